From an optimization exercise on the open Yosys and OpenROAD flow, aimed at a short achievable clock period and few clock cycles per item; shortcuts taken in it are not production practice.
In this exercise RTL edits were held to simulation tests only and were not proved equivalent to the original.
The runs stand in the order in which they began. Some may have run side by side, so a run need not build on the results above it, and the first need not be the original design.
Not every run is shown, and edits may drop behaviour that the tests do not exercise.

[flow/config.mk]
export PLATFORM = sky130hd
export DESIGN_NAME = deadline_timer_queue
export DESIGN_NICKNAME = deadline_timer_queue
export VERILOG_FILES = /design/flow/design.v
export SDC_FILE = /design/flow/constraint.sdc
export NUM_CORES = 4
export LEC_CHECK = 0
export CAP_MARGIN = 20
export CORE_MARGIN = 2
export CORE_UTILIZATION = 40
export SLEW_MARGIN = 20
[flow/constraint.sdc]
create_clock -name core_clock -period 7.0 [get_ports {clk}]
set_input_delay 1.4000 -clock core_clock [delete_from_list [all_inputs] [get_ports {clk}]]
set_output_delay 1.4000 -clock core_clock [all_outputs]
set_load 0.01 [all_outputs]
[flow/design.v]
`timescale 1ns / 1ps
package dtq_pkg;
  localparam int QUEUE_DEPTH  = 16;
  localparam int RESULT_LIMIT = 16;
  localparam int TIME_W       = 48;
  localparam int HANDLE_W     = 8;
  localparam int CNT_W        = $clog2(QUEUE_DEPTH + 1);
  localparam int REL_W        = $clog2(RESULT_LIMIT);
  localparam int FIFO_DEPTH   = 2;
  localparam int FIFO_PTR_W   = $clog2(FIFO_DEPTH);
  localparam int FIFO_CNT_W   = $clog2(FIFO_DEPTH + 1);
  typedef enum logic {
    OP_ADD  = 1'b0,
    OP_TICK = 1'b1
  } op_t;
  typedef enum logic {
    ST_RELEASED = 1'b0,
    ST_REJECTED = 1'b1
  } status_t;
  typedef struct packed {
    op_t                 op;
    logic [TIME_W-1:0]   key;
    logic [HANDLE_W-1:0] handle;
  } cmd_t;
  typedef struct packed {
    logic             releasing;
    logic [CNT_W-1:0] count;
  } back_status_t;
endpackage
`timescale 1ns / 1ps
import dtq_pkg::*;
module dtq_front (
  input  logic                clk,
  input  logic                rst,
  input  logic                item_valid,
  output logic                item_stall,
  input  logic                kind,
  input  logic [TIME_W-1:0]   deadline,
  input  logic [HANDLE_W-1:0] handle,
  input  logic [TIME_W-1:0]   current_time,
  output logic                cmd_valid,
  output dtq_pkg::cmd_t                cmd,
  input  logic                cmd_take
);
  logic [TIME_W+HANDLE_W:0] fifo [FIFO_DEPTH];
  logic [FIFO_PTR_W-1:0] wr_ptr;
  logic [FIFO_PTR_W-1:0] rd_ptr;
  logic [FIFO_CNT_W-1:0] fill;
  dtq_pkg::cmd_t                  cmd_in;
  logic                  push;
  logic                  pop;
  always_comb begin
    cmd_in.op     = dtq_pkg::op_t'(kind);
    cmd_in.key    = kind ? current_time : deadline;
    cmd_in.handle = handle;
  end
  assign item_stall = (fill == FIFO_CNT_W'(FIFO_DEPTH));
  assign push       = item_valid && !item_stall;
  assign pop        = cmd_take && cmd_valid;
  assign cmd_valid  = (fill != '0);
  assign cmd        = fifo[rd_ptr];
  always_ff @(posedge clk) begin
    if (push) begin
      fifo[wr_ptr] <= cmd_in;
    end
  end
  always_ff @(posedge clk) begin
    if (rst) begin
      wr_ptr <= '0;
      rd_ptr <= '0;
      fill   <= '0;
    end else begin
      if (push) begin
        wr_ptr <= wr_ptr + FIFO_PTR_W'(1);
      end
      if (pop) begin
        rd_ptr <= rd_ptr + FIFO_PTR_W'(1);
      end
      if (push && !pop) begin
        fill <= fill + FIFO_CNT_W'(1);
      end else if (pop && !push) begin
        fill <= fill - FIFO_CNT_W'(1);
      end
    end
  end
endmodule
`timescale 1ns / 1ps
import dtq_pkg::*;
module dtq_back (
  input  logic                clk,
  input  logic                rst,
  input  logic                cmd_valid,
  input  dtq_pkg::cmd_t                cmd,
  output logic                cmd_take,
  output logic                result_valid,
  input  logic                result_stall,
  output logic                status,
  output logic [HANDLE_W-1:0] out_handle,
  output logic [TIME_W-1:0]   out_deadline,
  output logic                last,
  output dtq_pkg::back_status_t        bstat
);
  typedef enum logic {
    S_IDLE,
    S_REL
  } state_t;
  state_t              state;
  logic [CNT_W-1:0]    count;
  logic [REL_W-1:0]    rel_n;
  logic [TIME_W-1:0]   now_r;
  logic [TIME_W-1:0]   cell_dl [QUEUE_DEPTH];
  logic [HANDLE_W-1:0] cell_hd [QUEUE_DEPTH];
  logic [QUEUE_DEPTH-1:0] gt;
  logic [QUEUE_DEPTH-1:0] prev_gt;
  logic out_free;
  logic full;
  logic do_insert;
  logic do_reject;
  logic do_start;
  logic head_exp;
  logic next_exp;
  logic do_pop;
  assign out_free  = !result_valid || !result_stall;
  assign full      = (count == CNT_W'(QUEUE_DEPTH));
  assign cmd_take  = (state == S_IDLE) && cmd_valid && out_free;
  assign do_insert = cmd_take && (cmd.op == OP_ADD) && !full;
  assign do_reject = cmd_take && (cmd.op == OP_ADD) && full;
  assign do_start  = cmd_take && (cmd.op == OP_TICK);
  assign head_exp = (count != '0) && (cell_dl[0] <= now_r);
  assign next_exp = (count > CNT_W'(1)) && (cell_dl[1] <= now_r) &&
                    (rel_n != REL_W'(RESULT_LIMIT - 1));
  assign do_pop   = (state == S_REL) && head_exp && out_free;
  assign bstat.releasing = (state == S_REL);
  assign bstat.count     = count;
  genvar gi;
  generate
    for (gi = 0; gi < QUEUE_DEPTH; gi++) begin : g_cell
      assign gt[gi] = (count > CNT_W'(gi)) && (cell_dl[gi] > cmd.key);
      if (gi == 0) begin : g_first
        assign prev_gt[gi] = 1'b0;
      end else begin : g_rest
        assign prev_gt[gi] = gt[gi-1];
      end
      always_ff @(posedge clk) begin
        if (do_insert) begin
          if (prev_gt[gi]) begin
            cell_dl[gi] <= cell_dl[(gi == 0) ? 0 : gi - 1];
            cell_hd[gi] <= cell_hd[(gi == 0) ? 0 : gi - 1];
          end else if (gt[gi] || (count == CNT_W'(gi))) begin
            cell_dl[gi] <= cmd.key;
            cell_hd[gi] <= cmd.handle;
          end
        end else if (do_pop && (gi < QUEUE_DEPTH - 1)) begin
          cell_dl[gi] <= cell_dl[(gi < QUEUE_DEPTH - 1) ? gi + 1 : gi];
          cell_hd[gi] <= cell_hd[(gi < QUEUE_DEPTH - 1) ? gi + 1 : gi];
        end
      end
    end
  endgenerate
  always_ff @(posedge clk) begin
    if (rst) begin
      state        <= S_IDLE;
      count        <= '0;
      rel_n        <= '0;
      result_valid <= 1'b0;
    end else begin
      unique case (state)
        S_IDLE: begin
          if (do_start) begin
            state <= S_REL;
            rel_n <= '0;
            now_r <= cmd.key;
          end
        end
        S_REL: begin
          if (!head_exp) begin
            state <= S_IDLE;
          end else if (do_pop) begin
            rel_n <= rel_n + REL_W'(1);
            if (!next_exp) begin
              state <= S_IDLE;
            end
          end
        end
        default: state <= S_IDLE;
      endcase
      if (do_insert) begin
        count <= count + CNT_W'(1);
      end else if (do_pop) begin
        count <= count - CNT_W'(1);
      end
      if (do_reject) begin
        result_valid <= 1'b1;
        status       <= ST_REJECTED;
        out_handle   <= cmd.handle;
        out_deadline <= cmd.key;
        last         <= 1'b1;
      end else if (do_pop) begin
        result_valid <= 1'b1;
        status       <= ST_RELEASED;
        out_handle   <= cell_hd[0];
        out_deadline <= cell_dl[0];
        last         <= !next_exp;
      end else if (!result_stall) begin
        result_valid <= 1'b0;
      end
    end
  end
endmodule
`timescale 1ns / 1ps
import dtq_pkg::*;
module deadline_timer_queue (
  input  logic                clk,
  input  logic                rst,
  input  logic                item_valid,
  output logic                item_stall,
  input  logic                kind,
  input  logic [TIME_W-1:0]   deadline,
  input  logic [HANDLE_W-1:0] handle,
  input  logic [TIME_W-1:0]   current_time,
  output logic                result_valid,
  input  logic                result_stall,
  output logic                status,
  output logic [HANDLE_W-1:0] out_handle,
  output logic [TIME_W-1:0]   out_deadline,
  output logic                last
);
  logic         cmd_valid;
  dtq_pkg::cmd_t         cmd;
  logic         cmd_take;
  dtq_pkg::back_status_t bstat;
  dtq_front u_front (
    .clk          (clk),
    .rst          (rst),
    .item_valid   (item_valid),
    .item_stall   (item_stall),
    .kind         (kind),
    .deadline     (deadline),
    .handle       (handle),
    .current_time (current_time),
    .cmd_valid    (cmd_valid),
    .cmd          (cmd),
    .cmd_take     (cmd_take)
  );
  dtq_back u_back (
    .clk          (clk),
    .rst          (rst),
    .cmd_valid    (cmd_valid),
    .cmd          (cmd),
    .cmd_take     (cmd_take),
    .result_valid (result_valid),
    .result_stall (result_stall),
    .status       (status),
    .out_handle   (out_handle),
    .out_deadline (out_deadline),
    .last         (last),
    .bstat        (bstat)
  );
endmodule
[flow/run.sh]
#!/bin/bash
# synth_recipe.tcl (not shown) runs the flow's synth.tcl, then flattens the netlist and writes it again
# the make line also repeats each setting of config.mk as NAME=value (left out here)
make -C /OpenROAD-flow-scripts/flow DESIGN_CONFIG=/design/flow/config.mk WORK_HOME=/design/flow/orfs CLKGATE_MAP_FILE= SYNTH_SCRIPT=/design/flow/synth_recipe.tcl finish
==> impl_metrics.py, run 1 <==
metrics = {
    "outcome": {
        "outcome": "no timing/DRC/antenna violations",
    },
    "placement": {
        "place_inst": 9057,
        "hpwl_um": 195900,
        "preCtsSetupSlack_ps": 867.2,
        "place_congestion": 0.9701,
        "io_buffers": 168,
    },
    "routing": {
        "postRouteAntennaNets": 0,
        "drc": 0,
        "via_per_inst": 6.322,
        "drtIter0Drc": 7157,
        "vias": 58830,
        "wl_per_cell_um": 28.48,
        "dr.pass1.iters": 6,
        "routed_wl_um": 265100,
    },
    "floorplanning": {
        "start_util_pct": 40.19,
        "fp.dieH_um": 427.2,
        "die_area_um2": 182500,
        "rows": 155,
        "fp.coreArea_um2": 178200,
        "die_w_um": 427.2,
        "io_pins": 169,
    },
    "setup_path": {
        "cp_max_fo": 39,
        "reg2reg_depth": 13,
        "critical_path.cell_chain": "buf_4, mux2i_4, ha_1, nand4_1, or3_1, nor4_1, nand3_1, o21ba_2, a31oi_4, buf_4, a211oi_1, a21oi_4, buf_12",
        "critPathCaptureType": "flop",
        "cp-start-kind": "flop",
        "r2r_end": "u_back.cell_hd[3][1]",
        "cp_top_family": "simple AND/OR/NAND/NOR gates",
        "cp_data_required_time_ps": 7480,
        "critPathSlowestCell": "nor4_1",
        "cp.buffers_inverters": 3,
        "cp.arrival_ps": 6730,
        "regToRegSetupSlack_ps": 750,
        "crit_top_cell": "buf_4",
        "critical_path_class": "flop to flop",
        "max_stage_delay_ps": 920,
    },
    "min_path": {
        "hp-class": "flop to flop",
        "hold_path_end": "u_back.rel_n[3]",
        "hp-start": "u_back.rel_n[3]",
        "worstHoldPathCells": 2,
    },
    "synth": {
        "ys_seq_area_share_pct": 47.23,
        "yosys_register_bits": 1132,
        "yosysUniqueCellTypes": 79,
        "ys_warn_count": 4,
        "ys.flop_type": "edfxtp_1",
        "synth-async-reset-ratio_pct": 0,
        "syn_nets": 7696,
        "synth_area_um2": 71630,
        "synthCells": 6716,
        "avgSynthCellArea_um2": 10.67,
        "synth-edff-count": 1116,
    },
    "clock_tree": {
        "clk_pin_slew_ps": 60,
        "post_cts_buffers": 0,
        "h-tree-depth": 4,
        "cts_resized": 0,
        "cts_buffers": 135,
        "clkSinkCount": 1132,
        "clockBufferDepth": 3,
        "insertion_delay_ps": 820,
        "cts-root-buf": "clkbuf_16",
        "cts_hold_buf": 0,
        "cts_tree": "done",
    },
    "timing": {
        "period_minus_slack_ps": 6253,
        "fin_crit_sh_pct": 89.33,
        "relSlewSlack_pct": 21.23,
        "final-hold-violation-count": 0,
        "holdWs_ps": 497.2,
        "finalWorstSetupSlack_ps": 746.8,
        "maxSlewViolCount": 0,
        "fmax_mhz": 159.9,
        "worst_slew_pin_slew_ps": 1152,
        "finalSetupTns_ps": 0,
        "finalSetupViolCount": 0,
        "finClkSkew_ps": 36.94,
        "rsz0062_at_grt": "no",
    },
    "flow_run": {
        "max_cap_violations": 0,
    },
    "global_routing": {
        "antenna_found_initial": 5,
        "overflow": 0,
        "grt.total_usage_pct": 28.66,
        "first_global_vias": 56420,
        "grt_first_pass_wirelength_um": 387600,
        "grt_max_degree": 252,
    },
    "finish": {
        "final_cells": 9306,
        "nFillCells": 16520,
        "area_growth_pct": 13.73,
        "nets": 7820,
        "drive_above_1_share_pct": 7.977,
    },
}
## final cells by class
type / instances / area [µm²] / share of cell area [%]
Inverter: 161 / 604.3 / 0.7418
Tap cell: 2355 / 2947 / 3.617
Sequential cell: 1132 / 33840 / 41.53
Multi-Input combinational cell: 5050 / 36450 / 44.74
Clock buffer: 170 / 3562 / 4.373
Timing Repair Buffer: 360 / 3418 / 4.196
Antenna cell: 6 / 15.01 / 0.01843
Clock inverter: 72 / 630.6 / 0.7741
## how the worst max path moves through the flow
stage | end | slack (ps) | depth (start not counted)
floorplan | u_back.cell_dl[13][0] | -410 | 13
global route | u_back.cell_dl[3][16] | 510 | 13
global placement | u_back.cell_dl[15][47] | -790 | 12
finish | u_back.cell_hd[3][1] | 750 | 13
detailed placement | u_back.cell_hd[3][6] | 870 | 13
CTS | u_back.cell_dl[3][26] | 850 | 13
## synth_stat cells (91+ instances only)
| library cell | count | share of area (%) |
|---|---|---|
| a21o_1 | 138 | 1.4 |
| a21oi_1 | 355 | 2.5 |
| nand3_1 | 394 | 2.8 |
| edfxtp_1 | 1116 | 47 |
| nand4_1 | 209 | 1.8 |
| ha_1 | 871 | 15 |
| clkbuf_1 | 221 | 1.2 |
| mux2i_1 | 305 | 4.3 |
| nor3_1 | 91 | 0.64 |
| inv_1 | 113 | 0.59 |
| nor2_1 | 235 | 1.2 |
| nand2_1 | 1046 | 5.5 |
| o21ai_0 | 366 | 2.6 |
| buf_2 | 105 | 0.73 |
| a221o_1 | 140 | 2.0 |
| o211ai_1 | 397 | 4.2 |
## cell usage in the layout (no fill, tap or decap), types with 167 or more instances in the layout
master and instances:
mux2i_1 257, buf_4 168, nand4_1 209, edfxtp_1 1116
nand2_1 1045, o211ai_1 397, a21oi_1 344, ha_1 871
nor2_1 230, nand3_1 393, clkdlybuf4s50_1 167, o21ai_0 363
## sequential cells by signal (all words and copies together) (netlist names), named ones only
name and cells:
u_back.state 1, u_front.fill 2, u_back.cell_dl 768, u_back.out_deadline 48
u_back.last 1, u_back.result_valid 1, u_back.cell_hd 128, u_front.fifo 114
u_front.wr_ptr 1, u_back.rel_n 4, u_back.out_handle 8, u_front.rd_ptr 1
u_back.now_r 48, u_back.status 1, u_back.count 5
## cells by family (layout without fill, tap and decap cells)
logic type,Yosys count,in the layout,share of synthesized area [%]
compound gates,1683,1683,15.65
xor+xnor,7,7,0.08560
flops,1132,1132,47.23
mux,365,365,5.206
other cells,0,6,0
simple gates,2124,2124,13.42
buf+inv,534,763,3.190
fa+ha+maj,871,871,15.21
## tightest hold or removal path, delay by kind of cell (launching register included)
| kind | cells | cell delay (ps) |
|---|---|---|
| DFF | 1 | 310 |
| AOI/OAI and AO/OA | 2 | 130 |
## through the flow
step	instance area, µm²	utilization (%)
after detailed placement	77250	43.34
after CTS	81440	45.70
after global placement	77180	43.30
final	81460	45.71
after floorplan	71680	-
after global routing	81450	45.70
## routing by layer
metal  vias up  wire length [µm]  track usage, %  share of wire [%]
met3       546             22280           5.220                8.4
met5         -                 7               0             0.0026
met2      2897            116400           43.60                 44
met1     29130            108800           38.26                 41
met4         2             17550           16.60                6.6
li1      26260                 -               -                  -
Testbench counts, summed over its fixed seeds: cycles 33,678, items 19,216.
Power of run 1 is not shown: the default activity estimate is doubtful for this run.
==> inputs of run 2 (changes only) <==
==> flow/design.v (replaced) <==
`timescale 1ns / 1ps
package dtq_pkg;
  localparam int QUEUE_DEPTH  = 16;
  localparam int RESULT_LIMIT = 16;
  localparam int TIME_W       = 48;
  localparam int HANDLE_W     = 8;
  localparam int CNT_W        = $clog2(QUEUE_DEPTH + 1);
  localparam int REL_W        = $clog2(RESULT_LIMIT);
  localparam int FIFO_DEPTH   = 2;
  localparam int FIFO_PTR_W   = $clog2(FIFO_DEPTH);
  localparam int FIFO_CNT_W   = $clog2(FIFO_DEPTH + 1);
  typedef enum logic {
    OP_ADD  = 1'b0,
    OP_TICK = 1'b1
  } op_t;
  typedef enum logic {
    ST_RELEASED = 1'b0,
    ST_REJECTED = 1'b1
  } status_t;
  typedef struct packed {
    op_t                 op;
    logic [TIME_W-1:0]   key;
    logic [HANDLE_W-1:0] handle;
  } cmd_t;
  typedef struct packed {
    logic             releasing;
    logic [CNT_W-1:0] count;
  } back_status_t;
endpackage
`timescale 1ns / 1ps
import dtq_pkg::*;
module dtq_front (
  input  logic                clk,
  input  logic                rst,
  input  logic                item_valid,
  output logic                item_stall,
  input  logic                kind,
  input  logic [TIME_W-1:0]   deadline,
  input  logic [HANDLE_W-1:0] handle,
  input  logic [TIME_W-1:0]   current_time,
  output logic                cmd_valid,
  output dtq_pkg::cmd_t       cmd,
  input  logic                cmd_take
);
  logic                     hd_v;
  logic                     sp_v;
  logic [TIME_W+HANDLE_W:0] hd_q;
  logic [TIME_W+HANDLE_W:0] sp_q;
  dtq_pkg::cmd_t            cmd_in;
  logic                     push;
  logic                     pop;
  always_comb begin
    cmd_in.op     = dtq_pkg::op_t'(kind);
    cmd_in.key    = kind ? current_time : deadline;
    cmd_in.handle = handle;
  end
  assign item_stall = sp_v;
  assign push       = item_valid && !sp_v;
  assign pop        = cmd_take && hd_v;
  assign cmd_valid  = hd_v;
  assign cmd        = hd_q;
  always_ff @(posedge clk) begin
    if (rst) begin
      hd_v <= 1'b0;
      sp_v <= 1'b0;
    end else begin
      if (sp_v) begin
        if (pop) begin
          hd_v <= 1'b1;
          sp_v <= 1'b0;
        end
      end else if (!hd_v || pop) begin
        hd_v <= push;
      end else begin
        sp_v <= push;
      end
    end
  end
  always_ff @(posedge clk) begin
    if (sp_v) begin
      if (pop) hd_q <= sp_q;
    end else if (!hd_v || pop) begin
      if (push) hd_q <= cmd_in;
    end else begin
      if (push) sp_q <= cmd_in;
    end
  end
endmodule
`timescale 1ns / 1ps
import dtq_pkg::*;
module dtq_back (
  input  logic                clk,
  input  logic                rst,
  input  logic                cmd_valid,
  input  dtq_pkg::cmd_t       cmd,
  output logic                cmd_take,
  output logic                result_valid,
  input  logic                result_stall,
  output logic                status,
  output logic [HANDLE_W-1:0] out_handle,
  output logic [TIME_W-1:0]   out_deadline,
  output logic                last
);
  localparam int N = QUEUE_DEPTH;
  logic [N-1:0]        c_v;
  logic [N-1:0]        c_f;      
  logic [N-1:0]        c_l;      
  logic [TIME_W-1:0]   c_dl [N];
  logic [HANDLE_W-1:0] c_hd [N];
  logic                o_v;
  logic                k_v;
  logic [TIME_W+HANDLE_W+1:0] o_q;    
  logic [TIME_W+HANDLE_W+1:0] k_q;
  logic [N-1:0] gtc;     
  logic [N-1:0] g;       
  logic [N-1:0] e;       
  logic [N:0]   ins_at;  
  logic is_add, is_tick, full, pop, do_ins, do_rej, do_tick;
  logic beat_v;
  logic [TIME_W+HANDLE_W+1:0] beat_q;
  logic [N:0]        a_v, a_f, a_l;
  logic [TIME_W-1:0]   a_dl [N+1];
  logic [HANDLE_W-1:0] a_hd [N+1];
  assign is_add  = cmd_valid && (cmd.op == OP_ADD);
  assign is_tick = cmd_valid && (cmd.op == OP_TICK);
  assign full    = c_v[N-1] && !c_f[0];
  assign pop     = c_f[0] && !k_v;
  assign do_rej  = is_add && full && !k_v;
  assign do_ins  = is_add && !full && (!c_v[N-1] || pop);
  assign do_tick = is_tick;
  assign cmd_take = do_rej || do_ins || do_tick;
  genvar gi;
  generate
    for (gi = 0; gi < N; gi++) begin : g_cmp
      assign gtc[gi] = c_dl[gi] > cmd.key;
      assign g[gi]   = c_v[gi] && !c_f[gi] && gtc[gi];
      assign e[gi]   = c_v[gi] && !c_f[gi] && !gtc[gi];
    end
  endgenerate
  always_comb begin
    for (int j = 0; j <= N; j++) begin
      logic gp, gj, vp, vj;
      gp = (j == 0) ? 1'b0 : g[(j == 0) ? 0 : j-1];
      gj = (j == N) ? 1'b0 : g[(j == N) ? 0 : j];
      vp = (j == 0) ? 1'b1 : c_v[(j == 0) ? 0 : j-1];
      vj = (j == N) ? 1'b0 : c_v[(j == N) ? 0 : j];
      ins_at[j] = !gp && (gj || (!vj && vp));
    end
  end
  always_comb begin
    for (int j = 0; j <= N; j++) begin
      logic          cv, cf, cl, ce, ce1;
      logic [TIME_W-1:0]   cdl;
      logic [HANDLE_W-1:0] chd;
      cv  = (j == N) ? 1'b0 : c_v[(j == N) ? 0 : j];
      cf  = (j == N) ? 1'b0 : c_f[(j == N) ? 0 : j];
      cl  = (j == N) ? 1'b0 : c_l[(j == N) ? 0 : j];
      ce  = (j == N) ? 1'b0 : e[(j == N) ? 0 : j];
      ce1 = (j >= N-1) ? 1'b0 : e[(j >= N-1) ? 0 : j+1];
      cdl = (j == N) ? '0 : c_dl[(j == N) ? 0 : j];
      chd = (j == N) ? '0 : c_hd[(j == N) ? 0 : j];
      a_v[j]  = cv;
      a_f[j]  = cf;
      a_l[j]  = cl;
      a_dl[j] = cdl;
      a_hd[j] = chd;
      if (do_ins) begin
        if (j > 0 && g[(j == 0) ? 0 : j-1]) begin
          a_v[j]  = 1'b1;
          a_f[j]  = 1'b0;
          a_l[j]  = 1'b0;
          a_dl[j] = c_dl[(j == 0) ? 0 : j-1];
          a_hd[j] = c_hd[(j == 0) ? 0 : j-1];
        end else if (ins_at[j]) begin
          a_v[j]  = 1'b1;
          a_f[j]  = 1'b0;
          a_l[j]  = 1'b0;
          a_dl[j] = cmd.key;
          a_hd[j] = cmd.handle;
        end
      end else if (do_tick) begin
        if (ce) begin
          a_f[j] = 1'b1;
          a_l[j] = !ce1;
        end
      end
    end
  end
  always_ff @(posedge clk) begin
    for (int i = 0; i < N; i++) begin
      if (pop) begin
        c_dl[i] <= a_dl[i+1];
        c_hd[i] <= a_hd[i+1];
      end else if (do_ins) begin
        c_dl[i] <= a_dl[i];
        c_hd[i] <= a_hd[i];
      end
    end
  end
  always_ff @(posedge clk) begin
    if (rst) begin
      c_v <= '0;
      c_f <= '0;
      c_l <= '0;
    end else if (pop) begin
      c_v <= a_v[N:1];
      c_f <= a_f[N:1];
      c_l <= a_l[N:1];
    end else begin
      c_v <= a_v[N-1:0];
      c_f <= a_f[N-1:0];
      c_l <= a_l[N-1:0];
    end
  end
  assign beat_v = pop || do_rej;
  assign beat_q = do_rej ? {ST_REJECTED, cmd.handle, cmd.key, 1'b1}
                         : {ST_RELEASED, c_hd[0], c_dl[0], c_l[0]};
  always_ff @(posedge clk) begin
    if (rst) begin
      o_v <= 1'b0;
      k_v <= 1'b0;
    end else if (k_v) begin
      if (!result_stall) begin
        o_v <= 1'b1;
        k_v <= 1'b0;
      end
    end else if (beat_v) begin
      if (!o_v || !result_stall) o_v <= 1'b1;
      else                       k_v <= 1'b1;
    end else if (!result_stall) begin
      o_v <= 1'b0;
    end
  end
  always_ff @(posedge clk) begin
    if (k_v) begin
      if (!result_stall) o_q <= k_q;
    end else if (beat_v) begin
      if (!o_v || !result_stall) o_q <= beat_q;
      else                       k_q <= beat_q;
    end
  end
  assign result_valid = o_v;
  assign {status, out_handle, out_deadline, last} = o_q;
endmodule
`timescale 1ns / 1ps
import dtq_pkg::*;
module deadline_timer_queue (
  input  logic                clk,
  input  logic                rst,
  input  logic                item_valid,
  output logic                item_stall,
  input  logic                kind,
  input  logic [TIME_W-1:0]   deadline,
  input  logic [HANDLE_W-1:0] handle,
  input  logic [TIME_W-1:0]   current_time,
  output logic                result_valid,
  input  logic                result_stall,
  output logic                status,
  output logic [HANDLE_W-1:0] out_handle,
  output logic [TIME_W-1:0]   out_deadline,
  output logic                last
);
  logic          cmd_valid;
  dtq_pkg::cmd_t cmd;
  logic          cmd_take;
  dtq_front u_front (
    .clk          (clk),
    .rst          (rst),
    .item_valid   (item_valid),
    .item_stall   (item_stall),
    .kind         (kind),
    .deadline     (deadline),
    .handle       (handle),
    .current_time (current_time),
    .cmd_valid    (cmd_valid),
    .cmd          (cmd),
    .cmd_take     (cmd_take)
  );
  dtq_back u_back (
    .clk          (clk),
    .rst          (rst),
    .cmd_valid    (cmd_valid),
    .cmd          (cmd),
    .cmd_take     (cmd_take),
    .result_valid (result_valid),
    .result_stall (result_stall),
    .status       (status),
    .out_handle   (out_handle),
    .out_deadline (out_deadline),
    .last         (last)
  );
endmodule
==> run 2 against run 1 <==
Sequential share of layout area decreased by 4.9 points. Global-route usage up 7.3 points. Register-to-register slack got worse by 540 ps. Clock skew rose by 24 ps. Critical endpoint is now u_back.c_dl[11][17].
==> impl_metrics.py, run 2 <==
metrics = {
    "setup_path": {
        "cp_data_required_time_ps": 7540,
        "cp-start-kind": "flop",
        "critPathCaptureType": "flop",
        "cp.arrival_ps": 7330,
        "critical_path_class": "flop to flop",
        "cp_max_fo": 37,
    },
    "synth": {
        "synth_area_um2": 82700,
        "syn_nets": 8773,
        "synthCells": 7896,
        "synth-async-reset-ratio_pct": 0,
        "yosysUniqueCellTypes": 95,
        "avgSynthCellArea_um2": 10.47,
        "ys_seq_area_share_pct": 42.15,
        "synth_commonest_cells": "edfxtp_1 (1126), ha_1 (768), a21oi_1 (627), clkbuf_1 (504), nand2_1 (491)",
        "synth.most_common_cell": "edfxtp_1",
        "ys.flop_type": "edfxtp_1",
        "synth_area_leaders": "edfxtp_1 (41%), ha_1 (12%), mux2i_1 (4.7%)",
        "synth-edff-count": 1126,
        "yosys_register_bits": 1178,
        "yosys.area.top_type": "edfxtp_1",
        "ys_warn_count": 6,
        "synth_top_area_share_pct": 40.89,
    },
    "finish": {
        "regMostFlops": "u_back.c_dl",
        "final_common_cell": "edfxtp_1",
        "nFillCells": 18960,
        "top_regs": "u_back.c_dl (768), u_back.c_hd (128)",
        "nets": 8955,
        "drive_above_1_share_pct": 12.68,
        "largest_reg_flops": 768,
        "area_growth_pct": 15.09,
        "layout_common_cells": "edfxtp_1 (1126), ha_1 (768), a21oi_1 (620), nand2_1 (488), buf_4 (458)",
        "final_cells": 10890,
    },
    "timing": {
        "maxSlewViolCount": 0,
        "worst_slew_pin_slew_ps": 1328,
        "fmax_mhz": 147.3,
        "relSlewSlack_pct": 10.86,
        "finClkSkew_ps": 61.05,
        "period_minus_slack_ps": 6789,
        "holdWs_ps": 524.2,
        "finalSetupTns_ps": 0,
        "rsz0062_at_grt": "no",
        "finalSetupViolCount": 0,
        "fin_crit_sh_pct": 96.99,
        "final-hold-violation-count": 0,
    },
    "floorplanning": {
        "io_pins": 169,
        "die_w_um": 458.7,
        "rows": 166,
        "fp.coreArea_um2": 205000,
        "start_util_pct": 40.34,
        "die_area_um2": 210400,
        "fp.dieH_um": 458.7,
    },
    "routing": {
        "wl_per_cell_um": 35.95,
        "vias": 78810,
        "routed_wl_um": 391400,
        "drc": 0,
        "dr.pass1.iters": 9,
        "drtIter0Drc": 13330,
        "via_per_inst": 7.239,
        "postRouteAntennaNets": 0,
    },
    "placement": {
        "place_congestion": 1.033,
        "place_inst": 10610,
        "io_buffers": 168,
        "hpwl_um": 289300,
    },
    "global_routing": {
        "grt.total_usage_pct": 35.94,
        "overflow": 0,
        "antenna_found_initial": 16,
        "grt_max_degree": 154,
        "grt_first_pass_wirelength_um": 550100,
        "first_global_vias": 75450,
    },
    "clock_tree": {
        "clockBufferDepth": 3,
        "cts_tree": "done",
        "clk_pin_slew_ps": 60,
        "h-tree-depth": 4,
        "cts_buffers": 148,
        "clkSinkCount": 1178,
        "cts-root-buf": "clkbuf_16",
        "insertion_delay_ps": 880,
    },
    "outcome": {
        "outcome": "no timing/DRC/antenna violations",
    },
    "min_path": {
        "hp-class": "flop to flop",
    },
    "flow_run": {
        "max_cap_violations": 0,
    },
}
-- run 2: cell count changes after synthesis, sizes merged, moves of 150 or more --
cell,change
o211ai,-316
nand2,-555
a222oi,+197
and3,+204
clkbuf,+283
o22ai,+150
nand3,-220
a21oi,+275
a221oi,+272
-- run 2: worst paths after layout --
check	start	end	slack, ps	cells past startpoint
setup / recovery	u_front.hd_q[25]	u_back.c_dl[11][17]	210	14
hold / removal	u_front.sp_q[5]	u_front.hd_q[5]	520	1
setup reg to reg	u_front.hd_q[25]	u_back.c_dl[11][17]	210	14
hold reg to reg	u_front.sp_q[5]	u_front.hd_q[5]	520	1
-- run 2: layout make-up --
| cell class | count | area [µm²] | share of cell area, % |
|---|---|---|---|
| clock buffers | 182 | 3923 | 4.121 |
| well taps | 2688 | 3363 | 3.534 |
| multi-input cells | 5912 | 45240 | 47.53 |
| clock inverters | 86 | 1035 | 1.087 |
| repair buffers | 678 | 6153 | 6.465 |
| flip-flops and latches | 1178 | 34860 | 36.63 |
| diodes | 3 | 7.507 | 0.007888 |
| inverters | 160 | 600.6 | 0.6310 |
-- run 2: timing repair --
item                                    CTS  global route
hold buffers                              0             0
endpoints found under the setup margin    0             2
setup buffers                             0             3
gates resized for setup                   0             1
-- run 2: layer usage --
layer	share of wire, %	vias up	global-route usage, %
met3	11	1150	7.475
met2	43	5595	53.47
met1	39	39190	47.57
met5	0.031	-	0
met4	7.4	16	22.59
li1	-	32860	-
-- run 2: worst max-delay path: stages, from the launching register on --
cell	delay [ps]
edfxtp_1	740
inv_1	570
buf_4	380
ha_1	320
nand4_1	330
nor4_1	420
nand2_1	300
a41oi_1	800
a211oi_1	100
buf_4	280
o21ai_1	510
o21ai_4	220
buf_12	290
a221oi_1	990
mux2i_1	180
-- run 2: kinds of logic (layout without fill, tap and decap cells) --
group | count (synthesis) | in the layout | share of synthesized area, %
compound gates | 2858 | 2858 | 24.82
fa+ha+maj | 768 | 768 | 11.62
buf+inv | 806 | 1106 | 3.873
flops | 1178 | 1178 | 42.15
mux | 554 | 554 | 6.961
other cells | 0 | 3 | 0
simple gates | 1732 | 1732 | 10.58
-- run 2: per-stage QoR --
stage          cell area [µm²]  utilization, %  setup slack (ps)
3_5_place_dp             90160           43.98             231.8
3_3_place_gp             90110           43.96             100.7
4_1_cts                  95110           46.40             176.4
6_report                 95180           46.43             210.7
5_1_grt                  95170           46.42             232.2
2_1_floorplan            82710               -             816.5
Testbench counts for the RTL of run 2, summed over its fixed seeds: cycles 19,311, items 19,216.
Power of run 2 is not shown: the default activity estimate is doubtful for this run.
==> inputs of run 3 (changes only) <==
--- a/flow/design.v
+++ b/flow/design.v
@@ -115,24 +115,35 @@
   logic [N-1:0] g;       
   logic [N-1:0] e;       
   logic [N:0]   ins_at;  
+  logic                h_v;
+  logic                h_op;
+  logic [TIME_W-1:0]   h_key;
+  logic [HANDLE_W-1:0] h_hd;
+  logic [N-1:0]        h_gt;    
+  logic                h_take;
+  logic [N-1:0]        r_gt;    
+  logic                r_new;   
+  logic [N:0]          a_x;
   logic is_add, is_tick, full, pop, do_ins, do_rej, do_tick;
   logic beat_v;
   logic [TIME_W+HANDLE_W+1:0] beat_q;
   logic [N:0]        a_v, a_f, a_l;
   logic [TIME_W-1:0]   a_dl [N+1];
   logic [HANDLE_W-1:0] a_hd [N+1];
-  assign is_add  = cmd_valid && (cmd.op == OP_ADD);
-  assign is_tick = cmd_valid && (cmd.op == OP_TICK);
+  assign is_add  = h_v && (h_op == OP_ADD);
+  assign is_tick = h_v && (h_op == OP_TICK);
   assign full    = c_v[N-1] && !c_f[0];
   assign pop     = c_f[0] && !k_v;
   assign do_rej  = is_add && full && !k_v;
   assign do_ins  = is_add && !full && (!c_v[N-1] || pop);
   assign do_tick = is_tick;
-  assign cmd_take = do_rej || do_ins || do_tick;
+  assign h_take  = do_rej || do_ins || do_tick;
+  assign cmd_take = !h_v || h_take;
   genvar gi;
   generate
     for (gi = 0; gi < N; gi++) begin : g_cmp
-      assign gtc[gi] = c_dl[gi] > cmd.key;
+      assign gtc[gi] = h_gt[gi];
+      assign r_gt[gi] = c_dl[gi] > cmd.key;
       assign g[gi]   = c_v[gi] && !c_f[gi] && gtc[gi];
       assign e[gi]   = c_v[gi] && !c_f[gi] && !gtc[gi];
     end
@@ -164,19 +175,22 @@
       a_l[j]  = cl;
       a_dl[j] = cdl;
       a_hd[j] = chd;
+      a_x[j]  = (j == N) ? 1'b0 : r_gt[(j == N) ? 0 : j];
       if (do_ins) begin
         if (j > 0 && g[(j == 0) ? 0 : j-1]) begin
           a_v[j]  = 1'b1;
           a_f[j]  = 1'b0;
           a_l[j]  = 1'b0;
           a_dl[j] = c_dl[(j == 0) ? 0 : j-1];
+          a_x[j]  = r_gt[(j == 0) ? 0 : j-1];
           a_hd[j] = c_hd[(j == 0) ? 0 : j-1];
         end else if (ins_at[j]) begin
           a_v[j]  = 1'b1;
           a_f[j]  = 1'b0;
           a_l[j]  = 1'b0;
-          a_dl[j] = cmd.key;
-          a_hd[j] = cmd.handle;
+          a_dl[j] = h_key;
+          a_hd[j] = h_hd;
+          a_x[j]  = r_new;
         end
       end else if (do_tick) begin
         if (ce) begin
@@ -212,8 +226,24 @@
       c_l <= a_l[N-1:0];
     end
   end
+  assign r_new = h_key > cmd.key;
+  always_ff @(posedge clk) begin
+    if (rst) begin
+      h_v <= 1'b0;
+    end else if (cmd_take) begin
+      h_v <= cmd_valid;
+    end
+  end
+  always_ff @(posedge clk) begin
+    if (cmd_take && cmd_valid) begin
+      h_op  <= cmd.op;
+      h_key <= cmd.key;
+      h_hd  <= cmd.handle;
+      h_gt  <= pop ? a_x[N:1] : a_x[N-1:0];
+    end
+  end
   assign beat_v = pop || do_rej;
-  assign beat_q = do_rej ? {ST_REJECTED, cmd.handle, cmd.key, 1'b1}
+  assign beat_q = do_rej ? {ST_REJECTED, h_hd, h_key, 1'b1}
                          : {ST_RELEASED, c_hd[0], c_dl[0], c_l[0]};
   always_ff @(posedge clk) begin
     if (rst) begin
--- a/flow/config.mk
+++ b/flow/config.mk
@@ -5,7 +5,9 @@
 export SDC_FILE = /design/flow/constraint.sdc
 export NUM_CORES = 4
 export LEC_CHECK = 0
+export ABC_CLOCK_PERIOD_IN_PS = 3000
 export CAP_MARGIN = 20
 export CORE_MARGIN = 2
 export CORE_UTILIZATION = 40
+export SETUP_SLACK_MARGIN = 4.0
 export SLEW_MARGIN = 20
==> run 3 against run 2 <==
Final cell count is 4.5% higher. Sequential share of layout area up 1.3 points. Via count down 6.5%. Routed wire length is 13% lower.
==> impl_metrics.py, run 3 <==
metrics = {
    "outcome": {
        "outcome": "no timing/DRC/antenna violations",
    },
    "setup_path": {
        "cp.arrival_ps": 4020,
        "cp_max_fo": 13,
        "critical_path_class": "flop to flop",
        "crit_end": "u_back.h_gt[12]",
        "r2r_end": "u_back.h_gt[12]",
        "cp_data_required_time_ps": 7690,
        "rr_startpoint": "u_front.hd_q[39]",
        "reg2reg_depth": 12,
        "regToRegSetupSlack_ps": 3670,
        "cp-start-kind": "flop",
        "critPathCaptureType": "flop",
        "crit_start": "u_front.hd_q[39]",
    },
    "clock_tree": {
        "cts_hold_buf": 0,
        "cts_buffers": 153,
        "clk_pin_slew_ps": 60,
        "cts_tree": "done",
        "insertion_delay_ps": 850,
        "clkSinkCount": 1252,
        "clockBufferDepth": 3,
        "cts-root-buf": "clkbuf_16",
        "h-tree-depth": 4,
    },
    "routing": {
        "postRouteAntennaNets": 0,
        "wl_per_cell_um": 29.97,
        "drc": 0,
        "vias": 73690,
        "drtIter0Drc": 9543,
        "via_per_inst": 6.480,
        "routed_wl_um": 340900,
        "dr.pass1.iters": 8,
    },
    "floorplanning": {
        "die_area_um2": 211900,
        "fp.coreArea_um2": 207100,
        "fp.dieH_um": 460.4,
        "rows": 167,
        "start_util_pct": 40.23,
        "die_w_um": 460.4,
        "io_pins": 169,
    },
    "synth": {
        "yosysUniqueCellTypes": 64,
        "yosys.area.top_type": "edfxtp_1",
        "synth_area_leaders": "edfxtp_1 (43%), ha_1 (12%), mux2i_1 (9.6%)",
        "synth_area_um2": 83310,
        "synth-async-reset-ratio_pct": 0,
        "ys_warn_count": 6,
        "synth_commonest_cells": "nand2_1 (1387), edfxtp_1 (1199), o21ai_0 (1053), o22ai_1 (851), ha_1 (816)",
        "yosys_register_bits": 1252,
        "ys_seq_area_share_pct": 44.49,
        "ys.flop_type": "edfxtp_1",
        "synthCells": 8344,
        "syn_nets": 9269,
        "synth_top_area_share_pct": 43.22,
        "synth.most_common_cell": "nand2_1",
        "synth-edff-count": 1199,
        "avgSynthCellArea_um2": 9.984,
    },
    "finish": {
        "top_regs": "u_back.c_dl (768), u_back.c_hd (128)",
        "nets": 9382,
        "regMostFlops": "u_back.c_dl",
        "final_common_cell": "nand2_1",
        "nFillCells": 19030,
        "drive_above_1_share_pct": 13.17,
        "largest_reg_flops": 768,
        "area_growth_pct": 17.24,
        "layout_common_cells": "nand2_1 (1361), edfxtp_1 (1199), o21ai_0 (987), o22ai_1 (851), mux2i_1 (798)",
    },
    "timing": {
        "finalSetupTns_ps": 0,
        "rsz0062_at_grt": "yes",
        "finalSetupViolCount": 0,
        "fin_crit_sh_pct": 47.53,
        "relSlewSlack_pct": 15.62,
        "finClkSkew_ps": 40.53,
        "final-hold-violation-count": 0,
        "maxSlewViolCount": 0,
        "worst_slew_pin_slew_ps": 1266,
        "fmax_mhz": 300.6,
        "period_minus_slack_ps": 3327,
    },
    "global_routing": {
        "grt_max_degree": 213,
        "grt.total_usage_pct": 31.07,
        "grt_first_pass_wirelength_um": 487200,
        "first_global_vias": 69600,
        "overflow": 0,
        "antenna_found_initial": 21,
    },
    "flow_run": {
        "max_cap_violations": 0,
    },
    "placement": {
        "io_buffers": 168,
        "place_congestion": 0.9839,
        "hpwl_um": 214600,
    },
    "min_path": {
        "hp-class": "flop to flop",
    },
}
## run 3: logic make-up (layout without fill, tap and decap cells)
kind of cell             count (synthesis)  after routing  share of synthesized area, %
AO/OA/AOI/OAI                         2572           2575                         17.82
buffers and inverters                  753            980                         3.411
multiplexers                           962            962                         11.80
adder cells (fa/ha/maj)                816            816                         12.26
flip-flops                            1252           1252                         44.49
AND/OR/NAND/NOR                       1989           1997                         10.22
other                                    0              3                             0
## run 3: through the flow
| stage | setup WS (ps) | instances | instance area (µm²) | hold slack, ps | utilization [%] |
|---|---|---|---|---|---|
| detailed placement | 2539 | 10840 | 88020 | 404.5 | 42.51 |
| floorplan | 2171 | 8344 | 83390 | 400.3 | - |
| global route | 3577 | 11370 | 97660 | 426.5 | 47.16 |
| CTS | 3742 | 11330 | 96800 | 415.9 | 46.75 |
| global placement | 1630 | 10830 | 87890 | 404.0 | 42.45 |
| finish | 3673 | 11370 | 97670 | 417.7 | 47.17 |
## run 3: layer usage
layer / vias to the layer above / wire length, µm / GRT usage [%]
li1: 32360 / - / -
met5: - / 91 / 0
met1: 35930 / 131700 / 39.87
met4: 14 / 21900 / 17.81
met3: 986 / 36030 / 6.943
met2: 4402 / 151100 / 48.15
## run 3: repair_timing
action                                   CTS  global route
pin swaps                                137            45
cloned                                    18             3
setup buffers                            197            34
resized for setup                        461           130
endpoints found under the setup margin  1983           658
## run 3: final cells by class
cell class | count | area, µm² | share of cell area, %
multi-input cells | 6350 | 45640 | 46.73
repair buffers | 598 | 6098 | 6.244
repair inverters | 1 | 7.507 | 0.007686
clock buffers | 195 | 4089 | 4.187
well taps | 2788 | 3488 | 3.572
diodes | 3 | 7.507 | 0.007686
clock inverters | 85 | 792.0 | 0.8109
flip-flops and latches | 1252 | 37070 | 37.96
inverters | 101 | 473.0 | 0.4842
## run 3: critical path: stages (launching register included)
cell,delay [ps]
edfxtp_1,390
clkinvlp_4,110
buf_12,160
buf_4,150
ha_1,310
nand4_1,250
or3_1,500
nor4_2,450
o311a_1,260
nor3_1,50
nor2_1,200
o221ai_1,180
mux2i_1,180
## run 3: worst min path at each step
stage	start	endpoint	slack, ps	depth (start not counted)
after global routing	u_front.hd_q[2]	u_back.h_hd[2]	430	0
final	u_front.hd_q[6]	u_back.h_hd[6]	420	0
after global placement	u_front.hd_q[6]	u_back.h_hd[6]	400	0
after CTS	u_front.hd_q[2]	u_back.h_hd[2]	420	0
after detailed placement	u_front.hd_q[6]	u_back.h_hd[6]	400	0
after floorplan	u_front.hd_q[0]	u_back.h_hd[0]	400	0
Testbench counts for the RTL of run 3, summed over its fixed seeds: cycles 19,319, items 19,216.
Power of run 3 is not shown: the default activity estimate is doubtful for this run.
==> inputs of run 4 (changes only) <==
==> flow/design.v (replaced) <==
`timescale 1ns / 1ps
package dtq_pkg;
  localparam int QUEUE_DEPTH  = 16;
  localparam int RESULT_LIMIT = 16;
  localparam int TIME_W       = 48;
  localparam int HANDLE_W     = 8;
  localparam int CNT_W        = $clog2(QUEUE_DEPTH + 1);
  localparam int REL_W        = $clog2(RESULT_LIMIT);
  localparam int FIFO_DEPTH   = 2;
  localparam int FIFO_PTR_W   = $clog2(FIFO_DEPTH);
  localparam int FIFO_CNT_W   = $clog2(FIFO_DEPTH + 1);
  typedef enum logic {
    OP_ADD  = 1'b0,
    OP_TICK = 1'b1
  } op_t;
  typedef enum logic {
    ST_RELEASED = 1'b0,
    ST_REJECTED = 1'b1
  } status_t;
  typedef struct packed {
    op_t                 op;
    logic [TIME_W-1:0]   key;
    logic [HANDLE_W-1:0] handle;
  } cmd_t;
  typedef struct packed {
    logic             releasing;
    logic [CNT_W-1:0] count;
  } back_status_t;
endpackage
`timescale 1ns / 1ps
import dtq_pkg::*;
module dtq_front (
  input  logic                clk,
  input  logic                rst,
  input  logic                item_valid,
  output logic                item_stall,
  input  logic                kind,
  input  logic [TIME_W-1:0]   deadline,
  input  logic [HANDLE_W-1:0] handle,
  input  logic [TIME_W-1:0]   current_time,
  output logic                cmd_valid,
  output dtq_pkg::cmd_t       cmd,
  input  logic                cmd_take
);
  localparam int RW = 1 + TIME_W + HANDLE_W + TIME_W;
  logic          hd_v;
  logic          sp_v;
  logic [RW-1:0] hd_q;      
  logic [RW-1:0] sp_q;
  logic [RW-1:0] raw_in;
  logic          push;
  logic          pop;
  logic          c_v;
  dtq_pkg::cmd_t c_q;
  logic          c_load;
  assign raw_in     = {kind, deadline, handle, current_time};
  assign item_stall = sp_v;
  assign push       = item_valid && !sp_v;
  assign c_load     = !c_v || cmd_take;
  assign pop        = c_load && hd_v;
  assign cmd_valid  = c_v;
  assign cmd        = c_q;
  always_ff @(posedge clk) begin
    if (rst) begin
      hd_v <= 1'b0;
      sp_v <= 1'b0;
      c_v  <= 1'b0;
    end else begin
      if (sp_v) begin
        if (pop) begin
          hd_v <= 1'b1;
          sp_v <= 1'b0;
        end
      end else if (!hd_v || pop) begin
        hd_v <= push;
      end else begin
        sp_v <= push;
      end
      if (c_load) c_v <= hd_v;
    end
  end
  always_ff @(posedge clk) begin
    if (sp_v) begin
      if (pop) hd_q <= sp_q;
    end else if (!hd_v || pop) begin
      hd_q <= raw_in;
    end else begin
      sp_q <= raw_in;
    end
  end
  always_ff @(posedge clk) begin
    if (c_load) begin
      c_q.op     <= dtq_pkg::op_t'(hd_q[RW-1]);
      c_q.key    <= hd_q[RW-1] ? hd_q[TIME_W-1:0] : hd_q[RW-2 -: TIME_W];
      c_q.handle <= hd_q[TIME_W +: HANDLE_W];
    end
  end
endmodule
`timescale 1ns / 1ps
import dtq_pkg::*;
module dtq_back (
  input  logic                clk,
  input  logic                rst,
  input  logic                cmd_valid,
  input  dtq_pkg::cmd_t       cmd,
  output logic                cmd_take,
  output logic                result_valid,
  input  logic                result_stall,
  output logic                status,
  output logic [HANDLE_W-1:0] out_handle,
  output logic [TIME_W-1:0]   out_deadline,
  output logic                last
);
  localparam int N  = QUEUE_DEPTH;
  localparam int NC = 8;              
  localparam int CW = TIME_W / NC;
  localparam int BW = TIME_W + HANDLE_W + 2;    
  logic [N-1:0]        c_v;
  logic [N-1:0]        c_f;      
  logic [N-1:0]        c_l;      
  logic [TIME_W-1:0]   c_dl [N];
  logic [HANDLE_W-1:0] c_hd [N];
  logic                h_v;
  logic                h_op;
  logic [TIME_W-1:0]   h_key;
  logic [HANDLE_W-1:0] h_hd;
  logic [N-1:0]        h_gt;     
  logic                h_take;
  logic                q_v;
  logic                q_op;
  logic [TIME_W-1:0]   q_key;
  logic [HANDLE_W-1:0] q_hd;
  logic [N-1:0]        q_cg [NC];    
  logic [N-1:0]        q_ce [NC];    
  logic [NC-1:0]       q_xg, q_xe;   
  logic                q_move;
  logic [N-1:0]        p_cg [NC];
  logic [N-1:0]        p_ce [NC];
  logic [NC-1:0]       p_hg, p_he;   
  logic [NC-1:0]       p_qg, p_qe;   
  logic                p_move;
  logic [BW-1:0]       r_e [2];
  logic                r_rd;
  logic                r_wr;
  logic [1:0]          r_n;
  logic                r_room;
  logic                r_take;
  logic                o_v;
  logic [BW-1:0]       o_q;
  logic [N-1:0] g;       
  logic [N-1:0] e;       
  logic [N-1:0] q_gt;
  logic         q_gx;
  logic is_add, is_tick, full, pop, do_ins, do_rej, do_tick;
  logic beat_v;
  logic [BW-1:0] beat_q;
  logic [N:0] sh, nw;
  assign is_add  = h_v && (h_op == OP_ADD);
  assign is_tick = h_v && (h_op == OP_TICK);
  assign full    = c_v[N-1] && !c_f[0];
  assign r_room  = !r_n[1];
  assign pop     = c_f[0] && r_room;
  assign do_rej  = is_add && full && r_room;
  assign do_ins  = is_add && !full && (!c_v[N-1] || pop);
  assign do_tick = is_tick;
  assign h_take  = (h_op == OP_TICK) || !c_v[N-1] || r_room;
  assign q_move   = !h_v || h_take;
  assign p_move   = q_move;
  assign cmd_take = p_move;
  genvar gi;
  generate
    for (gi = 0; gi < N; gi++) begin : g_cmp
      assign g[gi] = c_v[gi] && !c_f[gi] && h_gt[gi];
      assign e[gi] = c_v[gi] && !c_f[gi] && !h_gt[gi];
      for (genvar ci = 0; ci < NC; ci++) begin : g_ch
        assign p_cg[ci][gi] = c_dl[gi][ci*CW +: CW] >  cmd.key[ci*CW +: CW];
        assign p_ce[ci][gi] = c_dl[gi][ci*CW +: CW] == cmd.key[ci*CW +: CW];
      end
    end
    for (gi = 0; gi < NC; gi++) begin : g_chx
      assign p_hg[gi] = h_key[gi*CW +: CW] >  cmd.key[gi*CW +: CW];
      assign p_he[gi] = h_key[gi*CW +: CW] == cmd.key[gi*CW +: CW];
      assign p_qg[gi] = q_key[gi*CW +: CW] >  cmd.key[gi*CW +: CW];
      assign p_qe[gi] = q_key[gi*CW +: CW] == cmd.key[gi*CW +: CW];
    end
  endgenerate
  function automatic logic chunk_gt (input logic [NC-1:0] cg, input logic [NC-1:0] ce);
    logic [NC-1:0] g, e;
    g = cg;
    e = ce;
    for (int w = 1; w < NC; w = w * 2) begin
      for (int c = 0; c + w < NC; c = c + 2 * w) begin
        g[c] = g[c+w] || (e[c+w] && g[c]);
        e[c] = e[c+w] && e[c];
      end
    end
    chunk_gt = g[0];
  endfunction
  always_comb begin
    for (int i = 0; i < N; i++) begin
      logic [NC-1:0] cg, ce;
      for (int c = 0; c < NC; c++) begin
        cg[c] = q_cg[c][i];
        ce[c] = q_ce[c][i];
      end
      q_gt[i] = chunk_gt(cg, ce);
    end
  end
  assign q_gx = chunk_gt(q_xg, q_xe);
  always_comb begin
    for (int j = 0; j <= N; j++) begin
      logic gp, gj, vp, vj;
      gp = (j == 0) ? 1'b0 : g[(j == 0) ? 0 : j-1];
      gj = (j == N) ? 1'b0 : g[(j == N) ? 0 : j];
      vp = (j == 0) ? 1'b1 : c_v[(j == 0) ? 0 : j-1];
      vj = (j == N) ? 1'b0 : c_v[(j == N) ? 0 : j];
      sh[j] = do_ins && gp;
      nw[j] = do_ins && !gp && (gj || (!vj && vp));
    end
  end
  function automatic logic [N-1:0] upd (input logic [N-1:0] f, input logic fn,
                                        input logic [N:0] s, input logic [N:0] n,
                                        input logic p);
    logic [N:0] a;
    logic [N:0] fx;
    fx = {1'b0, f};
    for (int j = 0; j <= N; j++) begin
      a[j] = s[j] ? fx[(j == 0) ? 0 : j-1] : n[j] ? fn : fx[j];
    end
    upd = p ? a[N:1] : a[N-1:0];
  endfunction
  logic [N-1:0] f_t, l_t;
  always_comb begin
    f_t = c_f;
    l_t = c_l;
    if (do_tick) begin
      for (int i = 0; i < N; i++) begin
        if (e[i]) begin
          f_t[i] = 1'b1;
          l_t[i] = (i == N-1) ? 1'b1 : !e[(i == N-1) ? 0 : i+1];
        end
      end
    end
  end
  always_ff @(posedge clk) begin
    if (rst) begin
      c_v <= '0;
      c_f <= '0;
      c_l <= '0;
    end else begin
      c_v <= upd(c_v, 1'b1, sh, nw, pop);
      c_f <= upd(f_t, 1'b0, sh, nw, pop);
      c_l <= upd(l_t, 1'b0, sh, nw, pop);
    end
  end
  always_ff @(posedge clk) begin
    for (int i = 0; i < N; i++) begin
      if (pop) begin
        if (sh[i+1]) begin
          c_dl[i] <= c_dl[i];
          c_hd[i] <= c_hd[i];
        end else if (nw[i+1]) begin
          c_dl[i] <= h_key;
          c_hd[i] <= h_hd;
        end else if (i < N-1) begin
          c_dl[i] <= c_dl[(i == N-1) ? i : i+1];
          c_hd[i] <= c_hd[(i == N-1) ? i : i+1];
        end
      end else if (do_ins) begin
        if (i > 0 && sh[i]) begin
          c_dl[i] <= c_dl[(i == 0) ? 0 : i-1];
          c_hd[i] <= c_hd[(i == 0) ? 0 : i-1];
        end else if (nw[i]) begin
          c_dl[i] <= h_key;
          c_hd[i] <= h_hd;
        end
      end
    end
  end
  always_ff @(posedge clk) begin
    if (rst) h_v <= 1'b0;
    else if (q_move) h_v <= q_v;
  end
  always_ff @(posedge clk) begin
    if (q_move) begin
      h_op  <= q_op;
      h_key <= q_key;
      h_hd  <= q_hd;
      h_gt  <= upd(q_gt, q_gx, sh, nw, pop);
    end
  end
  always_ff @(posedge clk) begin
    if (rst) q_v <= 1'b0;
    else if (p_move) q_v <= cmd_valid;
  end
  always_ff @(posedge clk) begin
    if (p_move) begin
      q_op  <= cmd.op;
      q_key <= cmd.key;
      q_hd  <= cmd.handle;
      for (int c = 0; c < NC; c++) begin
        q_cg[c] <= upd(p_cg[c], p_hg[c], sh, nw, pop);
        q_ce[c] <= upd(p_ce[c], p_he[c], sh, nw, pop);
      end
      q_xg  <= p_qg;
      q_xe  <= p_qe;
    end
  end
  assign beat_v = pop || do_rej;
  assign beat_q = do_rej ? {ST_REJECTED, h_hd, h_key, 1'b1}
                         : {ST_RELEASED, c_hd[0], c_dl[0], c_l[0]};
  assign r_take = o_v && !result_stall;
  always_ff @(posedge clk) begin
    if (rst) begin
      r_rd <= 1'b0;
      r_wr <= 1'b0;
      r_n  <= 2'd0;
      o_v  <= 1'b0;
    end else begin
      r_rd <= r_rd ^ r_take;
      r_wr <= r_wr ^ beat_v;
      r_n  <= r_n + {1'b0, beat_v} - {1'b0, r_take};
      o_v  <= (r_n != 2'd0 && !(r_n == 2'd1 && r_take)) || beat_v;
    end
  end
  always_ff @(posedge clk) begin
    if (beat_v) r_e[r_wr] <= beat_q;
  end
  logic [BW-1:0] o_keep, o_next;
  assign o_keep = (r_n == 2'd0) ? beat_q : r_e[r_rd];
  assign o_next = r_n[1] ? r_e[!r_rd] : beat_q;
  always_ff @(posedge clk) begin
    o_q <= r_take ? o_next : o_keep;
  end
  assign result_valid = o_v;
  assign {status, out_handle, out_deadline, last} = o_q;
endmodule
`timescale 1ns / 1ps
import dtq_pkg::*;
module deadline_timer_queue (
  input  logic                clk,
  input  logic                rst,
  input  logic                item_valid,
  output logic                item_stall,
  input  logic                kind,
  input  logic [TIME_W-1:0]   deadline,
  input  logic [HANDLE_W-1:0] handle,
  input  logic [TIME_W-1:0]   current_time,
  output logic                result_valid,
  input  logic                result_stall,
  output logic                status,
  output logic [HANDLE_W-1:0] out_handle,
  output logic [TIME_W-1:0]   out_deadline,
  output logic                last
);
  logic          cmd_valid;
  dtq_pkg::cmd_t cmd;
  logic          cmd_take;
  dtq_front u_front (
    .clk          (clk),
    .rst          (rst),
    .item_valid   (item_valid),
    .item_stall   (item_stall),
    .kind         (kind),
    .deadline     (deadline),
    .handle       (handle),
    .current_time (current_time),
    .cmd_valid    (cmd_valid),
    .cmd          (cmd),
    .cmd_take     (cmd_take)
  );
  dtq_back u_back (
    .clk          (clk),
    .rst          (rst),
    .cmd_valid    (cmd_valid),
    .cmd          (cmd),
    .cmd_take     (cmd_take),
    .result_valid (result_valid),
    .result_stall (result_stall),
    .status       (status),
    .out_handle   (out_handle),
    .out_deadline (out_deadline),
    .last         (last)
  );
endmodule
--- a/flow/config.mk
+++ b/flow/config.mk
@@ -5,9 +5,9 @@
 export SDC_FILE = /design/flow/constraint.sdc
 export NUM_CORES = 4
 export LEC_CHECK = 0
-export ABC_CLOCK_PERIOD_IN_PS = 3000
+export ABC_CLOCK_PERIOD_IN_PS = 2500
 export CAP_MARGIN = 20
 export CORE_MARGIN = 2
 export CORE_UTILIZATION = 40
-export SETUP_SLACK_MARGIN = 4.0
+export SETUP_SLACK_MARGIN = 4.3
 export SLEW_MARGIN = 20
==> run 4 against run 3 <==
Final area increased by 33%. Sequential share of layout area increased by 2.5 points. Non-clock buffer count increased by 201. Routed wire length grew 37%. Global-route usage rose by 0.34 points. Setup slack better by 500 ps. Via count rose by 27%. Synthesized cell count increased by 16%. Critical path type unchanged. Critical endpoint is now u_back.q_ce[5][8].
==> impl_metrics.py, run 4 <==
metrics = {
    "outcome": {
        "outcome": "no timing/DRC/antenna violations",
    },
    "clock_tree": {
        "insertion_delay_ps": 930,
        "cts_tree": "done",
        "cts_buffers": 216,
        "clk_pin_slew_ps": 60,
        "clkSinkCount": 1780,
        "cts-root-buf": "clkbuf_16",
        "h-tree-depth": 4,
        "cts_hold_buf": 0,
        "clockBufferDepth": 4,
    },
    "timing": {
        "fmax_mhz": 354.2,
        "relSlewSlack_pct": 16.75,
        "finalSetupViolCount": 0,
        "period_minus_slack_ps": 2823,
        "worst_slew_pin_slew_ps": 1214,
        "fin_crit_sh_pct": 40.33,
        "finClkSkew_ps": 70.22,
        "finalSetupTns_ps": 0,
        "final-hold-violation-count": 0,
        "maxSlewViolCount": 0,
        "rsz0062_at_grt": "yes",
    },
    "floorplanning": {
        "die_w_um": 526.5,
        "fp.coreArea_um2": 271200,
        "fp.dieH_um": 526.5,
        "rows": 191,
        "die_area_um2": 277200,
        "start_util_pct": 40.26,
        "io_pins": 169,
    },
    "synth": {
        "synthAdderAreaFrac_pct": 9.945,
        "synth.area.mux_share_pct": 11.16,
        "synth.most_common_cell": "edfxtp_1",
        "synth_commonest_cells": "edfxtp_1 (1664), mux2i_1 (932), ha_1 (868), o22ai_1 (645), nand2_1 (630)",
        "ys_seq_area_share_pct": 47.88,
        "yosys_register_bits": 1780,
        "synthCells": 9704,
        "yosys.area.top_type": "edfxtp_1",
        "ys.flop_type": "edfxtp_1",
        "synth-simple-area-share_pct": 8.037,
        "ys_warn_count": 8,
        "synth_comb_area_leader": "compound AO/OA/AOI/OAI gates",
        "synth-async-reset-ratio_pct": 0,
        "syn_nets": 10680,
        "synth-edff-count": 1664,
        "synth_top_area_share_pct": 45.75,
        "yosysUniqueCellTypes": 80,
        "avgSynthCellArea_um2": 11.25,
        "synth_area_leaders": "edfxtp_1 (46%), ha_1 (9.9%), mux2i_1 (8.5%)",
        "synth_area_um2": 109200,
        "synth-compound-area-share_pct": 19.01,
        "synth_xor_area_share_pct": 0.02406,
    },
    "flow_run": {
        "max_cap_violations": 0,
    },
    "placement": {
        "hpwl_um": 278100,
        "io_buffers": 168,
        "place_congestion": 0.9804,
    },
    "min_path": {
        "hp-class": "flop to flop",
        "worstHoldPathCells": 0,
        "hp-start": "u_front.hd_q[51]",
        "hold_path_end": "u_front.c_q[3]",
    },
    "setup_path": {
        "reg2reg_depth": 5,
        "regToRegSetupSlack_ps": 4180,
        "critical_path_class": "flop to flop",
        "rr_startpoint": "u_back.h_gt[8]",
        "critical_path.cell_chain": "and3b_1, buf_4, o21ai_4, a21oi_1, mux2_2",
        "critPathCaptureType": "flop",
        "cp.arrival_ps": 3490,
        "critPathSlowestCell": "o21ai_4",
        "cp-start-kind": "flop",
        "cp_max_fo": 18,
        "r2r_end": "u_back.q_ce[5][8]",
        "cp_data_required_time_ps": 7670,
        "cp_top_family": "compound AO/OA/AOI/OAI gates",
        "max_stage_delay_ps": 840,
        "cp.buffers_inverters": 1,
    },
    "global_routing": {
        "overflow": 0,
        "first_global_vias": 87550,
        "grt_max_degree": 116,
        "grt.total_usage_pct": 31.41,
        "grt_first_pass_wirelength_um": 640000,
        "antenna_found_initial": 39,
    },
    "routing": {
        "via_per_inst": 6.808,
        "routed_wl_um": 465800,
        "postRouteAntennaNets": 0,
        "vias": 93590,
        "drc": 0,
        "wl_per_cell_um": 33.89,
        "dr.pass1.iters": 15,
        "drtIter0Drc": 15940,
    },
    "finish": {
        "multi_input_area_um2": 54990,
        "nFillCells": 24280,
        "final_common_cell": "edfxtp_1",
        "top_regs": "u_back.c_dl (768), u_back.c_hd (128), u_back.q_cg (128)",
        "nets": 10940,
        "drive_above_1_share_pct": 16.44,
        "area_growth_pct": 18.62,
        "largest_reg_flops": 768,
        "regMostFlops": "u_back.c_dl",
        "area.sequential_um2": 52360,
        "layout_common_cells": "edfxtp_1 (1664), mux2i_1 (928), ha_1 (862), o22ai_1 (639), nand2_1 (606)",
    },
}
## run 4: cell type report
| type | count | share of cell area, % |
|---|---|---|
| Tap cell | 3570 | 3.448 |
| Inverter | 283 | 0.8770 |
| Clock buffer | 279 | 4.514 |
| Clock inverter | 109 | 0.8441 |
| Antenna cell | 39 | 0.07533 |
| Timing Repair Buffer | 799 | 7.380 |
| Sequential cell | 1780 | 40.42 |
| Multi-Input combinational cell | 6887 | 42.45 |
## run 4: worst max-delay path by stage
stage	startpoint	end	slack (ps)	cells after the start
finish	u_back.h_gt[8]	u_back.q_ce[5][8]	4180	5
global route	u_back.o_q[34]	out_deadline[33]	4190	1
CTS	u_back.o_q[34]	out_deadline[33]	4170	1
detailed placement	u_back.r_n[1]	u_back.c_hd[3][4]	2470	7
global placement	u_back.h_op	u_back.o_q[1]	2290	10
floorplan	u_back.h_op	u_front.sp_q[0]	1780	6
## run 4: repair_timing
item	4_1_cts	5_1_grt
hold endpoints to repair	0	0
pin swaps	57	71
setup buffers	166	150
gates cloned	52	25
setup endpoints to repair	2889	1513
resized for setup	734	286
## run 4: routing by layer
layer	vias to the layer above	global-route usage (%)	wire [µm]
met5	-	0	297
met4	22	17.92	33060
met3	1595	10.43	63960
met2	6761	46.01	194100
met1	45930	40.45	174400
li1	39280	-	-
## run 4: cells by family after synthesis
logic type | Yosys count
AOI/OAI and AO/OA | 2993
xor gates and xnor gates | 3
adders and majority gates | 868
buffers and inverters | 1060
DFF | 1780
muxes | 1186
and+or+nand+nor | 1814
## run 4: worst reg2reg max path, delay by kind of cell (launching register included)
kind / cells / cell delay, ps
compound gates: 2 / 1130
simple gates: 1 / 250
mux: 1 / 350
buf+inv: 1 / 360
flops: 1 / 480
## run 4: per-stage QoR
| step | worst slack [ps] | hold WS (ps) | util [%] | cell area, µm² | instances |
|---|---|---|---|---|---|
| global route | 4188 | 394.8 | 47.73 | 129500 | 13710 |
| global placement | 2294 | 405.8 | 42.30 | 114700 | 12930 |
| floorplan | 1777 | 400.3 | - | 109300 | 9704 |
| finish | 4177 | 396.7 | 47.76 | 129600 | 13750 |
| detailed placement | 2471 | 404.5 | 42.32 | 114800 | 12930 |
| CTS | 4171 | 390.0 | 46.59 | 126400 | 13530 |
Testbench counts for the RTL of run 4, summed over its fixed seeds: cycles 19,335, items 19,216.
Power of run 4 is not shown: the default activity estimate is doubtful for this run.
==> inputs of run 5 (changes only) <==
--- a/flow/design.v
+++ b/flow/design.v
@@ -125,6 +125,8 @@
   logic [TIME_W-1:0]   h_key;
   logic [HANDLE_W-1:0] h_hd;
   logic [N-1:0]        h_gt;     
+  logic [N-1:0]        h_g;      
+  logic [N:0]          h_n;      
   logic                h_take;
   logic                q_v;
   logic                q_op;
@@ -147,7 +149,6 @@
   logic                r_take;
   logic                o_v;
   logic [BW-1:0]       o_q;
-  logic [N-1:0] g;       
   logic [N-1:0] e;       
   logic [N-1:0] q_gt;
   logic         q_gx;
@@ -155,6 +156,8 @@
   logic beat_v;
   logic [BW-1:0] beat_q;
   logic [N:0] sh, nw;
+  logic [N-1:0] v_nx, f_nx, gt_nx, g_nx;
+  logic [N:0]   n_nx;
   assign is_add  = h_v && (h_op == OP_ADD);
   assign is_tick = h_v && (h_op == OP_TICK);
   assign full    = c_v[N-1] && !c_f[0];
@@ -170,7 +173,6 @@
   genvar gi;
   generate
     for (gi = 0; gi < N; gi++) begin : g_cmp
-      assign g[gi] = c_v[gi] && !c_f[gi] && h_gt[gi];
       assign e[gi] = c_v[gi] && !c_f[gi] && !h_gt[gi];
       for (genvar ci = 0; ci < NC; ci++) begin : g_ch
         assign p_cg[ci][gi] = c_dl[gi][ci*CW +: CW] >  cmd.key[ci*CW +: CW];
@@ -210,12 +212,9 @@
   always_comb begin
     for (int j = 0; j <= N; j++) begin
       logic gp, gj, vp, vj;
-      gp = (j == 0) ? 1'b0 : g[(j == 0) ? 0 : j-1];
-      gj = (j == N) ? 1'b0 : g[(j == N) ? 0 : j];
-      vp = (j == 0) ? 1'b1 : c_v[(j == 0) ? 0 : j-1];
-      vj = (j == N) ? 1'b0 : c_v[(j == N) ? 0 : j];
+      gp = (j == 0) ? 1'b0 : h_g[(j == 0) ? 0 : j-1];
       sh[j] = do_ins && gp;
-      nw[j] = do_ins && !gp && (gj || (!vj && vp));
+      nw[j] = do_ins && h_n[j];
     end
   end
   function automatic logic [N-1:0] upd (input logic [N-1:0] f, input logic fn,
@@ -242,14 +241,28 @@
       end
     end
   end
+  assign v_nx  = upd(c_v, 1'b1, sh, nw, pop);
+  assign f_nx  = upd(f_t, 1'b0, sh, nw, pop);
+  assign gt_nx = upd(q_gt, q_gx, sh, nw, pop);
+  assign g_nx  = v_nx & ~f_nx & gt_nx;
+  always_comb begin
+    for (int j = 0; j <= N; j++) begin
+      logic gp, gj, vp, vj;
+      gp = (j == 0) ? 1'b0 : g_nx[(j == 0) ? 0 : j-1];
+      gj = (j == N) ? 1'b0 : g_nx[(j == N) ? 0 : j];
+      vp = (j == 0) ? 1'b1 : v_nx[(j == 0) ? 0 : j-1];
+      vj = (j == N) ? 1'b0 : v_nx[(j == N) ? 0 : j];
+      n_nx[j] = !gp && (gj || (!vj && vp));
+    end
+  end
   always_ff @(posedge clk) begin
     if (rst) begin
       c_v <= '0;
       c_f <= '0;
       c_l <= '0;
     end else begin
-      c_v <= upd(c_v, 1'b1, sh, nw, pop);
-      c_f <= upd(f_t, 1'b0, sh, nw, pop);
+      c_v <= v_nx;
+      c_f <= f_nx;
       c_l <= upd(l_t, 1'b0, sh, nw, pop);
     end
   end
@@ -286,7 +299,9 @@
       h_op  <= q_op;
       h_key <= q_key;
       h_hd  <= q_hd;
-      h_gt  <= upd(q_gt, q_gx, sh, nw, pop);
+      h_gt  <= gt_nx;
+      h_g   <= g_nx;
+      h_n   <= n_nx;
     end
   end
   always_ff @(posedge clk) begin
==> run 5 against run 4 <==
Sequential share of layout area down 3.5 points. Hold slack better by 22 ps. Die area up 9.5%. Critical path depth unchanged. Still clean. Highest routed layer unchanged. Clock-buffer cell count down 4.
==> impl_metrics.py, run 5 <==
metrics = {
    "outcome": {
        "outcome": "no timing/DRC/antenna violations",
    },
    "routing": {
        "postRouteAntennaNets": 0,
        "vias": 110000,
        "drtIter0Drc": 17650,
        "wl_per_cell_um": 32.60,
        "drc": 0,
        "via_per_inst": 6.653,
        "dr.pass1.iters": 13,
        "routed_wl_um": 539000,
    },
    "clock_tree": {
        "cts_tree": "done",
        "cts-root-buf": "clkbuf_16",
        "clk_pin_slew_ps": 60,
        "clkSinkCount": 1813,
        "cts_buffers": 214,
        "clockBufferDepth": 4,
        "insertion_delay_ps": 1000,
        "cts_hold_buf": 0,
        "h-tree-depth": 4,
    },
    "floorplanning": {
        "start_util_pct": 40.27,
        "io_pins": 169,
        "die_area_um2": 303700,
        "fp.dieH_um": 551.0,
        "fp.coreArea_um2": 297300,
        "die_w_um": 551.0,
        "rows": 200,
    },
    "placement": {
        "hpwl_um": 309000,
        "io_buffers": 168,
        "place_congestion": 0.9955,
    },
    "synth": {
        "yosys_register_bits": 1813,
        "synth-async-reset-ratio_pct": 0,
        "ys_warn_count": 8,
        "yosys.area.top_type": "edfxtp_1",
        "synth_area_um2": 119700,
        "synth_area_leaders": "edfxtp_1 (43%), ha_1 (9.1%), mux2i_1 (8.5%)",
        "avgSynthCellArea_um2": 9.838,
        "synth.most_common_cell": "edfxtp_1",
        "synth_commonest_cells": "edfxtp_1 (1697), nor2_1 (1616), a21oi_1 (1272), o21ai_0 (1043), mux2i_1 (1022)",
        "synthCells": 12170,
        "yosysUniqueCellTypes": 82,
        "synth_top_area_share_pct": 42.57,
        "synth-edff-count": 1697,
        "ys_seq_area_share_pct": 44.51,
        "ys.flop_type": "edfxtp_1",
        "syn_nets": 13140,
    },
    "finish": {
        "largest_reg_flops": 768,
        "regMostFlops": "u_back.c_dl",
        "top_regs": "u_back.c_dl (768), u_back.c_hd (128), u_back.q_cg (128)",
        "area.sequential_um2": 53350,
        "nFillCells": 26760,
        "multi_input_area_um2": 66720,
        "drive_above_1_share_pct": 17.28,
        "area_growth_pct": 20.62,
        "nets": 13360,
        "layout_common_cells": "edfxtp_1 (1697), nor2_1 (1472), a21oi_1 (1211), mux2i_1 (1009), o21ai_0 (832)",
        "final_common_cell": "edfxtp_1",
    },
    "timing": {
        "rsz0062_at_grt": "yes",
        "maxSlewViolCount": 0,
        "fin_crit_sh_pct": 41.23,
        "period_minus_slack_ps": 2886,
        "holdWs_ps": 418.8,
        "finalSetupTns_ps": 0,
        "finalSetupViolCount": 0,
        "final-hold-violation-count": 0,
        "finClkSkew_ps": 131.0,
        "worst_slew_pin_slew_ps": 1107,
        "relSlewSlack_pct": 26.19,
        "fmax_mhz": 346.5,
    },
    "global_routing": {
        "antenna_found_initial": 40,
        "overflow": 0,
        "grt_max_degree": 139,
        "grt_first_pass_wirelength_um": 736600,
        "first_global_vias": 101000,
        "grt.total_usage_pct": 33.40,
    },
    "setup_path": {
        "cp.buffers_inverters": 1,
        "cp-start-kind": "flop",
        "cp_data_required_time_ps": 7740,
        "critical_path.cell_chain": "buf_4, nand2_4, o22ai_1, a211oi_4, mux2i_1",
        "critPathCaptureType": "flop",
        "cp_max_fo": 37,
        "critPathSlowestCell": "buf_4",
        "max_stage_delay_ps": 820,
        "cp_top_family": "buffers and inverters",
        "cp.arrival_ps": 3620,
        "critical_path_class": "flop to flop",
    },
    "min_path": {
        "hp-class": "flop to flop",
    },
    "flow_run": {
        "max_cap_violations": 0,
    },
}
[run 5: changes by cell type in the layout (fill, tap and decap cells not counted), moves of 144 or more]
| cell | change |
|---|---|
| o22a_1 | +261 |
| nor2_1 | +1137 |
| nand3_1 | -218 |
| o21ai_0 | +498 |
| a21oi_1 | +656 |
| o22ai_1 | -459 |
| o21ai_1 | +144 |
| a222oi_1 | -225 |
[run 5: layout make-up]
cell class / instances / area share, %
Sequential cell: 1813 / 36.95
Multi-Input combinational cell: 9103 / 46.21
Tap cell: 3939 / 3.413
Timing Repair inverter: 1 / 0.003466
Clock inverter: 125 / 0.9671
Clock buffer: 275 / 4.118
Inverter: 368 / 1.020
Timing Repair Buffer: 885 / 7.271
Antenna cell: 27 / 0.04679
[run 5: logic make-up after synthesis]
group           Yosys count  share of synthesized area (%)
compound gates         4016                          21.24
xor+xnor                  3                        0.02195
fa+ha+maj               868                          9.073
buf+inv                1285                          4.261
flops                  1813                          44.51
mux                    1205                          10.27
simple gates           2977                          10.63
[run 5: worst paths after layout]
path / startpoint / end / slack (ps) / cells after the start
setup / recovery: u_back.h_g[9] / u_back.q_cg[3][10] / 4110 / 5
hold reg to reg: u_front.hd_q[54] / u_front.c_q[6] / 420 / 0
hold / removal: u_front.hd_q[54] / u_front.c_q[6] / 420 / 0
setup reg to reg: u_back.h_g[9] / u_back.q_cg[3][10] / 4110 / 5
[run 5: metrics by stage]
stage	setup slack, ps	util (%)	instance area [µm²]	cells
CTS	4095	46.73	138900	16290
detailed placement	2672	42.13	125200	15620
floorplan	-544.5	-	119700	12170
finish	4114	48.57	144400	16540
global placement	2682	42.11	125200	15620
global route	4100	48.55	144300	16510
[run 5: routing by layer]
metal  part of all wire (%)  routed length (µm)  track usage [%]  vias up
met5                   0.11                 597                0        -
met4                    7.8               41970            21.68       34
met3                     14               76610            11.10     2004
met2                     41              221500            48.19     8053
met1                     37              198400            42.63    53160
li1                       -                   -                -    46770
[run 5: repair_timing]
item                       in CTS  in global routing
setup buffers                 207                192
cloned                         65                 24
setup endpoints to repair    2955               1274
resized for setup            1040                794
pin swaps                      84                310
Testbench counts for the RTL of run 5, summed over its fixed seeds: cycles 19,335, items 19,216.
Power of run 5 is not shown: the default activity estimate is doubtful for this run.
==> inputs of run 6 (changes only) <==
==> flow/design.v: back to that of run 4 <==
--- a/flow/config.mk
+++ b/flow/config.mk
@@ -9,5 +9,7 @@
 export CAP_MARGIN = 20
 export CORE_MARGIN = 2
 export CORE_UTILIZATION = 40
+export CTS_CLUSTER_DIAMETER = 150
+export CTS_CLUSTER_SIZE = 15
 export SETUP_SLACK_MARGIN = 4.3
 export SLEW_MARGIN = 20
==> run 6 against run 5 <==
Still clean. Global-route usage down 2.4 points. Final cell count is 18% lower. Hold slack got worse by 10 ps. Flip-flop and latch count shrank 33. Via count down 16%. Core utilization fell by 2.0 points. Critical path depth is 2 higher. Maximum frequency down 0.52%. Clock skew shrank 81 ps. Synthesized cell count decreased by 20%. Synthesized area decreased by 8.8%.
==> impl_metrics.py, run 6 <==
metrics = {
    "clock_tree": {
        "clkSinkCount": 1780,
        "h-tree-depth": 4,
        "clk_pin_slew_ps": 80,
        "clockBufferDepth": 3,
        "cts_tree": "done",
        "cts-root-buf": "clkbuf_16",
        "cts_hold_buf": 0,
        "insertion_delay_ps": 860,
        "cts_buffers": 137,
    },
    "finish": {
        "largest_reg_flops": 768,
        "drive_above_1_share_pct": 14.97,
        "final_common_cell": "edfxtp_1",
        "layout_common_cells": "edfxtp_1 (1664), mux2i_1 (927), ha_1 (860), o22ai_1 (640), nand2_1 (606)",
        "area_growth_pct": 15.65,
        "top_regs": "u_back.c_dl (768), u_back.c_hd (128), u_back.q_cg (128)",
        "design_area_um2": 126300,
        "regMostFlops": "u_back.c_dl",
        "nets": 10830,
    },
    "placement": {
        "hpwl_um": 278100,
        "dpl_cell_area_um2": 114800,
        "place_congestion": 0.9804,
        "io_buffers": 168,
    },
    "global_routing": {
        "overflow": 0,
        "met2_usage_pct": 45.74,
        "first_global_vias": 86490,
        "grt_max_degree": 121,
        "antenna_found_initial": 34,
        "grt.total_usage_pct": 31.04,
        "grt_first_pass_wirelength_um": 631900,
        "global_route.usage.met3_pct": 10.23,
        "grtUsageMet1_pct": 39.90,
        "grt_busiest_layer": "met2",
    },
    "setup_path": {
        "cp.arrival_ps": 3380,
        "cp_data_required_time_ps": 7480,
        "r2r_end": "u_back.r_e[1][31]",
        "critical_path_class": "flop to flop",
        "rr_startpoint": "u_back.h_op",
        "cp_max_fo": 4,
        "crit_start": "u_back.h_op",
        "cp-start-kind": "flop",
        "regToRegSetupSlack_ps": 4100,
        "crit_end": "u_back.r_e[1][31]",
        "reg2reg_depth": 7,
        "critPathCaptureType": "flop",
    },
    "timing": {
        "finClkSkew_ps": 50.18,
        "finalSetupTns_ps": 0,
        "fmax_mhz": 344.7,
        "worst_slew_pin_slew_ps": 1336,
        "final-hold-violation-count": 0,
        "relSlewSlack_pct": 9.974,
        "fin_crit_sh_pct": 41.45,
        "maxSlewViolCount": 0,
        "finalSetupViolCount": 0,
        "period_minus_slack_ps": 2901,
        "holdWs_ps": 408.3,
        "rsz0062_at_grt": "yes",
    },
    "routing": {
        "wl_per_cell_um": 34.51,
        "routed_wl_um": 466600,
        "drtIter0Drc": 15700,
        "vias": 92590,
        "via_per_inst": 6.847,
        "dr.pass1.iters": 11,
        "postRouteAntennaNets": 0,
        "drc": 0,
    },
    "floorplanning": {
        "die_w_um": 526.5,
        "die_area_um2": 277200,
        "rows": 191,
        "fp.coreArea_um2": 271200,
        "start_util_pct": 40.26,
        "io_pins": 169,
        "fp.dieH_um": 526.5,
    },
    "synth": {
        "synth_top_area_share_pct": 45.75,
        "yosysUniqueCellTypes": 80,
        "yosys_register_bits": 1780,
        "ys_warn_count": 8,
        "synth_area_um2": 109200,
        "yosys.area.top_type": "edfxtp_1",
        "ys.flop_type": "edfxtp_1",
        "avgSynthCellArea_um2": 11.25,
        "synth-edff-count": 1664,
        "synth-async-reset-ratio_pct": 0,
        "synth_commonest_cells": "edfxtp_1 (1664), mux2i_1 (932), ha_1 (868), o22ai_1 (645), nand2_1 (630)",
        "synth_area_leaders": "edfxtp_1 (46%), ha_1 (9.9%), mux2i_1 (8.5%)",
        "ys_seq_area_share_pct": 47.88,
        "synthCells": 9704,
        "syn_nets": 10680,
        "synth.most_common_cell": "edfxtp_1",
    },
    "min_path": {
        "hp-class": "flop to flop",
    },
    "flow_run": {
        "max_cap_violations": 0,
    },
    "outcome": {
        "outcome": "no timing/DRC/antenna violations",
    },
}
run 6: changes by cell type after synthesis, sizes merged, moves of 90 or more:
cell    previous run  this run
a21oi           1273       593
a221oi           133        42
a222oi             4       229
clkbuf           660       496
mux2i           1022       932
nand3             42       241
nor2            1616       359
nor2b            169        29
nor3             176        83
o21ai           1048       382
o22a             695       434
o22ai            210       645
run 6: through the flow:
step | cells | util, % | worst slack (ps)
CTS | 13330 | 45.38 | 4216
finish | 13520 | 46.57 | 4099
floorplan | 9704 | - | 1777
detailed placement | 12930 | 42.32 | 2471
global placement | 12930 | 42.30 | 2294
global route | 13490 | 46.54 | 4131
run 6: worst max-delay path, cell delays in order (launching register included):
cell and delay [ps]:
edfxtp_1 400, buf_4 170, nor2b_4 150, buf_6 150
nand2_2 120, or3_4 410, buf_4 220, mux2i_1 880
run 6: repair_timing:
action,4_1_cts,5_1_grt
gates cloned,46,33
endpoints found under the hold margin,0,0
setup buffers,149,131
endpoints found under the setup margin,2922,1312
gates resized for setup,742,281
pin swaps,50,71
run 6: metal layers:
layer	vias to the layer above	wire length, µm	share of wire [%]
met5	-	194	0.042
met4	26	33790	7.2
met3	1533	63050	14
met2	6622	196200	42
met1	45550	173400	37
li1	38860	-	-
run 6: cells by family (layout without fill, tap and decap cells):
| group | Yosys count | in the layout | synth area share (%) |
|---|---|---|---|
| compound gates | 2993 | 2995 | 19.01 |
| simple gates | 1814 | 1833 | 8.037 |
| flops | 1780 | 1780 | 47.88 |
| mux | 1186 | 1186 | 11.16 |
| buf+inv | 1060 | 1258 | 3.947 |
| fa+ha+maj | 868 | 868 | 9.945 |
| xor+xnor | 3 | 3 | 0.02406 |
| other cells | 0 | 30 | 0 |
run 6: cell type report:
type	instances	area (µm²)
fill	24570	144900
multi-input combinational	6885	54980
sequential	1780	52360
timing repair buffer	767	9368
tap	3570	4467
clock buffer	193	3702
inverter	283	1134
clock inverter	15	221.5
antenna	30	75.07
run 6: worst min path at each step:
stage | from | to | slack (ps) | cells after the start
floorplan | u_back.q_hd[0] | u_back.h_hd[0] | 400 | 0
CTS | u_front.hd_q[50] | u_front.c_q[2] | 410 | 0
global placement | u_front.c_q[56] | u_back.q_op | 410 | 0
global route | u_back.q_hd[6] | u_back.h_hd[6] | 420 | 0
detailed placement | u_front.hd_q[55] | u_front.c_q[7] | 400 | 0
finish | u_front.hd_q[50] | u_front.c_q[2] | 410 | 0
Testbench counts for the RTL of run 6, summed over its fixed seeds: cycles 19,335, items 19,216.
Power of run 6 is not shown: the default activity estimate is doubtful for this run.
==> inputs of run 7 (changes only) <==
--- a/flow/config.mk
+++ b/flow/config.mk
@@ -8,8 +8,9 @@
 export ABC_CLOCK_PERIOD_IN_PS = 2500
 export CAP_MARGIN = 20
 export CORE_MARGIN = 2
-export CORE_UTILIZATION = 40
+export CORE_UTILIZATION = 48
 export CTS_CLUSTER_DIAMETER = 150
 export CTS_CLUSTER_SIZE = 15
+export PLACE_DENSITY = 0.68
 export SETUP_SLACK_MARGIN = 4.3
 export SLEW_MARGIN = 20
==> run 7 against run 6 <==
Synthesized cell count is the same. Still clean on timing, DRC and antenna. Global-route usage grew 5.8 points. Largest cell class unchanged. Critical path depth shrank 1.
==> impl_metrics.py, run 7 <==
metrics = {
    "setup_path": {
        "critical_path_class": "flop to flop",
        "cp.arrival_ps": 3680,
        "reg2reg_depth": 6,
        "max_stage_delay_ps": 1200,
        "cp_top_family": "simple AND/OR/NAND/NOR gates",
        "cp.buffers_inverters": 1,
        "r2r_end": "u_back.c_l[0]",
        "rr_startpoint": "u_back.h_op",
        "cp.depth": 6,
        "regToRegSetupSlack_ps": 4080,
        "cp-start-kind": "flop",
        "critPathCaptureType": "flop",
        "critical_path.cell_chain": "buf_4, nand2_1, nor4b_1, mux2i_1, a2bb2oi_1, nor2_1",
        "crit_start": "u_back.h_op",
        "crit_end": "u_back.c_l[0]",
        "cp_max_fo": 15,
        "critPathSlowestCell": "nor4b_1",
        "cp_data_required_time_ps": 7760,
    },
    "global_routing": {
        "overflow": 0,
        "antenna_found_initial": 33,
        "first_global_vias": 88910,
        "grt_max_degree": 154,
        "grt.total_usage_pct": 36.80,
        "grt_first_pass_wirelength_um": 623800,
    },
    "floorplanning": {
        "rows": 175,
        "io_pins": 169,
        "fp.dieH_um": 481.0,
        "die_w_um": 481.0,
        "die_area_um2": 231400,
        "fp.coreArea_um2": 226800,
        "start_util_pct": 48.14,
    },
    "routing": {
        "routed_wl_um": 453800,
        "postRouteAntennaNets": 0,
        "vias": 95400,
        "via_per_inst": 7.328,
        "drc": 0,
        "drtIter0Drc": 17420,
        "wl_per_cell_um": 34.86,
        "dr.pass1.iters": 13,
    },
    "timing": {
        "finalSetupTns_ps": 0,
        "fin_crit_sh_pct": 41.78,
        "maxSlewViolCount": 0,
        "finalSetupViolCount": 0,
        "rsz0062_at_grt": "yes",
        "worst_slew_pin_slew_ps": 1261,
        "final-hold-violation-count": 0,
        "fmax_mhz": 342.0,
        "relSlewSlack_pct": 14.74,
        "period_minus_slack_ps": 2924,
        "finClkSkew_ps": 63.75,
    },
    "min_path": {
        "worstHoldPathCells": 0,
        "hp-class": "flop to flop",
    },
    "finish": {
        "utilization_pct": 55.80,
        "largest_reg_flops": 768,
        "nFillCells": 19070,
        "nets": 10880,
        "layout_common_cells": "edfxtp_1 (1664), mux2i_1 (925), ha_1 (839), o22ai_1 (636), nand2_1 (609)",
        "area_growth_pct": 15.90,
        "final_common_cell": "edfxtp_1",
        "area.sequential_um2": 52360,
        "drive_above_1_share_pct": 16.73,
        "multi_input_area_um2": 55770,
        "design_area_um2": 126600,
        "top_regs": "u_back.c_dl (768), u_back.c_hd (128), u_back.q_cg (128)",
        "regMostFlops": "u_back.c_dl",
    },
    "synth": {
        "avgSynthCellArea_um2": 11.25,
        "synth_top_area_share_pct": 45.75,
        "ys.flop_type": "edfxtp_1",
        "ys_seq_area_share_pct": 47.88,
        "yosysUniqueCellTypes": 80,
        "synth-edff-count": 1664,
        "synth_area_um2": 109200,
        "synth_area_leaders": "edfxtp_1 (46%), ha_1 (9.9%), mux2i_1 (8.5%)",
        "syn_nets": 10680,
        "yosys_register_bits": 1780,
        "ys_warn_count": 8,
        "yosys.area.top_type": "edfxtp_1",
        "synth.most_common_cell": "edfxtp_1",
        "synth-async-reset-ratio_pct": 0,
        "synthCells": 9704,
        "synth_commonest_cells": "edfxtp_1 (1664), mux2i_1 (932), ha_1 (868), o22ai_1 (645), nand2_1 (630)",
    },
    "clock_tree": {
        "cts_buffers": 136,
        "cts-root-buf": "clkbuf_16",
        "insertion_delay_ps": 910,
        "cts_hold_buf": 0,
        "cts_tree": "done",
        "clockBufferDepth": 3,
        "h-tree-depth": 4,
        "clk_pin_slew_ps": 90,
        "clkSinkCount": 1780,
    },
    "placement": {
        "io_buffers": 168,
        "hpwl_um": 266100,
        "place_congestion": 1.021,
        "dpl_cell_area_um2": 113900,
    },
    "outcome": {
        "outcome": "no timing/DRC/antenna violations",
    },
    "flow_run": {
        "max_cap_violations": 0,
    },
}
[run 7: repair_timing]
action | in CTS | in global routing
resized for setup | 733 | 385
gates cloned | 45 | 26
endpoints found under the setup margin | 2939 | 1580
setup buffers | 255 | 110
pin swaps | 56 | 129
[run 7: worst min-delay path by stage]
stage	start	end	slack, ps
finish	u_back.q_hd[2]	u_back.h_hd[2]	420
detailed placement	u_back.q_hd[2]	u_back.h_hd[2]	400
CTS	u_back.q_hd[2]	u_back.h_hd[2]	420
global placement	u_back.q_hd[2]	u_back.h_hd[2]	400
global route	u_back.q_hd[2]	u_back.h_hd[2]	430
floorplan	u_back.q_hd[0]	u_back.h_hd[0]	400
[run 7: cell families after synthesis]
kind of cell / count (synthesis) / share of synthesized area, %
and+or+nand+nor: 1814 / 8.037
AOI/OAI and AO/OA: 2993 / 19.01
buffers and inverters: 1060 / 3.947
DFF: 1780 / 47.88
xor gates and xnor gates: 3 / 0.02406
adders and majority gates: 868 / 9.945
muxes: 1186 / 11.16
[run 7: metrics by stage]
step	instances	setup WS [ps]	hold slack, ps
4_1_cts	12840	4194	420.6
5_1_grt	12980	4182	432.7
3_5_place_dp	12340	2953	404.5
6_report	13020	4076	419.5
2_1_floorplan	9704	1777	400.3
3_3_place_gp	12340	2892	403.9
[run 7: area by class of cell]
class / instances / share of cell area [%]
multi-input combinational: 6884 / 44.06
sequential: 1780 / 41.36
timing repair buffer: 816 / 7.491
tap: 3009 / 2.974
clock buffer: 185 / 2.834
inverter: 283 / 0.9371
clock inverter: 16 / 0.2501
antenna: 45 / 0.08896
timing repair inverter: 1 / 0.003954
[run 7: metal layers]
layer  vias to the layer above  track usage (%)  wire (µm)
met3                      2202            14.05      68260
met4                        20            23.51      37770
met1                     46260            45.76     159100
li1                      38990                -          -
met2                      7932            53.37     188100
met5                         -           0.8285        586
Power of run 7 is not shown: the default activity estimate is doubtful for this run.

## what the ideal ports hide
The flow's constraints put no driver on any port. The routed layouts listed below were extracted and timed again, unchanged, in two steps.
Step 1 assumes that a clkbuf_16 drives the clock port and a buf_2 every other input.
Step 2 also shifts input and output timing later by t, the mid clock arrival at the registers, as if the neighbouring blocks saw the same clock.
Slacks: no drivers / after step 1 / after step 2; pairs: no drivers / after step 1.
| run | shift t [ns] | setup WS [ns] | worst hold slack (ns) | worst setup path at the end |
|---|---|---|---|---|
| run 1 | 0.879 | 0.747 / 0.747 / 0.747 | 0.497 / 0.497 / 0.497 | register to register |
| run 2 | 0.949 | 0.211 / 0.211 / 0.211 | 0.524 / 0.524 / 0.524 | register to register |
| run 3 | 0.923 | 3.673 / 3.673 / 3.379 | 0.418 / 0.418 / 0.418 | input to register |
| run 4 | 1.000 | 4.177 / 4.120 / 3.541 | 0.397 / 0.397 / 0.397 | input to register |
| run 5 | 1.038 | 4.114 / 4.032 / 3.486 | 0.419 / 0.419 / 0.419 | input to register |
| run 6 | 0.941 | 4.099 / 4.099 / 3.614 | 0.408 / 0.408 / 0.408 | input to register |
| run 7 | 0.984 | 4.076 / 4.076 / 3.510 | 0.420 / 0.420 / 0.420 | input to register |
After both steps setup and hold are still met in every run listed. The setup slack of run 4, which loses most, moves by -0.057 ns with the drivers and by -0.636 ns with both steps.
